Background: an optimization exercise with open tools, aiming at small area, a short achievable clock period and few clock cycles per item. Do not read the settings as production practice.
At most, simulation tests tie the RTL to the original design; equivalence was not proved.
Runs are listed by start time; runs that overlapped did not see each other's results, and the first one shown may already differ from the original design.
The series may have gaps, and a smaller design here may also do less where the tests do not look.
Function not checked in runs 2 and 3: the RTL went through the layout flow alone.
Power figures rest on the tool's default switching activity, not on a simulated workload.

## config.mk

```make
export PLATFORM = sky130hd
export DESIGN_NAME = smq_top
export DESIGN_NICKNAME = smq_top
export VERILOG_FILES = /design/flow/design.v
export SDC_FILE = /design/flow/constraint.sdc
export NUM_CORES = 4
export LEC_CHECK = 0
export CAP_MARGIN = 20
export CORE_MARGIN = 2
export CORE_UTILIZATION = 40
export SLEW_MARGIN = 20
```

## constraint.sdc

```tcl
create_clock -name core_clock -period 5.5 [get_ports {clk}]
set_input_delay 1.1000 -clock core_clock [delete_from_list [all_inputs] [get_ports {clk}]]
set_output_delay 1.1000 -clock core_clock [all_outputs]
set_load 0.01 [all_outputs]
```

## design.v

```verilog
`default_nettype none
package smq_pkg;
   localparam int ADDR_W = 16;
   localparam int DATA_W = 16;
   localparam int TAG_W  = 4;
   typedef logic [ADDR_W-1:0] addr_t;
   typedef logic [DATA_W-1:0] data_t;
   typedef logic [TAG_W-1:0]  tag_t;
   typedef enum logic [1:0] {
      st_req,
      st_wait,
      st_resp,
      st_done
   } entry_state_e;
endpackage
`default_nettype wire
`timescale 1ns/100ps
`default_nettype none
module smq_entry_table #(
   parameter int num_entries = 16
) (
   input  logic                   clk,
   input  logic                   reset,
   input  logic                   src_cmd_val,
   input  logic                   src_is_read,
   input  smq_pkg::tag_t                   src_tag,
   input  smq_pkg::addr_t                  src_addr,
   input  smq_pkg::data_t                  src_data,
   input  logic                   dest_resp_val,
   input  smq_pkg::tag_t                   dest_resp_tag,
   input  smq_pkg::data_t                  dest_resp_data,
   input  logic [num_entries-1:0] grant_req,
   input  logic [num_entries-1:0] grant_resp,
   output logic [num_entries-1:0] entry_is_read,
   output smq_pkg::addr_t [num_entries-1:0]                  entry_addr,
   output smq_pkg::tag_t [num_entries-1:0]                   entry_tag,
   output smq_pkg::data_t [num_entries-1:0]                  entry_data,
   output logic [num_entries-1:0] req_pending,
   output logic [num_entries-1:0] resp_pending,
   output logic [num_entries-1:0] older_pending,
   output logic [num_entries-1:0] match_older_pending
);
   logic [num_entries-1:0] entry_val;
   smq_pkg::entry_state_e           entry_state [num_entries];
   logic [num_entries-1:0] older_row   [num_entries];
   logic [num_entries-1:0] match_row   [num_entries];
   logic [num_entries-1:0] live_vec;
   logic [num_entries-1:0] free_vec;
   logic [num_entries-1:0] new_slot;
   logic [num_entries-1:0] alloc;
   logic [num_entries-1:0] addr_match;
   logic [num_entries-1:0] resp_hit;
   always_comb begin
      for (int i = 0; i < num_entries; i++) begin
         live_vec[i]            = entry_val[i] & (entry_state[i] != smq_pkg::st_done);
         req_pending[i]         = entry_val[i] & (entry_state[i] == smq_pkg::st_req);
         resp_pending[i]        = entry_val[i] & (entry_state[i] == smq_pkg::st_resp);
         older_pending[i]       = entry_val[i] & (|older_row[i]);
         match_older_pending[i] = entry_val[i] & (|match_row[i]);
         addr_match[i]          = (entry_addr[i] == src_addr);
         resp_hit[i]            = dest_resp_val & entry_val[i] &
                                  (entry_state[i] == smq_pkg::st_wait) &
                                  (entry_tag[i] == dest_resp_tag);
      end
   end
   assign free_vec = ~live_vec;
   assign new_slot = free_vec & (~free_vec + 1'b1);
   assign alloc    = new_slot & {num_entries{src_cmd_val}};
   always_ff @(posedge clk) begin
      if (reset) begin
         entry_val <= '0;
      end else begin
         entry_val <= live_vec | alloc;
      end
   end
   always_ff @(posedge clk) begin
      for (int i = 0; i < num_entries; i++) begin
         if (alloc[i]) begin
            entry_is_read[i] <= src_is_read;
            entry_addr[i]    <= src_addr;
            entry_tag[i]     <= src_tag;
            entry_data[i]    <= src_data;
            entry_state[i]   <= smq_pkg::st_req;
            older_row[i]     <= live_vec;
            match_row[i]     <= live_vec & addr_match;
         end else if (entry_val[i]) begin
            older_row[i] <= older_row[i] & live_vec;
            match_row[i] <= match_row[i] & live_vec;
            case (entry_state[i])
               smq_pkg::st_req: begin
                  if (grant_req[i]) begin
                     entry_state[i] <= smq_pkg::st_wait;
                  end
               end
               smq_pkg::st_wait: begin
                  if (resp_hit[i]) begin
                     entry_state[i] <= smq_pkg::st_resp;
                     entry_data[i]  <= dest_resp_data;
                  end
               end
               smq_pkg::st_resp: begin
                  if (grant_resp[i]) begin
                     entry_state[i] <= smq_pkg::st_done;
                  end
               end
               default: begin
                  entry_state[i] <= smq_pkg::st_done;
               end
            endcase
         end
      end
   end
endmodule
`default_nettype wire
`timescale 1ns/100ps
`default_nettype none
module smq_issue_sched #(
   parameter int num_entries = 16
) (
   input  logic                   clk,
   input  logic                   reset,
   input  logic [num_entries-1:0] req_pending,
   input  logic [num_entries-1:0] entry_is_read,
   input  logic [num_entries-1:0] match_older_pending,
   input  smq_pkg::addr_t [num_entries-1:0]                  entry_addr,
   input  smq_pkg::tag_t [num_entries-1:0]                   entry_tag,
   input  smq_pkg::data_t [num_entries-1:0]                  entry_data,
   output logic [num_entries-1:0] grant_req,
   output logic                   dest_cmd_val,
   output logic                   dest_is_read,
   output smq_pkg::addr_t                  dest_addr,
   output smq_pkg::data_t                  dest_data,
   output smq_pkg::tag_t                   dest_tag
);
   logic [num_entries-1:0] entry_rdy;
   logic [num_entries-1:0] read_rdy;
   logic [num_entries-1:0] write_blk;
   logic [num_entries-1:0] issue_ok;
   assign entry_rdy = req_pending & ~match_older_pending;
   assign read_rdy  = entry_rdy & entry_is_read;
   assign write_blk = ~entry_is_read & {num_entries{|read_rdy}};
   assign issue_ok  = entry_rdy & ~write_blk;
   assign grant_req = issue_ok & (~issue_ok + 1'b1);
   always_ff @(posedge clk) begin
      if (reset) begin
         dest_cmd_val <= 1'b0;
      end else begin
         dest_cmd_val <= |grant_req;
      end
   end
   always_ff @(posedge clk) begin
      for (int i = 0; i < num_entries; i++) begin
         if (grant_req[i]) begin
            dest_is_read <= entry_is_read[i];
            dest_addr    <= entry_addr[i];
            dest_data    <= entry_data[i];
            dest_tag     <= entry_tag[i];
         end
      end
   end
endmodule
`default_nettype wire
`timescale 1ns/100ps
`default_nettype none
module smq_resp_return #(
   parameter int num_entries = 16
) (
   input  logic                   clk,
   input  logic                   reset,
   input  logic [num_entries-1:0] resp_pending,
   input  logic [num_entries-1:0] older_pending,
   input  smq_pkg::tag_t [num_entries-1:0]                   entry_tag,
   input  smq_pkg::data_t [num_entries-1:0]                  entry_data,
   output logic [num_entries-1:0] grant_resp,
   output logic                   src_resp_val,
   output smq_pkg::tag_t                   src_resp_tag,
   output smq_pkg::data_t                  src_resp_data
);
   logic [num_entries-1:0] ret_rdy;
   assign ret_rdy    = resp_pending & ~older_pending;
   assign grant_resp = ret_rdy & (~ret_rdy + 1'b1);
   always_ff @(posedge clk) begin
      if (reset) begin
         src_resp_val <= 1'b0;
      end else begin
         src_resp_val <= |grant_resp;
      end
   end
   always_ff @(posedge clk) begin
      for (int i = 0; i < num_entries; i++) begin
         if (grant_resp[i]) begin
            src_resp_tag  <= entry_tag[i];
            src_resp_data <= entry_data[i];
         end
      end
   end
endmodule
`default_nettype wire
`timescale 1ns/100ps
`default_nettype none
module smq_top #(
   parameter int num_entries = 16
) (
   input  logic  clk,
   input  logic  reset,
   input  logic  src_cmd_val,
   input  logic  src_is_read,
   input  smq_pkg::tag_t  src_tag,
   input  smq_pkg::addr_t src_addr,
   input  smq_pkg::data_t src_data,
   output logic  src_resp_val,
   output smq_pkg::tag_t  src_resp_tag,
   output smq_pkg::data_t src_resp_data,
   output logic  dest_cmd_val,
   output logic  dest_is_read,
   output smq_pkg::addr_t dest_addr,
   output smq_pkg::data_t dest_data,
   output smq_pkg::tag_t  dest_tag,
   input  logic  dest_resp_val,
   input  smq_pkg::tag_t  dest_resp_tag,
   input  smq_pkg::data_t dest_resp_data
);
   logic [num_entries-1:0] entry_is_read;
   smq_pkg::addr_t [num_entries-1:0]                  entry_addr;
   smq_pkg::tag_t [num_entries-1:0]                   entry_tag;
   smq_pkg::data_t [num_entries-1:0]                  entry_data;
   logic [num_entries-1:0] req_pending;
   logic [num_entries-1:0] resp_pending;
   logic [num_entries-1:0] older_pending;
   logic [num_entries-1:0] match_older_pending;
   logic [num_entries-1:0] grant_req;
   logic [num_entries-1:0] grant_resp;
   smq_entry_table #(.num_entries(num_entries)) u_entry_table (
      .clk                 (clk),
      .reset               (reset),
      .src_cmd_val         (src_cmd_val),
      .src_is_read         (src_is_read),
      .src_tag             (src_tag),
      .src_addr            (src_addr),
      .src_data            (src_data),
      .dest_resp_val       (dest_resp_val),
      .dest_resp_tag       (dest_resp_tag),
      .dest_resp_data      (dest_resp_data),
      .grant_req           (grant_req),
      .grant_resp          (grant_resp),
      .entry_is_read       (entry_is_read),
      .entry_addr          (entry_addr),
      .entry_tag           (entry_tag),
      .entry_data          (entry_data),
      .req_pending         (req_pending),
      .resp_pending        (resp_pending),
      .older_pending       (older_pending),
      .match_older_pending (match_older_pending)
   );
   smq_issue_sched #(.num_entries(num_entries)) u_issue_sched (
      .clk                 (clk),
      .reset               (reset),
      .req_pending         (req_pending),
      .entry_is_read       (entry_is_read),
      .match_older_pending (match_older_pending),
      .entry_addr          (entry_addr),
      .entry_tag           (entry_tag),
      .entry_data          (entry_data),
      .grant_req           (grant_req),
      .dest_cmd_val        (dest_cmd_val),
      .dest_is_read        (dest_is_read),
      .dest_addr           (dest_addr),
      .dest_data           (dest_data),
      .dest_tag            (dest_tag)
   );
   smq_resp_return #(.num_entries(num_entries)) u_resp_return (
      .clk           (clk),
      .reset         (reset),
      .resp_pending  (resp_pending),
      .older_pending (older_pending),
      .entry_tag     (entry_tag),
      .entry_data    (entry_data),
      .grant_resp    (grant_resp),
      .src_resp_val  (src_resp_val),
      .src_resp_tag  (src_resp_tag),
      .src_resp_data (src_resp_data)
   );
endmodule
`default_nettype wire
```

## run.sh

```bash
#!/bin/bash
# synth_recipe.tcl (not shown) runs the flow's synth.tcl, then flattens the netlist and writes it again
# the make line also repeats each setting of config.mk as NAME=value (left out here)
make -C /OpenROAD-flow-scripts/flow DESIGN_CONFIG=/design/flow/config.mk WORK_HOME=/design/flow/orfs CLKGATE_MAP_FILE= SYNTH_SCRIPT=/design/flow/synth_recipe.tcl finish
```

==> results.txt, run 1 <==
number of buffers added on ports 119; synthesized flop and latch total 1211; Top FF cell, synth edfxtp_1; Worst Path Max Fanout 12; worst rel slew slack 20.8%; Area after DPL 0.0645 sq mm; Final period util 97.4%; CP endpoint kind register; status timing/DRC/antenna clean; Max IR drop VDD 0.304 mV; initial antenna violation count 17; EDFF count, synth 1161; clk_skew 0.0409 ns; worst min-delay path class reg -> reg; reg2reg start u_entry_table.entry_val[11]$_SDFF_PP0_; PD cells 293 mW/mm^2; H-tree Lvls 4; non-filler cells, final 7883; first-pass GRT wire length 343000 um; die width 391 um; DP HPWL 173000 um; FF-to-FF path depth 13; register area share after synthesis 59.9%; largest net degree at the start of global routing 52; postcts setup bufs 0; Worst-path clk slew 0.06 ns; Nets 5900; DRT Pass-1 Iters 9; RD Place Congestion 1.00; commonest non-fill, non-tap cell in the layout edfxtp_1; RSZ-0062 raised after global routing false; share of layout cells above drive strength 1 11.1%; site row count 141; max frequency 187 MHz; final wirelength 246000 um; fin util 46.5%; Arrival @ worst endpoint 6.00 ns; Via density 6.36; Syn Inst Count 5642; most frequent cells in the layout edfxtp_1, nand2_1, nor2_1, o21ai_0, nand3_1; total of warnings raised by yosys 6; 1st-iter DRT viols 7744; Final Max Slew Viols 0; hold slack 0.505 ns; antenna viol nets, final 0; Post-synth ARST share 0%; DIE AREA 0.153 sq mm; via count 50100; distinct cell type count after synthesis 94; Final Setup Violations 0; Startpoint Class register; Setup TNS Final 0 ns; IO Pins 120; die height 391 um; vias in the first global route 46600; CTS Buf Count 136; wire length per cell 31.2 um; CP Data Required Time 6.14 ns; CTS tree done; clock buffer depth 3; Total GRT Usage 31.3%; Design Area, Final 0.0689 sq mm; root buffer cell clkbuf_16; placed insts 7630; Worst Tran Pin Value 1.18 ns; Clock Sinks 1211; grt ovf 0; CP startpoint u_entry_table.entry_val[11]$_SDFF_PP0_; fillers 13700; Final min period 5.36 ns; Syn-to-layout area delta 15.1%; Hold Path Cell Cnt 2; Fin. Hold Viols 0; Leak 23.8 nW; Mapped Nets 5703; core area 0.148 sq mm; Avg Inst Size Synth 10.6 sq um; clock insertion delay at the later pin of the skew report 0.80 ns; Hold Crit Start u_entry_table.entry_state[11][0]$_SDFFE_PP0P_; maxcap violations 0; Setup Crit Path Kind reg -> reg; Initial Util 40.4%; number of remaining DRC errors 0; Mapped Area 0.0598 sq mm
## stage by stage
| stage | power [W] | setup slack (ns) |
|---|---|---|
| after detailed placement | 0.0112 | -0.138 |
| after CTS | 0.0202 | 0.123 |
| final | 0.0202 | 0.142 |
| after global placement | 0.0112 | -0.104 |
| after floorplan | 0.0108 | 0.891 |
| after global routing | 0.0206 | 0.0868 |
## sequential cells by signal, indices dropped and copies added, names as in the netlist, 4 cells and up
| name | cells |
|---|---|
| u_issue_sched.dest_data | 16 |
| u_issue_sched.dest_addr | 16 |
| u_entry_table.entry_is_read | 16 |
| u_entry_table.entry_addr | 256 |
| u_resp_return.src_resp_tag | 4 |
| u_entry_table.entry_val | 16 |
| u_entry_table.entry_tag | 64 |
| u_issue_sched.dest_tag | 4 |
| u_entry_table.entry_state | 32 |
| u_entry_table.match_row | 256 |
| u_entry_table.entry_data | 256 |
| u_entry_table.older_row | 256 |
| u_resp_return.src_resp_data | 16 |
## worst max-delay path: stages, from the launching register on
cell and delay [ns]:
dfxtp_1 0.44, nor2b_1 0.36, nand3_1 0.23, o32a_1 0.56
and4_1 0.40, a31oi_1 0.63, nor2_2 0.21, or3_1 0.63
buf_4 0.28, nor2_4 0.46, a22o_1 0.28, a221oi_1 0.08
a31oi_1 0.36, o221a_1 0.26
## cells by family after synthesis
| group | share of synthesized area (%) |
|---|---|
| AND/OR/NAND/NOR | 19.5 |
| flip-flops | 59.9 |
| AO/OA/AOI/OAI | 11.8 |
| buffers and inverters | 2.89 |
| XOR/XNOR | 4.68 |
| multiplexers | 1.21 |
## synthesized netlist by cell type, drive strengths merged, types with 19 or more instances
cell type	number	area (sq um)
nand3	358	1790
a22o	29	254
and2	38	238
xnor2	294	2570
nor2b	24	150
a31oi	41	290
a221oi	44	392
o221ai	32	280
nor3b	30	225
nor2	594	2260
nor3	93	480
o211ai	41	308
dfxtp	50	1000
mux2i	25	250
buf	76	358
mux2	42	473
o21ai	387	1940
nand2b	22	138
or3	20	125
clkbuf	311	1170
a221o	27	270
and3	52	325
inv	55	206
nand2	969	3640
o22ai	84	538
a22oi	41	332
o22a	19	166
xor2	26	228
a21oi	150	751
nor4	151	1040
nand4	108	676
a211oi	30	235
edfxtp	1161	34900
## repair_timing
action	in CTS	in global routing
setup endpoints to repair	2	2
gates resized for setup	2	2
hold buffers	0	0
## cell type report
type / instances / area (sq um) / area share, %
Antenna cell: 8 / 20.0 / 0.0291
Multi-Input combinational cell: 3989 / 22400 / 32.6
Timing Repair Buffer: 446 / 3620 / 5.26
Sequential cell: 1211 / 35900 / 52.1
Tap cell: 1930 / 2410 / 3.51
Inverter: 55 / 206 / 0.300
Clock buffer: 184 / 3680 / 5.34
Clock inverter: 60 / 636 / 0.923
## path summary, 6_finish.rpt
kind / endpoint / slack (ns)
setup / recovery: u_issue_sched.dest_addr[2]$_DFFE_PP_ / 0.14
hold / removal: u_entry_table.entry_state[11][0]$_SDFFE_PP0P_ / 0.51
setup reg to reg: u_issue_sched.dest_addr[2]$_DFFE_PP_ / 0.14
hold reg to reg: u_entry_table.entry_state[11][0]$_SDFFE_PP0P_ / 0.51
## power by group
part | switching (W) | internal (W) | leakage (nW)
Sequential | 0.0000441 | 0.0101 | 11.1
Combinational | 0.000611 | 0.000285 | 10.6
Clock | 0.00395 | 0.00515 | 2.09
## layer usage
layer	up-vias	part of all wire, %	GRT usage (%)
met2	3329	45	48.3
met3	646	11	6.75
met4	12	5.7	15.6
li1	21300	-	-
met1	24800	39	41.8
met5	-	0.034	0
Testbench counts, summed over its fixed seeds: cycles 22,389, items 8,000.
==> inputs of run 2 (changes only) <==
==> design.v (replaced) <==
`default_nettype none
package smq_pkg;
   localparam int ADDR_W = 16;
   localparam int DATA_W = 16;
   localparam int TAG_W  = 4;
   typedef logic [ADDR_W-1:0] addr_t;
   typedef logic [DATA_W-1:0] data_t;
   typedef logic [TAG_W-1:0]  tag_t;
   typedef enum logic [1:0] {
      st_req,
      st_wait,
      st_resp,
      st_done
   } entry_state_e;
endpackage
`default_nettype wire
`default_nettype none
module smq_top (
   input  logic        clk,
   input  logic        reset,
   input  logic        src_cmd_val,
   input  logic        src_is_read,
   input  logic [3:0]  src_tag,
   input  logic [15:0] src_addr,
   input  logic [15:0] src_data,
   output logic        src_resp_val,
   output logic [3:0]  src_resp_tag,
   output logic [15:0] src_resp_data,
   output logic        dest_cmd_val,
   output logic        dest_is_read,
   output logic [15:0] dest_addr,
   output logic [15:0] dest_data,
   output logic [3:0]  dest_tag,
   input  logic        dest_resp_val,
   input  logic [3:0]  dest_resp_tag,
   input  logic [15:0] dest_resp_data
);
   localparam int N = 16;
   logic [N-1:0]  v, s, a, rd;
   logic [15:0]   addr [N];
   logic [15:0]   data [N];
   logic [3:0]    tag  [N];
   logic [N-1:0]  dep  [N];
   logic [3:0]    head, tail;
   logic [N-1:0]  hit;       
   logic [N-1:0]  unans;     
   logic [N-1:0]  newdep;
   logic [N-1:0]  rdy, gnt;
   logic [N-1:0]  alloc;
   logic          byp;
   logic          ret;
   always_comb begin
      for (int i = 0; i < N; i++) begin
         hit[i]    = dest_resp_val & v[i] & s[i] & ~a[i] & (tag[i] == dest_resp_tag);
         unans[i]  = v[i] & ~a[i] & ~hit[i];
         newdep[i] = unans[i] & (addr[i] == src_addr) & ~(rd[i] & src_is_read);
         rdy[i]    = v[i] & ~s[i] & ((dep[i] & unans) == '0);
      end
   end
   logic [2*N-1:0] rr, rg;
   logic [N-1:0] rot;
   always_comb begin
      rr  = {rdy, rdy} >> head;
      rot = rr[N-1:0];
      rot = rot & (~rot + 1'b1);
      rg  = {rot, rot} << head;
      gnt = rg[2*N-1:N];
   end
   assign byp   = src_cmd_val & (gnt == '0) & (newdep == '0);
   assign alloc = src_cmd_val ? (N'(1) << tail) : '0;
   assign ret   = v[head] & (a[head]
                  | hit[head]
                  );
   always_ff @(posedge clk) begin
      if (reset) begin
         v <= '0;
         head <= '0;
         tail <= '0;
         dest_cmd_val <= 1'b0;
         src_resp_val <= 1'b0;
      end else begin
         dest_cmd_val <= (gnt != '0) | byp;
         src_resp_val <= ret;
         if (src_cmd_val) tail <= tail + 1'b1;
         if (ret) head <= head + 1'b1;
         for (int i = 0; i < N; i++) begin
            if (alloc[i]) v[i] <= 1'b1;
            else if (ret && head == i) v[i] <= 1'b0;
         end
      end
   end
   always_ff @(posedge clk) begin
      for (int i = 0; i < N; i++) begin
         if (alloc[i]) begin
            s[i]    <= byp;
            a[i]    <= 1'b0;
            rd[i]   <= src_is_read;
            addr[i] <= src_addr;
            data[i] <= src_data;
            tag[i]  <= src_tag;
            dep[i]  <= newdep;
         end else begin
            dep[i] <= dep[i] & unans;
            if (gnt[i]) s[i] <= 1'b1;
            if (hit[i]) begin
               a[i]    <= 1'b1;
               data[i] <= dest_resp_data;
            end
         end
      end
   end
   always_ff @(posedge clk) begin
      if (byp) begin
         dest_is_read <= src_is_read;
         dest_addr    <= src_addr;
         dest_data    <= src_data;
         dest_tag     <= src_tag;
      end
      for (int i = 0; i < N; i++) begin
         if (gnt[i]) begin
            dest_is_read <= rd[i];
            dest_addr    <= addr[i];
            dest_data    <= data[i];
            dest_tag     <= tag[i];
         end
      end
      if (ret) begin
         src_resp_tag  <= tag[head];
         src_resp_data <= a[head] ? data[head] : dest_resp_data;
      end
   end
endmodule
`default_nettype wire
==> run 2 against run 1 <==
Against the previous run: now fails the layout checks on setup timing; synthesized area is 16% lower; first-iteration DRC count is 1.7% higher; clock-buffer cell count is 43 lower; sequential share of layout area is 13 points lower; register-to-register slack worse by 0.63 ns; sequential power down 21%; highest routed layer unchanged.
==> results.txt, run 2 <==
worst min-delay path class reg -> reg; fillers 10700 (-22%); Final Setup Violations 96 (+96); DIE AREA 0.128 sq mm (-16%); vias in the first global route 44800 (-3.9%); Tot Pwr 0.0170 W (-16%); commonest non-fill, non-tap cell in the layout nand2_1; Initial Util 40.4% (+0.051 points); site row count 129 (-8.5%); most frequent cell after synthesis nand2_1; Largest regs addr x256, data x256, dep x256; largest net degree at the start of global routing 40 (-23%); CTS tree done; Final min period 6.12 ns (+0.767 ns); Area after DPL 0.0587 sq mm (-9.1%); most used cell, CP buf_12; RD Place Congestion 0.999 (-0.28%); grt ovf 0 (unchanged); status complete, but fails checks; clock buffer depth 3 (unchanged); wire length per cell 31.5 um (+1.0%); root buffer cell clkbuf_16; RSZ-0062 raised after global routing true; Max IR drop VDD 0.258 mV (-15%); Register Area 0.0259 sq mm (-28%); Nets 5857 (-0.73%); fin util 54.1% (+7.6 points); Post-CTS Hold Fix Bufs 0 (unchanged); Worst Path Max Fanout 5 (-7); Final period util 111% (+14 points); die width 358 um (-8.3%); worst rel slew slack 11.6% (-9.2 points); number of buffers added on ports 119 (unchanged); Synth area leader edfxtp_1; Worst-path clk slew 0.06 ns (about the same); total of warnings raised by yosys 5 (-1); Post-synth ARST share 0% (unchanged); post-synth top area share 39.8% (-18 points); EDFF count, synth 665 (-43%); list of most frequent post-synthesis cells nand2_1, edfxtp_1, o21ai_0; CP endpoint kind register; R2R setup slack -0.49 ns (-0.63 ns); Mapped Area 0.0502 sq mm (-16%); maxcap violations 0 (unchanged); Avg Inst Size Synth 9.93 sq um (-6.4%); register area share after synthesis 51.7% (-8.3 points); Syn-to-layout area delta 33.7%; Setup Crit Path Kind in -> reg; layout check fault list setup timing; 1st-iter DRT viols 7875 (+1.7%); DP HPWL 156000 um (-10%); IO Pins 120 (unchanged); die height 358 um (-8.3%); distinct cell type count after synthesis 111 (+18%); clk_skew 0.0715 ns (+0.0305 ns); Fin. Hold Viols 0 (unchanged); slowest CP cell or4_4; clock insertion delay at the later pin of the skew report 0.76 ns (-0.04 ns); Syn Inst Count 5053 (-10%); Top FF cell, synth edfxtp_1; first-pass GRT wire length 327000 um (-4.5%); hold slack 0.455 ns (-0.0498 ns); Startpoint Class input port; Worst Tran Pin Value 1.33 ns (+0.141 ns); initial antenna violation count 8 (-9); Mapped Nets 5124 (-10%); via count 48300 (-3.7%); number of remaining DRC errors 0 (unchanged); area of the multi-input gates 0.0248 sq mm (+11%); Clock Sinks 963 (-20%); Arrival @ worst endpoint 6.60 ns (+0.60 ns); CTS Buf Count 108 (-21%); most frequent cells in the layout nand2_1, buf_4, edfxtp_1, o21ai_0, dfxtp_1; final wirelength 237000 um (-3.7%); Crit path largest cell delay 0.60 ns (-0.03 ns); Setup TNS Final -50.51 ns (-50.51 ns); Synth area leaders edfxtp_1, dfxtp_1, o21ai_0; share of layout cells above drive strength 1 27.8% (+17 points); Leak 23.6 nW (-0.46%); Final Max Slew Viols 0 (unchanged); Total GRT Usage 35.5% (+4.1 points); max frequency 163 MHz (-13%); core area 0.124 sq mm (-16%); synthesized flop and latch total 963 (-20%); CP Data Required Time 5.98 ns (-0.16 ns); antenna viol nets, final 0 (unchanged); Design Area, Final 0.0671 sq mm (-2.6%); DRT Pass-1 Iters 8 (-1); PD cells 253 mW/mm^2 (-14%); worst setup margin -0.625 ns (-0.767 ns); Via density 6.43 (+1.0%); H-tree Lvls 3 (-1)
-- run 2: changes by cell type after synthesis, sizes merged, moves of 110 or more --
cell	change
xor2	+114
xnor2	-110
a22oi	+138
nor2	-459
o21ai	+233
edfxtp	-496
dfxtp	+248
nor4	-116
nand3	-179
nand2	-185
a21oi	+141
-- run 2: through the flow --
| step | cells | worst slack [ns] |
|---|---|---|
| 6_report | 7515 | -0.625 |
| 3_3_place_gp | 7147 | -2.70 |
| 3_5_place_dp | 7148 | -2.68 |
| 4_1_cts | 7460 | -0.527 |
| 5_1_grt | 7511 | -0.719 |
| 2_1_floorplan | 5053 | -0.436 |
-- run 2: where the power goes --
part / leakage [nW] / internal, W / total [W] / switching [W]
Clock: 1.73 / 0.00415 / 0.00736 / 0.00321
Sequential: 8.44 / 0.00790 / 0.00801 / 0.000116
Combinational: 13.5 / 0.000671 / 0.00160 / 0.000931
-- run 2: cell families (layout without fill, tap and decap cells) --
family	after synthesis	count (layout)	synth area share, %
fa+ha+maj	10	10	0.249
mux	101	101	2.48
xor+xnor	324	324	5.70
simple gates	1500	1502	14.2
buf+inv	524	1342	4.58
flops	963	963	51.7
compound gates	1631	1632	21.1
other cells	0	4	0
-- run 2: layout make-up --
type	count	area share (%)
clock inverter	57	0.811
timing repair buffer	1068	15.6
tap	1637	3.05
multi-input combinational	3569	36.9
sequential	963	38.7
inverter	76	0.425
clock buffer	141	4.50
antenna	4	0.0149
-- run 2: final timing paths --
kind	from	end	cells after the start
hold reg to reg	dep[3][8]$_DFF_P_	dep[3][8]$_DFF_P_	2
setup reg to reg	tag[11][0]$_DFFE_PP_	dest_data[2]$_DFFE_PP_	22
setup / recovery	dest_resp_tag[3]	dest_data[2]$_DFFE_PP_	25
hold / removal	dep[3][8]$_DFF_P_	dep[3][8]$_DFF_P_	2
-- run 2: metal layers --
metal	routed length (um)	GRT usage, %	part of all wire [%]	vias up
li1	-	-	-	20500
met1	91900	48.6	39	23300
met2	97500	50.6	41	3710
met3	32200	10.8	14	781
met4	15000	17.7	6.3	4
met5	26	0	0.011	-
-- run 2: worst max-delay path, delay by kind of cell --
family / cells / cell delay, ns
simple gates: 9 / 2.73
mux: 1 / 0.11
buf+inv: 9 / 1.24
xor+xnor: 1 / 0.23
compound gates: 5 / 1.14
-- run 2: timing repair --
action | 4_1_cts | 5_1_grt
gates resized for setup | 377 | 218
setup buffers | 105 | 58
gates cloned | 16 | 6
pin swaps | 93 | 75
setup endpoints to repair | 107 | 107
==> inputs of run 3 (changes only) <==
==> design.v (replaced) <==
`default_nettype none
package smq_pkg;
   localparam int ADDR_W = 16;
   localparam int DATA_W = 16;
   localparam int TAG_W  = 4;
   typedef logic [ADDR_W-1:0] addr_t;
   typedef logic [DATA_W-1:0] data_t;
   typedef logic [TAG_W-1:0]  tag_t;
   typedef enum logic [1:0] {
      st_req,
      st_wait,
      st_resp,
      st_done
   } entry_state_e;
endpackage
`default_nettype wire
`default_nettype none
module smq_top (
   input  logic        clk,
   input  logic        reset,
   input  logic        src_cmd_val,
   input  logic        src_is_read,
   input  logic [3:0]  src_tag,
   input  logic [15:0] src_addr,
   input  logic [15:0] src_data,
   output logic        src_resp_val,
   output logic [3:0]  src_resp_tag,
   output logic [15:0] src_resp_data,
   output logic        dest_cmd_val,
   output logic        dest_is_read,
   output logic [15:0] dest_addr,
   output logic [15:0] dest_data,
   output logic [3:0]  dest_tag,
   input  logic        dest_resp_val,
   input  logic [3:0]  dest_resp_tag,
   input  logic [15:0] dest_resp_data
);
   localparam int N = 16;
   logic [N-1:0]  v;      
   logic [N-1:0]  s;      
   logic [N-1:0]  a;      
   logic [N-1:0]  pv;     
   logic [N-1:0]  y;      
   logic [N-1:0]  rd;
   logic [15:0]   addr [N];
   logic [15:0]   data [N];    
   logic [3:0]    tag  [N];
   logic [3:0]    ptag [N];    
   logic [N-1:0]  hd;          
   logic [3:0]    tl;          
   logic [N-1:0]  hit, wake, match, sel, rdy, gnt, alloc;
   logic [3:0]    ptag_new;
   logic          pnew, byp, ret, ret_a;
   logic [3:0]    hd_tag;
   logic [15:0]   hd_data;
   always_comb begin
      for (int i = 0; i < N; i++) begin
         hit[i]   = dest_resp_val & (tag[i] == dest_resp_tag);
         wake[i]  = dest_resp_val & (ptag[i] == dest_resp_tag);
         match[i] = v[i] & (addr[i] == src_addr);
      end
      sel = match & y & ~a;
      pnew = |(sel & ~hit);
      ptag_new = '0;
      for (int i = 0; i < N; i++)
         if (sel[i]) ptag_new = ptag_new | tag[i];
      rdy = v & ~s & ~pv;
      gnt = rdy & (~rdy + 1'b1);
      byp = src_cmd_val & ~(|rdy) & ~pnew;
      alloc = src_cmd_val ? (N'(1) << tl) : '0;
      ret_a = |(hd & a);
      ret   = |(hd & v & (a | hit));
      hd_tag  = '0;
      hd_data = '0;
      for (int i = 0; i < N; i++) begin
         if (hd[i]) begin
            hd_tag  = hd_tag | tag[i];
            hd_data = hd_data | data[i];
         end
      end
   end
   always_ff @(posedge clk) begin
      if (reset) begin
         v  <= '0;
         hd <= N'(1);
         tl <= '0;
         dest_cmd_val <= 1'b0;
         src_resp_val <= 1'b0;
      end else begin
         dest_cmd_val <= (|rdy) | byp;
         src_resp_val <= ret;
         if (src_cmd_val) tl <= tl + 1'b1;
         if (ret) hd <= {hd[N-2:0], hd[N-1]};
         v <= (v & ~(hd & {N{ret}})) | alloc;
      end
   end
   always_ff @(posedge clk) begin
      for (int i = 0; i < N; i++) begin
         if (alloc[i]) begin
            s[i]    <= byp;
            a[i]    <= 1'b0;
            pv[i]   <= pnew;
            y[i]    <= 1'b1;
            rd[i]   <= src_is_read;
            addr[i] <= src_addr;
            data[i] <= src_data;
            tag[i]  <= src_tag;
            ptag[i] <= ptag_new;
         end else begin
            if (gnt[i]) s[i] <= 1'b1;
            if (wake[i]) pv[i] <= 1'b0;
            if (src_cmd_val & match[i]) y[i] <= 1'b0;
            if (hit[i]) begin
               a[i]    <= 1'b1;
               data[i] <= dest_resp_data;
            end
         end
      end
   end
   always_ff @(posedge clk) begin
      if (|rdy) begin
         for (int i = 0; i < N; i++) begin
            if (gnt[i]) begin
               dest_is_read <= rd[i];
               dest_addr    <= addr[i];
               dest_data    <= data[i];
               dest_tag     <= tag[i];
            end
         end
      end else if (byp) begin
         dest_is_read <= src_is_read;
         dest_addr    <= src_addr;
         dest_data    <= src_data;
         dest_tag     <= src_tag;
      end
      if (ret) begin
         src_resp_tag  <= hd_tag;
         src_resp_data <= ret_a ? hd_data : dest_resp_data;
      end
   end
endmodule
`default_nettype wire
==> run 3 against run 2 <==
Against the previous run: now clean on timing, DRC and antenna; worst setup slack improved by 1.1 ns; first-iteration DRC count decreased by 5.6%; combinational power is 8% lower; die area shrank 16%; wire length down 5.0%; via count decreased by 21%; synthesized cell count is 22% lower; core utilization down 7.4 points; sequential share of layout area rose by 9.8 points; synthesized area decreased by 16%; critical endpoint is now dest_data[5]$_DFFE_PP_.
==> results.txt, run 3 <==
placed insts 5360 (-25%); post-synthesis compound-gate area fraction 16.4% (-4.8 points); Startpoint Class register; core area 0.105 sq mm (-15%); DRT Pass-1 Iters 7 (-1); most frequent cells in the layout edfxtp_1, nand2_1, xor2_1, o21ai_0, buf_4; CTS Buf Count 93 (-14%); vias in the first global route 34900 (-22%); Top FF cell, synth edfxtp_1; Synth area leaders edfxtp_1, nand2_1, xor2_1; post-synth top area share 53.0% (+13 points); clk_skew 0.0410 ns (-0.0305 ns); die height 329 um (-8.2%); Post-synth ARST share 0% (unchanged); worst min-delay path class reg -> reg; first-pass GRT wire length 301000 um (-8.1%); status timing/DRC/antenna clean; fin util 46.7% (-7.4 points); share of layout cells above drive strength 1 12.4% (-15 points); initial antenna violation count 15 (+7); via count 38100 (-21%); Final min period 5.00 ns (-1.12 ns); Max IR drop VDD 0.261 mV (+1.4%); Synth area leader edfxtp_1; Worst Hold Path EP y[10]$_SDFFE_PP1P_; R2R setup slack 0.50 ns (+0.99 ns); Final Max Slew Viols 0 (unchanged); site row count 119 (-7.8%); CP Data Required Time 5.83 ns (-0.15 ns); maxcap violations 0 (unchanged); reg2reg start pv[1]$_SDFFCE_PN0P_; wire length per cell 40.6 um (+29%); area of the multi-input gates 0.0171 sq mm (-31%); Register Area 0.0238 sq mm (-8.3%); postcts setup bufs 0 (-100%); most frequent cell after synthesis edfxtp_1; main combinational cell family by area after synthesis compound AO/OA/AOI/OAI gates; number of buffers added on ports 119 (unchanged); RSZ-0062 raised after global routing false; Setup Crit Path Kind reg -> reg; Avg Inst Size Synth 10.8 sq um (+8.3%); fillers 9678 (-9.3%); Leak 16.6 nW (-30%); CTS tree done; Mapped Area 0.0422 sq mm (-16%); Setup TNS Final 0 ns (+50.51 ns); die width 329 um (-8.2%); IO Pins 120 (unchanged); Hold Crit Start y[10]$_SDFFE_PP1P_; synthesized flop and latch total 815 (-15%); Largest regs addr x256, data x256; final wirelength 225000 um (-5.0%); non-filler cells, final 5537 (-26%); largest net degree at the start of global routing 56 (+40%); post-synthesis mux area share 0.607% (-1.9 points); distinct cell type count after synthesis 87 (-22%); DIE AREA 0.108 sq mm (-16%); 1st-iter DRT viols 7437 (-5.6%); DP HPWL 155000 um (-0.60%); Syn Inst Count 3928 (-22%); Via density 6.89 (+7.2%); FF-to-FF path depth 8 (-64%); clock insertion delay at the later pin of the skew report 0.72 ns (-0.04 ns); worst rel slew slack 18.5% (+6.8 points); antenna viol nets, final 0 (unchanged); post-synthesis adder-cell area fraction 0.178% (-0.072 points); Worst Tran Pin Value 1.22 ns (-0.107 ns); number of remaining DRC errors 0 (unchanged); register area share after synthesis 56.3% (+4.6 points); Post-CTS Hold Fix Bufs 0 (unchanged); EDFF count, synth 745 (+12%); PD cells 308 mW/mm^2 (+22%); root buffer cell clkbuf_16; commonest non-fill, non-tap cell in the layout edfxtp_1; Worst Path Max Fanout 16 (+11); Mapped Nets 3995 (-22%); Worst-path clk slew 0.06 ns (about the same); Final period util 91.0% (-20 points); RD Place Congestion 1.03 (+3.4%); Clock Sinks 815 (-15%); Final Setup Violations 0 (-100%); Initial Util 40.2% (-0.20 points); Syn-to-layout area delta 16.1%; max frequency 200 MHz (+22%); Nets 4132 (-29%); post-cts resize count 0 (-100%); Arrival @ worst endpoint 5.33 ns (-1.27 ns); Fin. Hold Viols 0 (unchanged); clock buffer depth 3 (unchanged); Total GRT Usage 40.8% (+5.3 points); Hold Path Cell Cnt 2 (unchanged); FF-to-FF End dest_data[5]$_DFFE_PP_; grt ovf 0 (unchanged); list of most frequent post-synthesis cells edfxtp_1, nand2_1, xor2_1; post-synthesis simple-gate area fraction 14.9% (+0.77 points); XOR/XNOR share of the synthesized area 8.01% (+2.3 points); total of warnings raised by yosys 5 (unchanged); H-tree Lvls 3 (unchanged); CP endpoint kind register
run 3: kinds of logic (layout without fill, tap and decap cells):
| family | count (synthesis) | after routing |
|---|---|---|
| mux | 25 | 25 |
| flops | 815 | 815 |
| xor+xnor | 386 | 386 |
| compound gates | 997 | 997 |
| buf+inv | 369 | 581 |
| other cells | 0 | 6 |
| simple gates | 1330 | 1330 |
| fa+ha+maj | 6 | 6 |
run 3: critical path, stage by stage, from the launching register on:
cell and delay, ns:
edfxtp_1 1.08, nor3b_4 0.26, nor4_2 0.23, buf_4 0.27
and4_1 0.97, buf_4 0.47, a221o_1 0.18, o221ai_1 0.12
a221oi_1 0.99
run 3: how the worst max path moves through the flow:
stage	slack, ns	from	end	cells past startpoint
floorplan	1.14	src_addr[8]	dest_addr[0]$_DFFE_PP_	9
global placement	0.34	dest_resp_val	dest_data[2]$_DFFE_PP_	8
detailed placement	0.24	dest_resp_tag[3]	dest_data[4]$_DFFE_PP_	10
CTS	0.95	dest_resp_tag[3]	dest_data[9]$_DFFE_PP_	10
global route	0.74	dest_resp_tag[1]	dest_data[9]$_DFFE_PP_	10
finish	0.50	pv[1]$_SDFFCE_PN0P_	dest_data[5]$_DFFE_PP_	8
run 3: where the power goes:
group          total, W  switching (W)  internal (W)
clock           0.00650        0.00275       0.00375
combinational   0.00147       0.000996      0.000473
sequential      0.00711       0.000159       0.00695
total            0.0151        0.00391        0.0112
run 3: area by class of cell:
type                    instances  area share (%)
diodes                          6          0.0306
clock buffers                 121            5.21
clock inverters                49            1.10
inverters                      53           0.406
multi-input cells            2744            34.9
flip-flops and latches        815            48.5
well taps                    1391            3.55
repair buffers                358            6.34
run 3: metal layers:
layer / track usage [%] / wire length, um
met5: 0 / 103
met4: 22.6 / 16300
met3: 15.4 / 33700
met2: 56.6 / 90300
met1: 54.6 / 84400
run 3: metrics by stage:
step | power, W | instance area, sq um | setup WS [ns] | hold slack, ns
3_3_place_gp | 0.00863 | 45900 | 0.335 | 0.443
4_1_cts | 0.0150 | 49000 | 0.949 | 0.452
6_report | 0.0151 | 49000 | 0.497 | 0.455
5_1_grt | 0.0154 | 49000 | 0.738 | 0.489
3_5_place_dp | 0.00863 | 45900 | 0.243 | 0.443
2_1_floorplan | 0.00791 | 42200 | 1.14 | 0.429
==> inputs of run 4 (changes only) <==
--- a/design.v
+++ b/design.v
@@ -64,7 +64,7 @@
       ptag_new = '0;
       for (int i = 0; i < N; i++)
          if (sel[i]) ptag_new = ptag_new | tag[i];
-      rdy = v & ~s & ~pv;
+      rdy = v & ~s & (~pv | wake);
       gnt = rdy & (~rdy + 1'b1);
       byp = src_cmd_val & ~(|rdy) & ~pnew;
       alloc = src_cmd_val ? (N'(1) << tl) : '0;
--- a/config.mk
+++ b/config.mk
@@ -8,4 +8,5 @@
 export CAP_MARGIN = 20
 export CORE_MARGIN = 2
 export CORE_UTILIZATION = 40
+export SETUP_SLACK_MARGIN = 2.0
 export SLEW_MARGIN = 20
==> run 4 against run 3 <==
Against the previous run: wire length down 10%; synthesized cell count fell by 3.9%; total power is 1.5% higher; clock power is 3% higher; sequential power up 0.6%; sequential cell count unchanged; largest cell class unchanged.
==> results.txt, run 4 <==
Initial Util 40.2% (about the same); placed insts 5198 (-3.0%); Total GRT Usage 36.6% (-4.2 points); status timing/DRC/antenna clean; antenna viol nets, final 0 (unchanged); grt ovf 0 (unchanged); DIE AREA 0.107 sq mm (-1.5%); hold slack 0.449 ns (-0.00625 ns); Final period util 65.1% (-26 points); Synth area leaders edfxtp_1, xnor2_1, nand2_1; initial antenna violation count 8 (-7); fin util 49.1% (+2.3 points); wire length per cell 36.9 um (-9.0%); Syn Inst Count 3774 (-3.9%); number of remaining DRC errors 0 (unchanged); list of most frequent post-synthesis cells edfxtp_1, nand2_1, o21ai_0; Worst-path clk slew 0.07 ns (about the same); core area 0.103 sq mm (-1.5%); die width 326 um (-0.76%); first-pass GRT wire length 274000 um (-9.1%); root buffer cell clkbuf_16; Setup Crit Path Kind reg -> reg; Mapped Nets 3841 (-3.9%); via count 36500 (-4.3%); CTS tree done; total of warnings raised by yosys 5 (unchanged); Leak 17.1 nW (+3.1%); most frequent cell after synthesis edfxtp_1; final wirelength 201000 um (-10%); RD Place Congestion 1.05 (+1.6%); Syn-to-layout area delta 21.9%; PD cells 302 mW/mm^2 (-1.8%); H-tree Lvls 3 (unchanged); distinct cell type count after synthesis 87 (unchanged); Largest regs addr x256, data x256; CP Data Required Time 5.93 ns (+0.10 ns); Max IR drop VDD 0.218 mV (-17%); Avg Inst Size Synth 11.0 sq um (+2.5%); share of layout cells above drive strength 1 18.2% (+5.8 points); largest net degree at the start of global routing 59 (+5.4%); Via density 6.69 (-2.8%); Post-synth ARST share 0% (unchanged); IO Pins 120 (unchanged); most frequent cells in the layout edfxtp_1, nand2_1, o21ai_0, xnor2_1, buf_4; CTS Buf Count 92 (-1.1%); Final Setup Violations 0 (unchanged); Final min period 3.58 ns (-1.42 ns); clk_skew 0.0270 ns (-0.0140 ns); EDFF count, synth 745 (unchanged); synthesized flop and latch total 815 (unchanged); Startpoint Class register; Worst Path Max Fanout 5 (-11); number of buffers added on ports 119 (unchanged); Nets 4061 (-1.7%); commonest non-fill, non-tap cell in the layout edfxtp_1; max frequency 279 MHz (+40%); site row count 118 (-0.84%); vias in the first global route 34100 (-2.3%); clock insertion delay at the later pin of the skew report 0.69 ns (-0.03 ns); non-filler cells, final 5453 (-1.5%); DP HPWL 130000 um (-16%); Clock Sinks 815 (unchanged); Final Max Slew Viols 0 (unchanged); post-synth top area share 53.8% (+0.82 points); DRT Pass-1 Iters 7 (unchanged); Mapped Area 0.0416 sq mm (-1.5%); register area share after synthesis 57.2% (+0.88 points); Synth area leader edfxtp_1; Worst Tran Pin Value 1.23 ns (+0.0113 ns); worst rel slew slack 17.9% (-0.53 points); Fin. Hold Viols 0 (unchanged); Top FF cell, synth edfxtp_1; CP endpoint kind register; Arrival @ worst endpoint 4.00 ns (-1.33 ns); 1st-iter DRT viols 6788 (-8.7%); maxcap violations 0 (unchanged); clock buffer depth 3 (unchanged); RSZ-0062 raised after global routing true; worst min-delay path class reg -> reg; Setup TNS Final 0 ns (unchanged); die height 326 um (-0.76%)
run 4: cell types whose count changed in the layout (fill, tap and decap cells not counted), sizes merged, moves of 27 or more:
cell,before,now
nand3,67,94
nor2,165,202
nand2,696,540
a21oi,107,170
xor2,290,118
buf,258,325
mux2,5,40
o21ai,288,315
xnor2,96,268
nand4,62,90
nor4,119,38
run 4: worst max-delay path: stages, from the launching register on:
cell      delay, ns
dfxtp_1        0.50
nor2b_2        0.32
nor2b_1        0.37
a41oi_4        0.08
buf_4          0.20
nor2_4         0.17
buf_12         0.16
nand3_2        0.15
buf_6          0.20
o211ai_1       0.22
a211oi_2       0.19
o32a_1         0.46
o21ai_1        0.18
a21oi_1        0.10
run 4: final cells by class:
cell class,count,area [sq um]
antenna,1,2.50
clock buffer,102,2420
clock inverter,70,793
fill,9305,52700
inverter,36,135
multi-input combinational,2612,17500
sequential,815,23800
tap,1380,1730
timing repair buffer,437,4320
run 4: final timing paths:
path,to,startpoint,slack (ns),depth (start not counted)
min,y[6]$_SDFFE_PP1P_,y[6]$_SDFFE_PP1P_,0.45,2
max reg2reg,dest_addr[5]$_DFFE_PP_,v[3]$_SDFF_PP0_,1.92,13
min reg2reg,y[6]$_SDFFE_PP1P_,y[6]$_SDFFE_PP1P_,0.45,2
max,dest_addr[5]$_DFFE_PP_,v[3]$_SDFF_PP0_,1.92,13
run 4: cell families (layout without fill, tap and decap cells):
kind of cell             count (synthesis)  after routing  synth area share, %
AO/OA/AOI/OAI                         1024           1024                 16.5
XOR/XNOR                               386            386                 8.13
adder cells (fa/ha/maj)                  6              6                0.181
buffers and inverters                  349            645                 3.72
flip-flops                             815            815                 57.2
multiplexers                            62             62                 1.61
other                                    0              1                    0
AND/OR/NAND/NOR                       1132           1134                 12.7
run 4: per-stage QoR:
stage / setup WS [ns] / power, W / cell area, sq um
final: 1.92 / 0.0153 / 50700
after floorplan: 1.87 / 0.00795 / 41900
after detailed placement: 0.358 / 0.00861 / 45400
after global placement: 0.429 / 0.00860 / 45400
after global routing: 1.86 / 0.0156 / 50700
after CTS: 1.95 / 0.0152 / 49800
run 4: power breakdown:
group	switching, W	total [W]	internal (W)	leakage [nW]
Sequential	0.000170	0.00715	0.00698	7.42
Clock	0.00274	0.00668	0.00394	1.55
Combinational	0.000940	0.00149	0.000548	8.14
run 4: routing by layer:
metal	GRT usage [%]	routed length [um]	up-vias	part of all wire, %
met5	0	109	-	0.054
met4	23.7	16100	16	8.0
met3	13.0	31300	826	16
met2	51.7	82100	3454	41
met1	47.4	71700	17600	36
li1	-	-	14600	-
run 4: repair_timing:
| item | in CTS | in global routing |
|---|---|---|
| setup endpoints to repair | 220 | 180 |
| gates resized for setup | 141 | 135 |
| setup buffers | 41 | 31 |
| pin swaps | 30 | 35 |
| hold buffers | 0 | 0 |
| endpoints found under the hold margin | 0 | 0 |
| cloned | 7 | 3 |
Testbench counts for the RTL of run 4, summed over its fixed seeds: cycles 10,498, items 8,000.
==> inputs of run 5 (changes only) <==
==> design.v (replaced) <==
`default_nettype none
package smq_pkg;
   localparam int ADDR_W = 16;
   localparam int DATA_W = 16;
   localparam int TAG_W  = 4;
   typedef logic [ADDR_W-1:0] addr_t;
   typedef logic [DATA_W-1:0] data_t;
   typedef logic [TAG_W-1:0]  tag_t;
   typedef enum logic [1:0] {
      st_req,
      st_wait,
      st_resp,
      st_done
   } entry_state_e;
endpackage
`default_nettype wire
`default_nettype none
module smq_top (
   input  logic        clk,
   input  logic        reset,
   input  logic        src_cmd_val,
   input  logic        src_is_read,
   input  logic [3:0]  src_tag,
   input  logic [15:0] src_addr,
   input  logic [15:0] src_data,
   output logic        src_resp_val,
   output logic [3:0]  src_resp_tag,
   output logic [15:0] src_resp_data,
   output logic        dest_cmd_val,
   output logic        dest_is_read,
   output logic [15:0] dest_addr,
   output logic [15:0] dest_data,
   output logic [3:0]  dest_tag,
   input  logic        dest_resp_val,
   input  logic [3:0]  dest_resp_tag,
   input  logic [15:0] dest_resp_data
);
   localparam int N = 16;
   localparam int HB = 10;
   logic [N-1:0]  v;      
   logic [N-1:0]  s;      
   logic [N-1:0]  a;      
   logic [N-1:0]  pv;     
   logic [N-1:0]  y;      
   logic [N-1:0]  rd;
   logic [15:0]   addr [N];
   logic [15:0]   data [N];    
   logic [3:0]    ptag [N];    
   logic [3:0]    ord  [N];
   logic [3:0]    hd, tl;
   logic [N-1:0]  hs;          
   logic [N-1:0]  hit, wake, match, sel, rdy, gnt, alloc, hs_stay, hs_next;
   logic [3:0]    ptag_new, gnt_tag, hd_tag;
   logic          pnew, ret, ret_a;
   logic [15:0]   hd_data;
   always_comb begin
      alloc = src_cmd_val   ? (N'(1) << src_tag)       : '0;
      hit   = dest_resp_val ? (N'(1) << dest_resp_tag) : '0;
      for (int i = 0; i < N; i++) begin
         wake[i]  = dest_resp_val & (ptag[i] == dest_resp_tag);
         match[i] = v[i] & (addr[i][HB-1:0] == src_addr[HB-1:0]);
      end
      sel  = match & y & ~a;
      pnew = |(sel & ~hit);
      ptag_new = '0;
      for (int i = 0; i < N; i++)
         if (sel[i]) ptag_new = ptag_new | 4'(i);
      rdy = v & ~s & (~pv | wake);
      gnt = rdy & (~rdy + 1'b1);
      gnt_tag = '0;
      for (int i = 0; i < N; i++)
         if (gnt[i]) gnt_tag = gnt_tag | 4'(i);
      hd_tag = '0;
      for (int i = 0; i < N; i++)
         if (hs[i]) hd_tag = hd_tag | 4'(i);
      hs_stay = (src_cmd_val && tl == hd) ? alloc : hs;
      hs_next = (src_cmd_val && tl == 4'(hd + 1'b1)) ? alloc : (N'(1) << ord[4'(hd + 1'b1)]);
      ret_a  = |(hs & a);
      ret    = |(hs & v & (a | hit));
      hd_data = '0;
      for (int i = 0; i < N; i++)
         if (hs[i]) hd_data = hd_data | data[i];
   end
   always_ff @(posedge clk) begin
      if (reset) begin
         v  <= '0;
         hd <= '0;
         hs <= '0;
         tl <= '0;
         dest_cmd_val <= 1'b0;
         src_resp_val <= 1'b0;
      end else begin
         dest_cmd_val <= (|rdy) | (src_cmd_val & ~pnew);
         src_resp_val <= ret;
         if (src_cmd_val) tl <= tl + 1'b1;
         if (ret) hd <= hd + 1'b1;
         hs <= ret ? hs_next : hs_stay;
         v <= (v & ~(hs & {N{ret}})) | alloc;
      end
   end
   always_ff @(posedge clk) begin
      if (src_cmd_val) ord[tl] <= src_tag;
      for (int i = 0; i < N; i++) begin
         if (alloc[i]) begin
            s[i]    <= ~(|rdy) & ~pnew;
            a[i]    <= 1'b0;
            pv[i]   <= pnew;
            y[i]    <= 1'b1;
            rd[i]   <= src_is_read;
            addr[i] <= src_addr;
            data[i] <= src_data;
            ptag[i] <= ptag_new;
         end else begin
            if (gnt[i]) s[i] <= 1'b1;
            if (wake[i]) pv[i] <= 1'b0;
            if (src_cmd_val & match[i]) y[i] <= 1'b0;
            if (hit[i]) begin
               a[i]    <= 1'b1;
               data[i] <= dest_resp_data;
            end
         end
      end
   end
   always_ff @(posedge clk) begin
      if (|rdy) begin
         dest_is_read <= 1'b0;
         dest_addr    <= '0;
         dest_data    <= '0;
         for (int i = 0; i < N; i++) begin
            if (gnt[i]) begin
               dest_is_read <= rd[i];
               dest_addr    <= addr[i];
               dest_data    <= data[i];
            end
         end
         dest_tag <= gnt_tag;
      end else begin
         dest_is_read <= src_is_read;
         dest_addr    <= src_addr;
         dest_data    <= src_data;
         dest_tag     <= src_tag;
      end
      src_resp_tag  <= hd_tag;
      src_resp_data <= ret_a ? hd_data : dest_resp_data;
   end
endmodule
`default_nettype wire
--- a/config.mk
+++ b/config.mk
@@ -7,6 +7,6 @@
 export LEC_CHECK = 0
 export CAP_MARGIN = 20
 export CORE_MARGIN = 2
-export CORE_UTILIZATION = 40
+export CORE_UTILIZATION = 60
 export SETUP_SLACK_MARGIN = 2.0
 export SLEW_MARGIN = 20
==> run 5 against run 4 <==
Against the previous run: synthesized area down 6.9%; cell area down 8.8%; via count down 6.5%; core utilization up 23 points; first-iteration DRC count down 4.1%; clock-buffer cell count up 13; wire length down 16%; sequential cell count up 4; synthesized cell count down 7.0%; total power down 1.8%; cell count down 15%; die area down 38%; largest cell class unchanged; highest routed layer unchanged.
==> results.txt, run 5 <==
status timing/DRC/antenna clean; root buffer cell clkbuf_16; worst rel slew slack 30.7% (+13 points); Mapped Nets 3576 (-6.9%); Synth area leaders edfxtp_1, nand2_1, dfxtp_1; Final Max Slew Viols 0 (unchanged); post-synth top area share 53.4% (-0.41 points); Syn-to-layout area delta 19.5%; R2R setup slack 2.07 ns (+0.15 ns); initial antenna violation count 9 (+1); Fin. Hold Viols 0 (unchanged); most frequent cells in the layout nand2_1, edfxtp_1, buf_4, o21ai_0, nor2_1; CP startpoint dest_resp_tag[3]; total of warnings raised by yosys 4 (-1); Arrival @ worst endpoint 4.16 ns (+0.16 ns); maxcap violations 0 (unchanged); reg2reg start v[0]$_SDFF_PP0_; via count 34100 (-6.5%); Leak 16.4 nW (-4.1%); DRT Pass-1 Iters 10 (+3); 1st-iter DRT viols 6512 (-4.1%); H-tree Lvls 3 (unchanged); Setup TNS Final 0 ns (unchanged); first-pass GRT wire length 233000 um (-15%); wire length per cell 36.3 um (-1.7%); RSZ-0062 raised after global routing true; site row count 93 (-21%); Syn Inst Count 3510 (-7.0%); CTS tree done; Top FF cell, synth edfxtp_1; PD cells 325 mW/mm^2 (+7.7%); CTS Buf Count 86 (-6.5%); CP endpoint kind register; DP HPWL 108000 um (-17%); FF-to-FF End dest_data[6]$_DFF_P_; die width 258 um (-21%); vias in the first global route 32200 (-5.8%); Worst-path clk slew 0.06 ns (about the same); Worst Path Max Fanout 9 (+4); number of remaining DRC errors 0 (unchanged); share of layout cells above drive strength 1 16.8% (-1.4 points); Total GRT Usage 49.9% (+13 points); Mapped Area 0.0387 sq mm (-6.9%); worst min-delay path class reg -> reg; Clock Sinks 819 (+0.49%); antenna viol nets, final 0 (unchanged); Max IR drop VDD 0.354 mV (+62%); Hold Crit Start y[7]$_SDFFE_PP1P_; final wirelength 169000 um (-16%); number of buffers added on ports 119 (unchanged); die height 258 um (-21%); core area 0.0641 sq mm (-38%); Post-CTS Hold Fix Bufs 0 (unchanged); synthesized flop and latch total 819 (+0.49%); Avg Inst Size Synth 11.0 sq um (about the same); Initial Util 60.4% (+20 points); Largest regs addr x256, data x256; fin util 72.1% (+23 points); largest net degree at the start of global routing 52 (-12%); commonest non-fill, non-tap cell in the layout nand2_1; grt ovf 0 (unchanged); Final min period 3.58 ns (-0.00223 ns); Worst Tran Pin Value 1.04 ns (-0.192 ns); RD Place Congestion 1.06 (+0.72%); Startpoint Class input port; Via density 7.34 (+9.6%); Setup Crit Path Kind in -> reg; clock insertion delay at the later pin of the skew report 0.67 ns (-0.02 ns); Synth area leader edfxtp_1; clk_skew 0.0285 ns (+0.00148 ns); EDFF count, synth 688 (-7.7%); list of most frequent post-synthesis cells nand2_1, edfxtp_1, clkbuf_1; Tot Pwr 0.0150 W (-1.8%); distinct cell type count after synthesis 79 (-9.2%); FF-to-FF path depth 12 (-1); CP Data Required Time 6.09 ns (+0.16 ns); clock buffer depth 3 (unchanged); Final Setup Violations 0 (unchanged); Nets 3782 (-6.9%); Final period util 65.0% (about the same); register area share after synthesis 60.2% (+3.0 points); DIE AREA 0.0665 sq mm (-38%); CP Capture Point dest_addr[2]$_DFF_P_; Post-synth ARST share 0% (unchanged); fillers 4417 (-53%); max frequency 280 MHz (about the same); most frequent cell after synthesis nand2_1; IO Pins 120 (unchanged)
[run 5: per-stage QoR]
stage	worst slack, ns	cell area (sq um)	cells	hold slack [ns]
after floorplan	1.84	39100	3510	0.419
after global placement	0.354	41900	4411	0.428
after detailed placement	0.256	41900	4411	0.442
after CTS	2.00	45600	4621	0.456
after global routing	1.89	46200	4646	0.463
final	1.92	46200	4653	0.452
[run 5: worst min path at each step]
stage | endpoint | slack [ns] | cells after the start
final | y[7]$_SDFFE_PP1P_ | 0.45 | 1
after global routing | y[3]$_SDFFE_PP1P_ | 0.46 | 1
after CTS | y[14]$_SDFFE_PP1P_ | 0.46 | 1
after detailed placement | y[14]$_SDFFE_PP1P_ | 0.44 | 1
after global placement | y[11]$_SDFFE_PP1P_ | 0.43 | 1
after floorplan | y[11]$_SDFFE_PP1P_ | 0.42 | 1
[run 5: kinds of logic after synthesis]
family | after synthesis | synth area share (%)
mux | 69 | 2.37
flops | 819 | 60.2
simple gates | 1290 | 14.6
buf+inv | 314 | 3.31
fa+ha+maj | 5 | 0.162
compound gates | 774 | 14.0
xor+xnor | 239 | 5.41
[run 5: metal layers]
metal	global-route usage [%]	wire length (um)	up-vias	part of all wire, %
met5	0	54	-	0.032
met4	35.5	15800	8	9.3
met3	17.3	28400	1007	17
met2	71.4	69900	3553	41
met1	63.6	54700	16100	32
li1	-	-	13400	-
[run 5: final cells by class]
type	instances	area, sq um	share of cell area, %
Sequential cell	819	23300	50.4
Multi-Input combinational cell	2378	15000	32.5
Timing Repair Buffer	400	3840	8.30
Clock buffer	115	2350	5.09
Tap cell	855	1070	2.31
Clock inverter	47	504	1.09
Inverter	31	139	0.300
Antenna cell	8	20.0	0.0433
[run 5: power by group]
group | internal (W) | switching, W | leakage [nW]
combinational | 0.000685 | 0.00113 | 7.75
clock | 0.00341 | 0.00258 | 1.40
sequential | 0.00702 | 0.000214 | 7.27
total | 0.0111 | 0.00392 | 16.4
[run 5: worst max-delay path, stage by stage]
cell	delay [ns]
buf_8	0.10
buf_12	0.14
buf_12	0.15
xor2_2	0.17
nor3_2	0.24
buf_4	0.16
a41oi_2	0.19
nor3_4	0.61
buf_4	0.44
a22oi_1	0.12
a31oi_1	0.27
a211oi_1	0.07
o21a_1	0.23
o22ai_1	0.17
[run 5: what timing repair did]
item / 4_1_cts / 5_1_grt
pin swaps: 19 / 28
resized for setup: 147 / 97
hold endpoints to repair: 0 / 0
setup buffers: 45 / 24
endpoints found under the setup margin: 285 / 167
gates cloned: 3 / 0
Testbench counts for the RTL of run 5, summed over its fixed seeds: cycles 10,503, items 8,000.
==> inputs of run 6 (changes only) <==
--- a/design.v
+++ b/design.v
@@ -38,10 +38,12 @@
    localparam int N = 16;
    localparam int HB = 10;
    logic [N-1:0]  v;      
-   logic [N-1:0]  s;      
    logic [N-1:0]  a;      
    logic [N-1:0]  pv;     
    logic [N-1:0]  y;      
+   logic [N-1:0]  rdy;    
+   logic [N-1:0]  gnt;    
+   logic          any;    
    logic [N-1:0]  rd;
    logic [15:0]   addr [N];
    logic [15:0]   data [N];    
@@ -49,9 +51,12 @@
    logic [3:0]    ord  [N];
    logic [3:0]    hd, tl;
    logic [N-1:0]  hs;          
-   logic [N-1:0]  hit, wake, match, sel, rdy, gnt, alloc, hs_stay, hs_next;
-   logic [3:0]    ptag_new, gnt_tag, hd_tag;
-   logic          pnew, ret, ret_a;
+   logic [3:0]    hd_tag;      
+   logic [N-1:0]  hit, wake, match, sel, alloc, hs_stay, hs_next;
+   logic [N-1:0]  rdy_n, gnt_n, rdy_o, wk, new_rdy;
+   logic [3:0]    ptag_new, gnt_tag;
+   logic          pnew, byp, ret, ret_a, hd_v;
+   logic [3:0]    hdt_stay, hdt_next;
    logic [15:0]   hd_data;
    always_comb begin
       alloc = src_cmd_val   ? (N'(1) << src_tag)       : '0;
@@ -65,36 +70,49 @@
       ptag_new = '0;
       for (int i = 0; i < N; i++)
          if (sel[i]) ptag_new = ptag_new | 4'(i);
-      rdy = v & ~s & (~pv | wake);
-      gnt = rdy & (~rdy + 1'b1);
+      byp = src_cmd_val & ~any & ~pnew;
+      rdy_o = rdy & ~gnt;
+      wk    = v & pv & wake;
+      new_rdy = alloc & {N{any & ~pnew}};
+      rdy_n = rdy_o | wk | new_rdy;
+      gnt_n = (|rdy_o) ? (rdy_o & (~rdy_o + 1'b1)) :
+              (src_cmd_val & any & ~pnew) ? new_rdy : wk;
       gnt_tag = '0;
       for (int i = 0; i < N; i++)
          if (gnt[i]) gnt_tag = gnt_tag | 4'(i);
-      hd_tag = '0;
-      for (int i = 0; i < N; i++)
-         if (hs[i]) hd_tag = hd_tag | 4'(i);
       hs_stay = (src_cmd_val && tl == hd) ? alloc : hs;
       hs_next = (src_cmd_val && tl == 4'(hd + 1'b1)) ? alloc : (N'(1) << ord[4'(hd + 1'b1)]);
-      ret_a  = |(hs & a);
-      ret    = |(hs & v & (a | hit));
+      hdt_stay = (src_cmd_val && tl == hd) ? src_tag : hd_tag;
+      hdt_next = (src_cmd_val && tl == 4'(hd + 1'b1)) ? src_tag : ord[4'(hd + 1'b1)];
+      hd_v   = |(hs & v);
+      ret_a  = |(hs & v & a);
+      ret    = ret_a | (hd_v & dest_resp_val & (dest_resp_tag == hd_tag));
       hd_data = '0;
       for (int i = 0; i < N; i++)
          if (hs[i]) hd_data = hd_data | data[i];
    end
    always_ff @(posedge clk) begin
       if (reset) begin
-         v  <= '0;
-         hd <= '0;
-         hs <= '0;
-         tl <= '0;
+         v   <= '0;
+         rdy <= '0;
+         gnt <= '0;
+         any <= 1'b0;
+         hd  <= '0;
+         hs  <= '0;
+         hd_tag <= '0;
+         tl  <= '0;
          dest_cmd_val <= 1'b0;
          src_resp_val <= 1'b0;
       end else begin
-         dest_cmd_val <= (|rdy) | (src_cmd_val & ~pnew);
+         rdy <= rdy_n;
+         gnt <= gnt_n;
+         any <= (|rdy_o) | (|wk) | (src_cmd_val & any & ~pnew);
+         dest_cmd_val <= any | byp;
          src_resp_val <= ret;
          if (src_cmd_val) tl <= tl + 1'b1;
          if (ret) hd <= hd + 1'b1;
          hs <= ret ? hs_next : hs_stay;
+         hd_tag <= ret ? hdt_next : hdt_stay;
          v <= (v & ~(hs & {N{ret}})) | alloc;
       end
    end
@@ -102,7 +120,6 @@
       if (src_cmd_val) ord[tl] <= src_tag;
       for (int i = 0; i < N; i++) begin
          if (alloc[i]) begin
-            s[i]    <= ~(|rdy) & ~pnew;
             a[i]    <= 1'b0;
             pv[i]   <= pnew;
             y[i]    <= 1'b1;
@@ -111,7 +128,6 @@
             data[i] <= src_data;
             ptag[i] <= ptag_new;
          end else begin
-            if (gnt[i]) s[i] <= 1'b1;
             if (wake[i]) pv[i] <= 1'b0;
             if (src_cmd_val & match[i]) y[i] <= 1'b0;
             if (hit[i]) begin
@@ -122,7 +138,7 @@
       end
    end
    always_ff @(posedge clk) begin
-      if (|rdy) begin
+      if (any) begin
          dest_is_read <= 1'b0;
          dest_addr    <= '0;
          dest_data    <= '0;
--- a/config.mk
+++ b/config.mk
@@ -8,5 +8,5 @@
 export CAP_MARGIN = 20
 export CORE_MARGIN = 2
 export CORE_UTILIZATION = 60
-export SETUP_SLACK_MARGIN = 2.0
+export SETUP_SLACK_MARGIN = 3.0
 export SLEW_MARGIN = 20
==> run 6 against run 5 <==
Against the previous run: synthesized cell count is 7.7% higher; worst setup slack better by 0.77 ns; first-iteration DRC count is 2.4% higher; wire length is 0.73% higher; non-clock buffer count is 5 lower; largest cell class unchanged.
==> results.txt, run 6 <==
share of layout cells above drive strength 1 16.9% (+0.19 points); Post-CTS Hold Fix Bufs 0 (unchanged); DIE AREA 0.0687 sq mm (+3.2%); post-synthesis mux area share 1.49% (-0.88 points); register area share after synthesis 58.9% (-1.2 points); number of remaining DRC errors 0 (unchanged); first-pass GRT wire length 235000 um (+0.72%); DRT Pass-1 Iters 14 (+4); post-synthesis simple-gate area fraction 17.4% (+2.8 points); Synth area leader edfxtp_1; Initial Util 60.7% (+0.31 points); clock buffer depth 3 (unchanged); max frequency 356 MHz (+27%); post-synthesis adder-cell area fraction 0.157% (-0.0051 points); Synth area leaders edfxtp_1, nand2_1, dfxtp_1; RD Place Congestion 1.01 (-4.8%); pre-CTS setup slack 0.919 ns (+0.663 ns); post-synth top area share 50.5% (-2.9 points); 1st-iter DRT viols 6670 (+2.4%); Max IR drop VDD 0.257 mV (-27%); main combinational cell family by area after synthesis simple AND/OR/NAND/NOR gates; Via density 7.27 (-0.94%); commonest non-fill, non-tap cell in the layout nand2_1; non-filler cells, final 4886 (+5.0%); die height 262 um (+1.6%); worst min-delay path class reg -> reg; PD cells 312 mW/mm^2 (-3.9%); Fin. Hold Viols 0 (unchanged); grt ovf 0 (unchanged); CTS tree done; Setup Crit Path Kind in -> reg; Avg Inst Size Synth 10.6 sq um (-4.1%); list of most frequent post-synthesis cells nand2_1, edfxtp_1, clkbuf_1; fillers 4415 (-0.045%); largest net degree at the start of global routing 64 (+23%); Nets 4006 (+5.9%); worst setup margin 2.69 ns (+0.770 ns); Final period util 51.0% (-14 points); site row count 94 (+1.1%); register share of total power 47.6% (-0.5 points); post-synthesis compound-gate area fraction 12.8% (-1.2 points); Leak 17.6 nW (+7.2%); maxcap violations 0 (unchanged); initial antenna violation count 9 (unchanged); Final Setup Violations 0 (unchanged); IO Pins 120 (unchanged); core area 0.0659 sq mm (+2.7%); Setup TNS Final 0 ns (unchanged); via count 35500 (+4.0%); Final min period 2.81 ns (-0.770 ns); combinational share of power 10.9% (-1.1 points); Post-synth ARST share 0% (unchanged); synthesized flop and latch total 840 (+2.6%); CP Data Required Time 6.08 ns (about the same); most frequent cells in the layout nand2_1, edfxtp_1, nor2_1, xnor2_1; root buffer cell clkbuf_16; clock insertion delay at the later pin of the skew report 0.67 ns (about the same); clk_skew 0.0262 ns (-0.00228 ns); Final Max Slew Viols 0 (unchanged); DP HPWL 95700 um (-11%); number of buffers added on ports 119 (unchanged); Total GRT Usage 48.6% (-1.3 points); vias in the first global route 33500 (+4.1%); status timing/DRC/antenna clean; Top FF cell, synth edfxtp_1; RSZ-0062 raised after global routing true; final wirelength 170000 um (+0.73%); Worst Path Max Fanout 5 (-4); Startpoint Class input port; total of warnings raised by yosys 4 (unchanged); EDFF count, synth 672 (-2.3%); placed insts 4552 (+3.2%); Worst Tran Pin Value 0.943 ns (-0.0950 ns); H-tree Lvls 3 (unchanged); Largest regs addr x256, data x256; wire length per cell 34.8 um (-4.1%); Sw Ratio 25.2% (-0.88 points); most frequent cell after synthesis nand2_1; Arrival @ worst endpoint 3.39 ns (-0.77 ns); Register Area 0.0236 sq mm (+1.3%); distinct cell type count after synthesis 73 (-7.6%); Pint 0.0114 W (+2.8%); Mapped Nets 3846 (+7.6%); Area after DPL 0.0420 sq mm (+0.33%); Design Area, Final 0.0489 sq mm (+5.7%); die width 262 um (+1.6%); fin util 74.2% (+2.1 points); CP endpoint kind register; CTS Buf Count 87 (+1.2%); worst rel slew slack 37.2% (+6.4 points); antenna viol nets, final 0 (unchanged); Syn Inst Count 3780 (+7.7%); clock power share 41.6% (+1.8 points); Switch Pwr 0.00385 W (-1.8%); Clock Sinks 840 (+2.6%); XOR/XNOR share of the synthesized area 5.33% (-0.083 points); Worst-path clk slew 0.06 ns (about the same); Mapped Area 0.0400 sq mm (+3.3%); Syn-to-layout area delta 22.3%; area of the multi-input gates 0.0161 sq mm (+6.9%)
[run 6: cell types whose count changed after synthesis, moves of 28 or more]
cell / before / now
nand4_1: 58 / 86
clkbuf_1: 198 / 231
o31ai_1: 2 / 31
o21ai_0: 192 / 86
nand2_1: 762 / 941
dfxtp_1: 131 / 168
nor2b_1: 30 / 62
a221oi_1: 80 / 115
inv_1: 21 / 55
[run 6: final cells by class]
cell class / instances / area share (%)
repair inverters: 3 / 0.0538
clock inverters: 43 / 1.11
flip-flops and latches: 840 / 48.2
clock buffers: 118 / 5.16
well taps: 864 / 2.21
repair buffers: 395 / 9.48
inverters: 56 / 0.822
diodes: 10 / 0.0512
multi-input cells: 2557 / 32.9
[run 6: power by group through the flow]
stage | combinational, W | sequential (W) | clock, W
after floorplan | 0.000835 | 0.00734 | 0
after global routing | 0.00170 | 0.00728 | 0.00655
after CTS | 0.00150 | 0.00725 | 0.00631
after global placement | 0.00136 | 0.00738 | 0
final | 0.00166 | 0.00727 | 0.00635
after detailed placement | 0.00138 | 0.00739 | 0
[run 6: stage by stage]
stage               hold slack, ns  power [W]
finish                       0.448     0.0153
global route                 0.444     0.0155
CTS                          0.448     0.0151
detailed placement           0.439    0.00878
global placement             0.430    0.00874
floorplan                    0.363    0.00818
[run 6: timing repair]
action,in CTS,in global routing
resized for setup,443,134
setup buffers,91,45
pin swaps,54,37
gates cloned,19,8
setup endpoints to repair,1142,705
[run 6: final timing paths]
| check | startpoint | to | slack [ns] | cells past startpoint |
|---|---|---|---|---|
| worst max-delay path | dest_resp_tag[0] | gnt[9]$_SDFF_PP0_ | 2.69 | 11 |
| worst min-delay path | hd_tag[2]$_SDFFE_PP0P_ | src_resp_tag[2]$_DFF_P_ | 0.45 | 0 |
| worst max register to register | hd[0]$_SDFFE_PP0N_ | hs[10]$_SDFFE_PP0P_ | 2.74 | 8 |
| worst min register to register | hd_tag[2]$_SDFFE_PP0P_ | src_resp_tag[2]$_DFF_P_ | 0.45 | 0 |
[run 6: logic make-up after synthesis]
| logic type | count (synthesis) |
|---|---|
| simple gates | 1567 |
| flops | 840 |
| compound gates | 709 |
| buf+inv | 387 |
| xor+xnor | 243 |
| mux | 29 |
| fa+ha+maj | 5 |
[run 6: per-layer routing]
layer,track usage [%],share of wire [%],up-vias
met4,30.2,8.6,2
met3,22.3,18,1029
met2,66.8,40,3541
li1,-,-,14100
met5,0.208,0.0071,-
met1,62.3,33,16800
[run 6: critical path, cell delays in order]
cell       delay (ns)
buf_12           0.11
or3b_4           0.44
or2_4            0.27
and4_4           0.17
a2111oi_4        0.31
and4_4           0.36
buf_12           0.15
buf_12           0.10
buf_16           0.13
a31oi_1          0.10
o21ai_1          0.13
Testbench counts for the RTL of run 6, summed over its fixed seeds: cycles 10,745, items 8,000.
==> inputs of run 7 (changes only) <==
--- a/config.mk
+++ b/config.mk
@@ -8,5 +8,6 @@
 export CAP_MARGIN = 20
 export CORE_MARGIN = 2
 export CORE_UTILIZATION = 60
+export CTS_BUF_LIST = sky130_fd_sc_hd__clkbuf_8
 export SETUP_SLACK_MARGIN = 3.0
 export SLEW_MARGIN = 20
==> run 7 against run 6 <==
Against the previous run: still clean; cell count is 1.5% higher; register-to-register slack better by 0.09 ns; synthesized cell count stayed put; first-iteration DRC count is 2.0% lower; global-route usage is 0.63 points lower; wire length is 2.7% lower; total power is 6.3% lower; non-clock buffer count is 14 lower; critical endpoint is now hd_tag[3]$_SDFFE_PP0P_; highest routed layer unchanged.
==> results.txt, run 7 <==
CTS Buf Count 140 (+61%); site row count 94 (unchanged); root buffer cell clkbuf_8; Max IR drop VDD 0.314 mV (+22%); met3 wire length 28900 um (-4.9%); Post-synth ARST share 0% (unchanged); IO Pins 120 (unchanged); list of most frequent post-synthesis cells nand2_1, edfxtp_1, clkbuf_1; antenna viol nets, final 0 (unchanged); Final period util 48.6% (-2.4 points); Avg Inst Size Synth 10.6 sq um (unchanged); crit-path leading delay family multiplexers; DIE AREA 0.0687 sq mm (unchanged); Bufs and invs on worst path 6 (+2); Total GRT Usage 47.9% (-0.63 points); share of layout cells above drive strength 1 17.9% (+0.97 points); vias in the first global route 33500 (+0.018%); number of buffers added on ports 119 (unchanged); Largest regs addr x256, data x256; EDFF count, synth 672 (unchanged); routed length on met2 67500 um (-0.91%); 1st-iter DRT viols 6534 (-2.0%); Startpoint Class register; Worst-path clk slew 0.06 ns (about the same); M1 WL 55800 um (-2.0%); register area share after synthesis 58.9% (unchanged); PD cells 299 mW/mm^2 (-4.3%); CP cell instances buf_12 -> ha_4 -> buf_6 -> mux4_1 -> mux4_2 -> buf_6 -> buf_4 -> buf_6 -> buf_6 -> mux2i_1 -> a211oi_2; most used cell, CP buf_6; core area 0.0659 sq mm (unchanged); slowest CP cell mux4_2; largest net degree at the start of global routing 64 (unchanged); Fin. Hold Viols 0 (unchanged); Top FF cell, synth edfxtp_1; Syn-to-layout area delta 19.8%; most frequent cells in the layout nand2_1, edfxtp_1, nor2_1, xnor2_1, clkbuf_8; Mapped Area 0.0400 sq mm (unchanged); final wirelength 165000 um (-2.7%); CTS tree done; Synth area leaders edfxtp_1, nand2_1, dfxtp_1; reg2reg start hd[0]$_SDFFE_PP0N_; via count 35400 (-0.39%); Clock Sinks 840 (unchanged); Syn Inst Count 3780 (unchanged); number of remaining DRC errors 0 (unchanged); Arrival @ worst endpoint 3.33 ns (-0.06 ns); Worst Path Max Fanout 7 (+2); maxcap violations 0 (unchanged); commonest non-fill, non-tap cell in the layout nand2_1; fillers 4619 (+4.6%); status timing/DRC/antenna clean; synthesized flop and latch total 840 (unchanged); total of warnings raised by yosys 4 (unchanged); wire length per cell 33.3 um (-4.2%); Mapped Nets 3846 (unchanged); clock insertion delay at the later pin of the skew report 0.83 ns (+0.16 ns); RSZ-0062 raised after global routing true; Initial Util 60.7% (unchanged); most frequent cell after synthesis nand2_1; worst rel slew slack 41.2% (+4.1 points); Worst Tran Pin Value 0.881 ns (-0.0614 ns); DRT Pass-1 Iters 12 (-2); CP startpoint hd[0]$_SDFFE_PP0N_; Top Layer Used met5; initial antenna violation count 8 (-1); H-tree Lvls 4 (+1); Final Max Slew Viols 0 (unchanged); die height 262 um (unchanged); CP Data Required Time 6.16 ns (+0.08 ns); Setup TNS Final 0 ns (unchanged); clock buffer depth 3 (unchanged); worst min-delay path class reg -> reg; Via density 7.13 (-1.9%); Crit path largest cell delay 0.55 ns (+0.11 ns); Register Area 0.0236 sq mm (about the same); Final min period 2.67 ns (-0.133 ns); area of the multi-input gates 0.0160 sq mm (-0.25%); first-pass GRT wire length 232000 um (-1.3%); die width 262 um (unchanged); Synth area leader edfxtp_1; Nets 4042 (+0.90%); Hold Crit Start hd_tag[0]$_SDFFE_PP0P_; grt ovf 0 (unchanged); Leak 17.4 nW (-1.4%); worst setup margin 2.83 ns (+0.133 ns); pre-CTS setup slack 0.919 ns (unchanged); RD Place Congestion 1.01 (unchanged); Setup Crit Path Kind reg -> reg; max frequency 374 MHz (+5.0%); post-synth top area share 50.5% (unchanged); distinct cell type count after synthesis 73 (unchanged); clk_skew 0.0503 ns (+0.0241 ns); CP endpoint kind register; Final Setup Violations 0 (unchanged); DP HPWL 95700 um (unchanged)
## run 7: metrics by stage
| step | utilization [%] | hold slack [ns] | area [sq um] | std cells | total power (W) |
|---|---|---|---|---|---|
| after floorplan | - | 0.363 | 40400 | 3780 | 0.00818 |
| final | 72.7 | 0.443 | 47900 | 4961 | 0.0143 |
| after global placement | 63.8 | 0.430 | 42000 | 4552 | 0.00874 |
| after detailed placement | 63.8 | 0.439 | 42000 | 4552 | 0.00878 |
| after global routing | 72.7 | 0.434 | 47900 | 4957 | 0.0146 |
| after CTS | 71.2 | 0.430 | 46900 | 4906 | 0.0141 |
## run 7: routing by layer
layer | vias up | global-route usage (%)
li1 | 14200 | -
met1 | 16700 | 61.6
met2 | 3580 | 66.6
met3 | 941 | 20.7
met4 | 6 | 30.1
met5 | - | 0.139
## run 7: final timing paths
| kind | to | slack, ns | depth (start not counted) |
|---|---|---|---|
| worst max register to register | hd_tag[3]$_SDFFE_PP0P_ | 2.83 | 11 |
| worst min register to register | src_resp_tag[0]$_DFF_P_ | 0.44 | 0 |
| worst max-delay path | hd_tag[3]$_SDFFE_PP0P_ | 2.83 | 11 |
| worst min-delay path | src_resp_tag[0]$_DFF_P_ | 0.44 | 0 |
## run 7: layout make-up
cell class | count | area share [%]
flip-flops and latches | 840 | 49.3
multi-input cells | 2557 | 33.5
repair buffers | 381 | 8.62
clock buffers | 156 | 4.49
well taps | 864 | 2.26
clock inverters | 100 | 1.14
inverters | 56 | 0.714
diodes | 7 | 0.0366
## run 7: cell families (layout without fill, tap and decap cells)
logic type,after synthesis,after routing,share of synthesized area (%)
fa+ha+maj,5,5,0.157
mux,29,29,1.49
flops,840,840,58.9
compound gates,709,711,12.8
other cells,0,7,0
simple gates,1567,1569,17.4
buf+inv,387,693,3.94
xor+xnor,243,243,5.33
## run 7: what timing repair did
| item | CTS | global route |
|---|---|---|
| endpoints found under the setup margin | 1104 | 729 |
| setup buffers | 85 | 45 |
| gates cloned | 13 | 3 |
| pin swaps | 51 | 46 |
| hold buffers | 0 | 0 |
| resized for setup | 429 | 180 |
## run 7: report_power, final
group / switching [W] / total (W) / internal (W)
clock network: 0.00270 / 0.00543 / 0.00273
registers: 0.000171 / 0.00727 / 0.00710
logic: 0.00105 / 0.00161 / 0.000563
==> inputs of run 8 (changes only) <==
--- a/design.v
+++ b/design.v
@@ -76,7 +76,7 @@
       new_rdy = alloc & {N{any & ~pnew}};
       rdy_n = rdy_o | wk | new_rdy;
       gnt_n = (|rdy_o) ? (rdy_o & (~rdy_o + 1'b1)) :
-              (src_cmd_val & any & ~pnew) ? new_rdy : wk;
+              new_rdy;
       gnt_tag = '0;
       for (int i = 0; i < N; i++)
          if (gnt[i]) gnt_tag = gnt_tag | 4'(i);
@@ -106,7 +106,7 @@
       end else begin
          rdy <= rdy_n;
          gnt <= gnt_n;
-         any <= (|rdy_o) | (|wk) | (src_cmd_val & any & ~pnew);
+         any <= (|rdy_o) | (src_cmd_val & any & ~pnew);
          dest_cmd_val <= any | byp;
          src_resp_val <= ret;
          if (src_cmd_val) tl <= tl + 1'b1;
==> run 8 against run 7 <==
Against the previous run: clock skew is 0.017 ns lower; sequential share of layout area rose by 0.61 points; clock-buffer cell count grew 2; worst setup slack worse by 0.074 ns; highest routed layer unchanged.
==> results.txt, run 8 <==
DP HPWL 95000 um (-0.76%); max frequency 364 MHz (-2.7%); Clock Sinks 840 (unchanged); final wirelength 165000 um (about the same); Mapped Area 0.0391 sq mm (-2.2%); site row count 93 (-1.1%); Final Max Slew Viols 0 (unchanged); clk_skew 0.0337 ns (-0.0166 ns); grt ovf 0 (unchanged); worst min-delay path class reg -> reg; Fin. Hold Viols 0 (unchanged); fillers 4453 (-3.6%); distinct cell type count after synthesis 69 (-5.5%); Largest regs addr x256, data x256; Worst Tran Pin Value 1.17 ns (+0.289 ns); Final Setup Violations 0 (unchanged); CP Data Required Time 6.08 ns (-0.08 ns); Worst Path Max Fanout 20 (+13); Final min period 2.75 ns (+0.0742 ns); largest net degree at the start of global routing 56 (-13%); RD Place Congestion 1.07 (+6.0%); list of most frequent post-synthesis cells nand2_1, edfxtp_1, clkbuf_1; root buffer cell clkbuf_8; die height 259 um (-1.1%); Startpoint Class input port; CTS tree done; synthesized flop and latch total 840 (unchanged); most frequent cells in the layout edfxtp_1, nand2_1, o21ai_0, xnor2_1, clkbuf_8; Area after DPL 0.0414 sq mm (-1.6%); maxcap violations 0 (unchanged); Syn-to-layout area delta 21.1%; wire length per cell 35.3 um (+5.9%); Nets 3775 (-6.6%); register area share after synthesis 60.3% (+1.3 points); DRT Pass-1 Iters 11 (-1); Synth area leaders edfxtp_1, dfxtp_1, nand2_1; Hold Crit Start hd_tag[2]$_SDFFE_PP0P_; commonest non-fill, non-tap cell in the layout edfxtp_1; most frequent cell after synthesis nand2_1; FF-to-FF path depth 9 (-2); H-tree Lvls 4 (unchanged); Hold Path Cell Cnt 0 (unchanged); number of remaining DRC errors 0 (unchanged); IO Pins 120 (unchanged); Design Area, Final 0.0473 sq mm (-1.2%); CTS Buf Count 142 (+1.4%); clock buffer depth 3 (unchanged); vias in the first global route 32700 (-2.4%); via count 34200 (-3.2%); Mapped Nets 3563 (-7.4%); Synth area leader edfxtp_1; met2 usage 66.3% (-0.34 points); RSZ-0062 raised after global routing true; met1 Use GR 61.7% (about the same); status timing/DRC/antenna clean; Initial Util 60.6% (-0.062 points); Worst Hold Path EP src_resp_tag[2]$_DFF_P_; number of buffers added on ports 119 (unchanged); Final period util 50.0% (+1.3 points); 1st-iter DRT viols 6731 (+3.0%); Setup TNS Final 0 ns (unchanged); first-pass GRT wire length 229000 um (-1.2%); total of warnings raised by yosys 4 (unchanged); Avg Inst Size Synth 11.2 sq um (+5.7%); Via density 7.30 (+2.5%); antenna viol nets, final 0 (unchanged); initial antenna violation count 8 (unchanged); Arrival @ worst endpoint 3.33 ns (about the same); PD cells 291 mW/mm^2 (-2.7%); post-synth top area share 51.7% (+1.1 points); Setup Crit Path Kind in -> reg; FF-to-FF End pv[7]$_SDFFCE_PN0P_; met3 Use GR 22.9% (+2.1 points); DIE AREA 0.0672 sq mm (-2.2%); worst rel slew slack 21.7% (-20 points); Leak 16.7 nW (-3.8%); clock insertion delay at the later pin of the skew report 0.84 ns (about the same); Post-synth ARST share 0% (unchanged); die width 259 um (-1.1%); Max IR drop VDD 0.297 mV (-5.4%); Tot Pwr 0.0138 W (-3.9%); gr busiest metal met2; core area 0.0645 sq mm (-2.1%); R2R setup slack 2.84 ns (about the same); EDFF count, synth 672 (unchanged); Worst-path clk slew 0.06 ns (about the same); Post-CTS Hold Fix Bufs 0 (unchanged); Total GRT Usage 48.3% (+0.39 points); Top FF cell, synth edfxtp_1; reg2reg start addr[15][4]$_DFFE_PP_; CP endpoint kind register; share of layout cells above drive strength 1 19.3% (+1.4 points); Syn Inst Count 3497 (-7.5%)
run 8: final cells by class:
type	instances	area, sq um	share of cell area [%]
Tap cell	855	1070	2.26
Sequential cell	840	23600	49.9
Antenna cell	4	10.0	0.0212
Timing Repair Buffer	370	4330	9.16
Clock buffer	158	2170	4.60
Inverter	49	322	0.680
Multi-Input combinational cell	2306	15200	32.2
Clock inverter	104	561	1.18
run 8: worst max path at each step:
| stage | from | endpoint | slack [ns] | cells past startpoint |
|---|---|---|---|---|
| global route | dest_resp_val | pv[7]$_SDFFCE_PN0P_ | 2.79 | 10 |
| finish | dest_resp_tag[3] | pv[7]$_SDFFCE_PN0P_ | 2.75 | 10 |
| floorplan | dest_resp_tag[0] | pv[10]$_SDFFCE_PN0P_ | 2.46 | 8 |
| CTS | dest_resp_val | pv[9]$_SDFFCE_PN0P_ | 2.92 | 9 |
| detailed placement | src_addr[2] | pv[9]$_SDFFCE_PN0P_ | 0.55 | 10 |
| global placement | src_addr[7] | pv[5]$_SDFFCE_PN0P_ | 0.58 | 10 |
run 8: logic make-up (layout without fill, tap and decap cells):
family | count (synthesis) | count (layout) | synth area share [%]
flops | 840 | 840 | 60.3
mux | 40 | 40 | 1.71
fa+ha+maj | 5 | 5 | 0.160
other cells | 0 | 4 | 0
compound gates | 829 | 829 | 15.2
simple gates | 1187 | 1190 | 13.6
buf+inv | 354 | 681 | 3.66
xor+xnor | 242 | 242 | 5.43
run 8: critical path, cell delays in order:
cell	delay, ns
buf_4	0.15
buf_12	0.17
nor3b_2	0.38
a21oi_1	0.18
a32oi_1	0.29
nand4_1	0.23
or2_4	0.36
buf_4	0.16
buf_16	0.14
and2_4	0.15
run 8: repair_timing:
| action | 4_1_cts | 5_1_grt |
|---|---|---|
| pin swaps | 31 | 45 |
| setup buffers | 62 | 37 |
| gates resized for setup | 469 | 158 |
| cloned | 20 | 7 |
| setup endpoints to repair | 1081 | 521 |
run 8: layer usage:
| layer | wire, um | share of wire, % |
|---|---|---|
| met4 | 13600 | 8.2 |
| met2 | 66400 | 40 |
| met3 | 30200 | 18 |
| met1 | 55000 | 33 |
| met5 | 239 | 0.14 |
run 8: per-stage QoR:
stage | setup WS [ns] | utilization, % | hold slack (ns) | std cells
floorplan | 2.46 | - | 0.363 | 3497
global placement | 0.577 | 64.1 | 0.389 | 4294
detailed placement | 0.546 | 64.2 | 0.374 | 4294
CTS | 2.92 | 71.7 | 0.381 | 4638
global route | 2.79 | 73.4 | 0.391 | 4683
finish | 2.75 | 73.4 | 0.388 | 4686
run 8: power breakdown:
part           total (W)  switching, W  internal, W  leakage, nW
Combinational    0.00104      0.000655     0.000380         7.58
Clock            0.00549       0.00272      0.00277         1.64
Sequential       0.00723      0.000155      0.00708         7.48
Testbench counts for the RTL of run 8, summed over its fixed seeds: cycles 10,990, items 8,000.
==> inputs of run 9 (changes only) <==
--- a/design.v
+++ b/design.v
@@ -50,9 +50,8 @@
    logic [3:0]    ptag [N];    
    logic [3:0]    ord  [N];
    logic [3:0]    hd, tl;
-   logic [N-1:0]  hs;          
    logic [3:0]    hd_tag;      
-   logic [N-1:0]  hit, wake, match, sel, alloc, hs_stay, hs_next;
+   logic [N-1:0]  hit, wake, match, sel, alloc, hs;
    logic [N-1:0]  rdy_n, gnt_n, rdy_o, wk, new_rdy;
    logic [3:0]    ptag_new, gnt_tag;
    logic          pnew, byp, ret, ret_a, hd_v;
@@ -76,12 +75,11 @@
       new_rdy = alloc & {N{any & ~pnew}};
       rdy_n = rdy_o | wk | new_rdy;
       gnt_n = (|rdy_o) ? (rdy_o & (~rdy_o + 1'b1)) :
-              new_rdy;
+              (src_cmd_val & any & ~pnew) ? new_rdy : wk;
       gnt_tag = '0;
       for (int i = 0; i < N; i++)
          if (gnt[i]) gnt_tag = gnt_tag | 4'(i);
-      hs_stay = (src_cmd_val && tl == hd) ? alloc : hs;
-      hs_next = (src_cmd_val && tl == 4'(hd + 1'b1)) ? alloc : (N'(1) << ord[4'(hd + 1'b1)]);
+      hs = N'(1) << hd_tag;
       hdt_stay = (src_cmd_val && tl == hd) ? src_tag : hd_tag;
       hdt_next = (src_cmd_val && tl == 4'(hd + 1'b1)) ? src_tag : ord[4'(hd + 1'b1)];
       hd_v   = |(hs & v);
@@ -98,7 +96,6 @@
          gnt <= '0;
          any <= 1'b0;
          hd  <= '0;
-         hs  <= '0;
          hd_tag <= '0;
          tl  <= '0;
          dest_cmd_val <= 1'b0;
@@ -106,12 +103,11 @@
       end else begin
          rdy <= rdy_n;
          gnt <= gnt_n;
-         any <= (|rdy_o) | (src_cmd_val & any & ~pnew);
+         any <= (|rdy_o) | (|wk) | (src_cmd_val & any & ~pnew);
          dest_cmd_val <= any | byp;
          src_resp_val <= ret;
          if (src_cmd_val) tl <= tl + 1'b1;
          if (ret) hd <= hd + 1'b1;
-         hs <= ret ? hs_next : hs_stay;
          hd_tag <= ret ? hdt_next : hdt_stay;
          v <= (v & ~(hs & {N{ret}})) | alloc;
       end
==> run 9 against run 8 <==
Against the previous run: combinational power is 46% higher; still clean on timing, DRC and antenna; global-route usage is 0.94 points lower; synthesized cell count is 4.1% lower; maximum frequency is 0.26% lower; largest cell class unchanged; highest routed layer unchanged; cell count is 1.6% lower; critical path type unchanged.
==> results.txt, run 9 <==
die width 260 um (+0.14%); Total GRT Usage 47.4% (-0.94 points); root buffer cell clkbuf_8; R2R setup slack 2.76 ns (-0.08 ns); list of most frequent post-synthesis cells edfxtp_1, nand2_1, clkbuf_1; most used cell, CP buf_6; CTS tree done; die height 260 um (+0.14%); commonest non-fill, non-tap cell in the layout edfxtp_1; antenna viol nets, final 0 (unchanged); FF-to-FF End hd_tag[1]$_SDFFE_PP0P_; 1st-iter DRT viols 6509 (-3.3%); Nets 3702 (-1.9%); CP cell instances buf_6 -> buf_6 -> or3b_4 -> nor2_1 -> nor4_2 -> a2111oi_2 -> nand4_1 -> buf_6 -> nor2_4 -> buf_4 -> buf_8 -> nand2_1 -> a31oi_1; CP endpoint kind register; Via density 7.30 (-0.11%); clock insertion delay at the later pin of the skew report 0.83 ns (about the same); status timing/DRC/antenna clean; grt ovf 0 (unchanged); Mapped Nets 3420 (-4.0%); Register Area 0.0233 sq mm (-1.4%); area of the multi-input gates 0.0168 sq mm (+10%); Synth area leaders edfxtp_1, dfxtp_1, nand2_1; Setup TNS Final 0 ns (unchanged); Final min period 2.76 ns (+0.00727 ns); distinct cell type count after synthesis 70 (+1.4%); IO Pins 120 (unchanged); Final period util 50.1% (+0.13 points); wire length per cell 35.6 um (+0.74%); final wirelength 164000 um (-0.83%); share of layout cells above drive strength 1 26.0% (+6.7 points); CTS Buf Count 139 (-2.1%); Crit path largest cell delay 0.46 ns (+0.08 ns); Area after DPL 0.0421 sq mm (+1.7%); number of remaining DRC errors 0 (unchanged); number of buffers added on ports 119 (unchanged); Setup Crit Path Kind in -> reg; Syn Inst Count 3354 (-4.1%); Fin. Hold Viols 0 (unchanged); CP startpoint dest_resp_val; reg2reg start hd_tag[3]$_SDFFE_PP0P_; EDFF count, synth 672 (unchanged); vias in the first global route 32200 (-1.6%); DIE AREA 0.0674 sq mm (+0.28%); fillers 4102 (-7.9%); initial antenna violation count 7 (-1); Worst Tran Pin Value 1.33 ns (+0.160 ns); FF-to-FF path depth 13 (+4); worst rel slew slack 11.2% (-10 points); clk_skew 0.0369 ns (+0.00317 ns); Syn-to-layout area delta 24.1%; Tot Pwr 0.0141 W (+2.5%); Mapped Area 0.0392 sq mm (+0.29%); core area 0.0645 sq mm (unchanged); site row count 93 (unchanged); RD Place Congestion 1.05 (-2.0%); DP HPWL 91700 um (-3.5%); Arrival @ worst endpoint 3.48 ns (+0.15 ns); Largest regs addr x256, data x256; pre-CTS setup slack 0.562 ns (+0.0160 ns); CP Data Required Time 6.22 ns (+0.14 ns); hold slack 0.456 ns (+0.0680 ns); register area share after synthesis 59.3% (-0.99 points); H-tree Lvls 4 (unchanged); max frequency 363 MHz (-0.26%); DRT Pass-1 Iters 10 (-1); Leak 17.5 nW (+4.8%); PD cells 290 mW/mm^2 (-0.23%); Synth area leader edfxtp_1; Worst-path clk slew 0.05 ns (about the same); CP Capture Point rdy[7]$_SDFF_PP0_; clock buffer depth 3 (unchanged); Post-synth ARST share 0% (unchanged); most frequent cell after synthesis edfxtp_1; post-synth top area share 51.5% (-0.15 points); RSZ-0062 raised after global routing true; via count 33700 (-1.7%); largest net degree at the start of global routing 56 (unchanged); Avg Inst Size Synth 11.7 sq um (+4.6%); most frequent cells in the layout edfxtp_1, nand2_1, buf_4, nor2_1, clkbuf_8; worst min-delay path class reg -> reg; Final Setup Violations 0 (unchanged); first-pass GRT wire length 225000 um (-2.0%); slowest CP cell or3b_4; total of warnings raised by yosys 4 (unchanged); maxcap violations 0 (unchanged); Post-CTS Hold Fix Bufs 0 (unchanged); Final Max Slew Viols 0 (unchanged); synthesized flop and latch total 824 (-1.9%); Design Area, Final 0.0486 sq mm (+2.8%); Max IR drop VDD 0.277 mV (-6.7%); Worst Path Max Fanout 6 (-70%); Initial Util 60.8% (+0.17 points); worst setup margin 2.74 ns (-0.00727 ns); Startpoint Class input port; Top FF cell, synth edfxtp_1; Clock Sinks 824 (-1.9%)
[run 9: cell count changes after synthesis, moves of 31 or more]
cell / previous run / this run
a221oi_1: 114 / 145
a22oi_1: 86 / 30
mux2_2: 13 / 147
nand2_1: 687 / 519
nand3_1: 90 / 51
nor2_1: 115 / 188
o21ai_0: 194 / 84
[run 9: logic make-up after synthesis]
| family | after synthesis | share of synthesized area (%) |
|---|---|---|
| flip-flops | 824 | 59.3 |
| multiplexers | 181 | 5.73 |
| AO/OA/AOI/OAI | 660 | 12.4 |
| AND/OR/NAND/NOR | 1113 | 13.5 |
| XOR/XNOR | 242 | 5.41 |
| buffers and inverters | 329 | 3.52 |
| adder cells (fa/ha/maj) | 5 | 0.160 |
[run 9: report_power, final]
group | switching [W] | internal (W) | leakage, nW
Sequential | 0.000150 | 0.00697 | 7.41
Clock | 0.00264 | 0.00283 | 1.57
Combinational | 0.000898 | 0.000620 | 8.51
[run 9: per-layer routing]
layer  global-route usage, %  part of all wire [%]  up-vias
met3                    20.5                    18      971
met1                    60.2                    33    16000
met4                    28.6                   7.7       10
li1                        -                     -    13200
met2                    67.0                    41     3514
met5                    1.28                  0.19        -
[run 9: worst min-delay path by stage]
stage                                      start                       to  slack (ns)  cells past startpoint
after CTS                      y[2]$_SDFFE_PP1P_        y[2]$_SDFFE_PP1P_        0.45                      2
final                         y[12]$_SDFFE_PP1P_       y[12]$_SDFFE_PP1P_        0.46                      1
after detailed placement       y[2]$_SDFFE_PP1P_        y[2]$_SDFFE_PP1P_        0.44                      2
after global routing          y[12]$_SDFFE_PP1P_       y[12]$_SDFFE_PP1P_        0.47                      1
after global placement         y[2]$_SDFFE_PP1P_        y[2]$_SDFFE_PP1P_        0.42                      2
after floorplan           hd_tag[1]$_SDFFE_PP0P_  src_resp_tag[1]$_DFF_P_        0.37                      0
[run 9: cell type report]
| type | count | share of cell area [%] |
|---|---|---|
| flip-flops and latches | 824 | 47.9 |
| multi-input cells | 2208 | 34.5 |
| repair buffers | 404 | 8.99 |
| clock buffers | 151 | 4.27 |
| well taps | 855 | 2.20 |
| clock inverters | 104 | 1.30 |
| inverters | 53 | 0.728 |
| repair inverters | 6 | 0.103 |
| diodes | 8 | 0.0412 |
[run 9: worst max-delay path, delay by kind of cell]
kind	cells	cell delay [ns]
AO/OA/AOI/OAI	2	0.48
AND/OR/NAND/NOR	6	1.20
buffers and inverters	5	0.67
[run 9: what timing repair did]
item | in CTS | in global routing
cloned | 12 | 10
endpoints found under the setup margin | 1110 | 515
pin swaps | 51 | 71
setup buffers | 82 | 68
gates resized for setup | 488 | 237
[run 9: metrics by stage]
step                      cells  utilization [%]
after floorplan            3354                -
after global placement     4178             65.2
after detailed placement   4178             65.2
after CTS                  4527             72.6
after global routing       4607             75.4
final                      4613             75.4
Testbench counts for the RTL of run 9, summed over its fixed seeds: cycles 10,745, items 8,000.
==> inputs of run 10 (changes only) <==
--- a/design.v
+++ b/design.v
@@ -50,8 +50,9 @@
    logic [3:0]    ptag [N];    
    logic [3:0]    ord  [N];
    logic [3:0]    hd, tl;
+   logic [N-1:0]  hs;          
    logic [3:0]    hd_tag;      
-   logic [N-1:0]  hit, wake, match, sel, alloc, hs;
+   logic [N-1:0]  hit, wake, match, sel, alloc, hs_stay, hs_next;
    logic [N-1:0]  rdy_n, gnt_n, rdy_o, wk, new_rdy;
    logic [3:0]    ptag_new, gnt_tag;
    logic          pnew, byp, ret, ret_a, hd_v;
@@ -79,7 +80,8 @@
       gnt_tag = '0;
       for (int i = 0; i < N; i++)
          if (gnt[i]) gnt_tag = gnt_tag | 4'(i);
-      hs = N'(1) << hd_tag;
+      hs_stay = (src_cmd_val && tl == hd) ? alloc : hs;
+      hs_next = (src_cmd_val && tl == 4'(hd + 1'b1)) ? alloc : (N'(1) << ord[4'(hd + 1'b1)]);
       hdt_stay = (src_cmd_val && tl == hd) ? src_tag : hd_tag;
       hdt_next = (src_cmd_val && tl == 4'(hd + 1'b1)) ? src_tag : ord[4'(hd + 1'b1)];
       hd_v   = |(hs & v);
@@ -96,6 +98,7 @@
          gnt <= '0;
          any <= 1'b0;
          hd  <= '0;
+         hs  <= '0;
          hd_tag <= '0;
          tl  <= '0;
          dest_cmd_val <= 1'b0;
@@ -108,6 +111,7 @@
          src_resp_val <= ret;
          if (src_cmd_val) tl <= tl + 1'b1;
          if (ret) hd <= hd + 1'b1;
+         hs <= ret ? hs_next : hs_stay;
          hd_tag <= ret ? hdt_next : hdt_stay;
          v <= (v & ~(hs & {N{ret}})) | alloc;
       end
--- a/config.mk
+++ b/config.mk
@@ -7,7 +7,7 @@
 export LEC_CHECK = 0
 export CAP_MARGIN = 20
 export CORE_MARGIN = 2
-export CORE_UTILIZATION = 60
+export CORE_UTILIZATION = 50
 export CTS_BUF_LIST = sky130_fd_sc_hd__clkbuf_8
 export SETUP_SLACK_MARGIN = 3.0
 export SLEW_MARGIN = 20
==> run 10 against run 9 <==
Against the previous run: non-clock buffer count is 16 lower; still clean; hold slack worse by 0.051 ns; largest power group unchanged; synthesized area is 2.0% higher; die area is 22% higher; cell count is 12% higher; clock power is 2% higher; clock-buffer cell count is 3 higher; synthesized cell count is 13% higher.
==> results.txt, run 10 <==
register area share after synthesis 58.9% (-0.35 points); CP endpoint kind register; Tot Pwr 0.0145 W (+2.6%); most frequent cells in the layout nand2_1, edfxtp_1, nor2_1, buf_4, xnor2_1; Fin. Hold Viols 0 (unchanged); Setup Crit Path Kind reg -> reg; Setup TNS Final 0 ns (unchanged); pre-CTS setup slack 0.666 ns (+0.103 ns); combinational share of power 11.2% (+0.4 points); share of layout cells above drive strength 1 19.7% (-6.3 points); IO Pins 120 (unchanged); via count 34900 (+3.6%); Syn Inst Count 3780 (+13%); EDFF count, synth 672 (unchanged); Top FF cell, synth edfxtp_1; Initial Util 50.6% (-10 points); synthesized flop and latch total 840 (+1.9%); Synth area leader edfxtp_1; list of most frequent post-synthesis cells nand2_1, edfxtp_1, clkbuf_1; Mapped Nets 3846 (+12%); gr busiest metal met2; clock buffer depth 3 (unchanged); distinct cell type count after synthesis 73 (+4.3%); Clock Sinks 840 (+1.9%); total of warnings raised by yosys 4 (unchanged); Final period util 49.4% (-0.67 points); first-pass GRT wire length 240000 um (+7.0%); clock power share 38.5% (-0.3 points); initial antenna violation count 9 (+2); vias in the first global route 33100 (+2.9%); Pint 0.0105 W (+0.70%); DP HPWL 101000 um (+9.8%); die height 287 um (+10%); met2 usage 59.6% (-7.4 points); Synth area leaders edfxtp_1, nand2_1, dfxtp_1; Largest regs addr x256, data x256; Nets 4057 (+9.6%); wire length per cell 33.4 um (-6.0%); grt ovf 0 (unchanged); Design Area, Final 0.0485 sq mm (-0.26%); worst rel slew slack 28.7% (+17 points); Arrival @ worst endpoint 3.46 ns (-0.02 ns); met1 Use GR 55.0% (-5.2 points); Worst-path clk slew 0.06 ns (about the same); met3 Use GR 13.8% (-6.7 points); 1st-iter DRT viols 6266 (-3.7%); DIE AREA 0.0822 sq mm (+22%); die width 287 um (+10%); most frequent cell after synthesis nand2_1; number of remaining DRC errors 0 (unchanged); final wirelength 173000 um (+5.3%); fin util 61.4% (-14 points); antenna viol nets, final 0 (unchanged); register share of total power 50.3% (-0.2 points); Post-synth ARST share 0% (unchanged); Syn-to-layout area delta 21.4%; number of buffers added on ports 119 (unchanged); Worst Tran Pin Value 1.07 ns (-0.265 ns); Sw Ratio 27.5% (+1.4 points); Max IR drop VDD 0.198 mV (-29%); worst setup margin 2.78 ns (+0.0371 ns); Total GRT Usage 41.3% (-6.1 points); maxcap violations 0 (unchanged); commonest non-fill, non-tap cell in the layout nand2_1; site row count 103 (+11%); Mapped Area 0.0400 sq mm (+2.0%); CTS tree done; clk_skew 0.0434 ns (+0.00647 ns); largest net degree at the start of global routing 67 (+20%); Startpoint Class register; RD Place Congestion 0.971 (-7.1%); RSZ-0062 raised after global routing true; Final min period 2.72 ns (-0.0371 ns); DRT Pass-1 Iters 6 (-4); clock insertion delay at the later pin of the skew report 0.85 ns (+0.02 ns); Switch Pwr 0.00398 W (+7.9%); max frequency 368 MHz (+1.4%); post-synth top area share 50.5% (-1.0 points); CP Data Required Time 6.24 ns (+0.02 ns); Via density 6.75 (-7.5%); Worst Path Max Fanout 6 (unchanged); Final Setup Violations 0 (unchanged); status timing/DRC/antenna clean; Avg Inst Size Synth 10.6 sq um (-9.5%); PD cells 298 mW/mm^2 (+2.9%); Leak 17.6 nW (+0.59%); core area 0.0790 sq mm (+23%); CTS Buf Count 146 (+5.0%); H-tree Lvls 4 (unchanged); worst min-delay path class reg -> reg; Final Max Slew Viols 0 (unchanged); root buffer cell clkbuf_8; Area after DPL 0.0423 sq mm (+0.57%)
==> run 10: changes by cell type in the layout (fill, tap and decap cells not counted), moves of 20 or more <==
| cell | change |
|---|---|
| nand2_1 | +423 |
| mux2_4 | -111 |
| a22oi_1 | +57 |
| mux2_2 | -33 |
| a221oi_1 | -30 |
| a22o_1 | -27 |
| buf_2 | +26 |
| clkdlybuf4s15_1 | -26 |
| nor2b_1 | +26 |
| a21oi_1 | +20 |
==> run 10: final cells by class <==
cell class	count	area, sq um
clock buffer	154	2120
multi-input combinational	2559	16300
tap	1050	1310
antenna	8	20.0
fill	6473	30500
sequential	840	23600
timing repair buffer	388	4240
inverter	56	314
clock inverter	114	638
==> run 10: repair_timing <==
item / in CTS / in global routing
setup buffers: 77 / 49
gates cloned: 21 / 5
resized for setup: 514 / 202
endpoints found under the setup margin: 1149 / 513
pin swaps: 64 / 61
hold buffers: 0 / 0
==> run 10: kinds of logic (layout without fill, tap and decap cells) <==
group / count (synthesis) / in the layout / synth area share (%)
buffers and inverters: 387 / 712 / 3.94
DFF: 840 / 840 / 58.9
muxes: 29 / 29 / 1.49
and+or+nand+nor: 1567 / 1572 / 17.4
xor gates and xnor gates: 243 / 243 / 5.33
other: 0 / 8 / 0
adders and majority gates: 5 / 5 / 0.157
AOI/OAI and AO/OA: 709 / 710 / 12.8
==> run 10: worst max-delay path, stage by stage (launching register included) <==
cell	delay (ns)
dfxtp_4	0.35
buf_12	0.13
ha_4	0.31
buf_12	0.13
mux4_2	0.30
mux4_2	0.57
a2111oi_4	0.43
a22oi_1	0.15
a211oi_1	0.26
==> run 10: power groups by stage <==
stage	registers [W]	clock network (W)	logic, W
detailed placement	0.00741	0	0.00140
global route	0.00729	0.00584	0.00168
finish	0.00728	0.00557	0.00162
CTS	0.00728	0.00557	0.00151
global placement	0.00741	0	0.00138
floorplan	0.00734	0	0.000835
==> run 10: layer usage <==
layer,wire length [um],part of all wire (%),up-vias
li1,-,-,14200
met1,63200,37,16800
met2,72500,42,3118
met3,25700,15,745
met4,11300,6.6,10
met5,152,0.088,-
==> run 10: through the flow <==
| stage | std cells | hold slack [ns] |
|---|---|---|
| finish | 5169 | 0.404 |
| global route | 5166 | 0.406 |
| CTS | 5106 | 0.393 |
| detailed placement | 4740 | 0.415 |
| global placement | 4740 | 0.422 |
| floorplan | 3780 | 0.363 |
==> run 10: final timing paths <==
check	to	depth (start not counted)	from	slack (ns)
max	hs[0]$_SDFFE_PP0P_	8	hd[0]$_SDFFE_PP0N_	2.78
min	src_resp_tag[0]$_DFF_P_	0	hd_tag[0]$_SDFFE_PP0P_	0.40
max reg2reg	hs[0]$_SDFFE_PP0P_	8	hd[0]$_SDFFE_PP0N_	2.78
min reg2reg	src_resp_tag[0]$_DFF_P_	0	hd_tag[0]$_SDFFE_PP0P_	0.40
Testbench counts for the RTL of run 10, summed over its fixed seeds: cycles 10,745, items 8,000.
==> inputs of run 11 (changes only) <==
--- a/config.mk
+++ b/config.mk
@@ -7,7 +7,8 @@
 export LEC_CHECK = 0
 export CAP_MARGIN = 20
 export CORE_MARGIN = 2
-export CORE_UTILIZATION = 50
+export CORE_UTILIZATION = 60
 export CTS_BUF_LIST = sky130_fd_sc_hd__clkbuf_8
+export CTS_CLUSTER_DIAMETER = 40
 export SETUP_SLACK_MARGIN = 3.0
 export SLEW_MARGIN = 20
==> run 11 against run 10 <==
Against the previous run: still clean; sequential cell count unchanged; die area down 16%; cell count is 3.9% lower; clock skew is 0.0053 ns higher; largest cell class unchanged; largest power group unchanged.
==> results.txt, run 11 <==
status timing/DRC/antenna clean; Worst Path Max Fanout 21 (+15); Total GRT Usage 48.2% (+6.9 points); CTS tree done; total of warnings raised by yosys 4 (unchanged); CP startpoint gnt[9]$_SDFF_PP0_; Nets 4037 (-0.49%); die width 262 um (-8.6%); core area 0.0659 sq mm (-17%); DRT Pass-1 Iters 12 (+6); initial antenna violation count 11 (+2); fillers 4521 (-30%); RD Place Congestion 1.01 (+3.7%); die height 262 um (-8.6%); Syn Inst Count 3780 (unchanged); CP Data Required Time 6.21 ns (-0.03 ns); Worst-path clk slew 0.07 ns (about the same); 1st-iter DRT viols 6575 (+4.9%); PD cells 303 mW/mm^2 (+1.6%); Avg Inst Size Synth 10.6 sq um (unchanged); number of buffers added on ports 119 (unchanged); worst rel slew slack 41.0% (+12 points); Worst Tran Pin Value 0.885 ns (-0.181 ns); Largest regs addr x256, data x256; Arrival @ worst endpoint 3.40 ns (-0.06 ns); IO Pins 120 (unchanged); reg2reg start gnt[9]$_SDFF_PP0_; hold slack 0.448 ns (+0.0432 ns); Startpoint Class register; DIE AREA 0.0687 sq mm (-16%); Hold Crit Start hd_tag[0]$_SDFFE_PP0P_; most frequent cell after synthesis nand2_1; commonest non-fill, non-tap cell in the layout nand2_1; Worst Hold Path EP src_resp_tag[0]$_DFF_P_; FF-to-FF End gnt[9]$_SDFF_PP0_; register area share after synthesis 58.9% (unchanged); largest net degree at the start of global routing 64 (-4.5%); fin util 73.5% (+12 points); antenna viol nets, final 0 (unchanged); Via density 7.12 (+5.5%); Post-synth ARST share 0% (unchanged); Mapped Nets 3846 (unchanged); EDFF count, synth 672 (unchanged); via count 35400 (+1.4%); share of layout cells above drive strength 1 17.8% (-1.9 points); synthesized flop and latch total 840 (unchanged); Top FF cell, synth edfxtp_1; Setup Crit Path Kind reg -> reg; Setup TNS Final 0 ns (unchanged); worst min-delay path class reg -> reg; first-pass GRT wire length 233000 um (-3.0%); Mapped Area 0.0400 sq mm (unchanged); Hold Path Cell Cnt 0 (unchanged); CTS Buf Count 146 (unchanged); Final min period 2.70 ns (-0.0219 ns); DP HPWL 95700 um (-4.8%); Clock Sinks 840 (unchanged); maxcap violations 0 (unchanged); H-tree Lvls 4 (unchanged); clk_skew 0.0487 ns (+0.00530 ns); distinct cell type count after synthesis 73 (unchanged); Synth area leader edfxtp_1; Design Area, Final 0.0484 sq mm (-0.15%); wire length per cell 33.5 um (+0.13%); Leak 17.5 nW (-0.32%); Register Area 0.0236 sq mm (about the same); Initial Util 60.7% (+10 points); Fin. Hold Viols 0 (unchanged); Final Max Slew Viols 0 (unchanged); most frequent cells in the layout nand2_1, edfxtp_1, nor2_1, xnor2_1, clkbuf_8; CP endpoint kind register; Area after DPL 0.0420 sq mm (-0.65%); vias in the first global route 33500 (+1.1%); list of most frequent post-synthesis cells nand2_1, edfxtp_1, clkbuf_1; site row count 94 (-8.7%); Final period util 49.0% (-0.40 points); Max IR drop VDD 0.316 mV (+59%); clock buffer depth 3 (unchanged); Synth area leaders edfxtp_1, nand2_1, dfxtp_1; root buffer cell clkbuf_8; Syn-to-layout area delta 21.2%; final wirelength 166000 um (-3.8%); Final Setup Violations 0 (unchanged); RSZ-0062 raised after global routing true; clock insertion delay at the later pin of the skew report 0.83 ns (-0.02 ns); area of the multi-input gates 0.0161 sq mm (-1.0%); max frequency 371 MHz (+0.81%); FF-to-FF path depth 9 (+1); post-synth top area share 50.5% (unchanged); grt ovf 0 (unchanged); number of remaining DRC errors 0 (unchanged); R2R setup slack 2.80 ns (+0.02 ns)
[run 11: cell counts after synthesis]
No cell type changed its count.
[run 11: through the flow]
stage               worst slack (ns)  total power, W  std cells
floorplan                       2.41         0.00818       3780
global placement               0.908         0.00874       4552
detailed placement             0.919         0.00878       4552
CTS                             2.85          0.0145       4919
global route                    2.76          0.0150       4962
finish                          2.80          0.0147       4966
[run 11: report_power, final]
part | internal (W) | total [W] | switching [W]
Combinational | 0.000580 | 0.00163 | 0.00105
Sequential | 0.00710 | 0.00728 | 0.000173
Clock | 0.00304 | 0.00578 | 0.00274
[run 11: critical path, cell delays in order (launching register included)]
cell and delay (ns):
dfxtp_2 0.34, buf_4 0.38, clkinvlp_4 0.33, nand2_1 0.20, nand4b_1 0.20, or2_2 0.36, nor2_4 0.27, o21ai_4 0.11
buf_12 0.17, o21ai_1 0.21
[run 11: area by class of cell]
cell class / instances / area share, %
sequential: 840 / 48.7
multi-input combinational: 2558 / 33.2
timing repair buffer: 368 / 8.97
clock buffer: 156 / 4.43
tap: 864 / 2.23
clock inverter: 116 / 1.64
inverter: 56 / 0.754
antenna: 7 / 0.0362
timing repair inverter: 1 / 0.0181
[run 11: cell families after synthesis]
| kind of cell | count (synthesis) | synth area share (%) |
|---|---|---|
| AO/OA/AOI/OAI | 709 | 12.8 |
| flip-flops | 840 | 58.9 |
| XOR/XNOR | 243 | 5.33 |
| adder cells (fa/ha/maj) | 5 | 0.157 |
| multiplexers | 29 | 1.49 |
| AND/OR/NAND/NOR | 1567 | 17.4 |
| buffers and inverters | 387 | 3.94 |
[run 11: worst max-delay path by stage]
stage | slack [ns] | depth (start not counted) | end
3_5_place_dp | 0.92 | 8 | gnt[3]$_SDFF_PP0_
6_report | 2.80 | 9 | gnt[9]$_SDFF_PP0_
3_3_place_gp | 0.91 | 8 | gnt[5]$_SDFF_PP0_
2_1_floorplan | 2.41 | 9 | gnt[14]$_SDFF_PP0_
4_1_cts | 2.85 | 11 | gnt[4]$_SDFF_PP0_
5_1_grt | 2.76 | 9 | hs[7]$_SDFFE_PP0P_
[run 11: layer usage]
metal	global-route usage (%)	part of all wire (%)
met4	30.1	8.4
met5	0	0.078
met2	66.9	40
met3	21.1	18
met1	61.8	33
[run 11: repair_timing]
item | in CTS | in global routing
resized for setup | 451 | 166
gates cloned | 14 | 5
endpoints found under the setup margin | 1103 | 743
pin swaps | 51 | 53
hold buffers | 0 | 0
setup buffers | 81 | 35
==> inputs of run 12 (changes only) <==
--- a/design.v
+++ b/design.v
@@ -76,7 +76,7 @@
       new_rdy = alloc & {N{any & ~pnew}};
       rdy_n = rdy_o | wk | new_rdy;
       gnt_n = (|rdy_o) ? (rdy_o & (~rdy_o + 1'b1)) :
-              (src_cmd_val & any & ~pnew) ? new_rdy : wk;
+              (|wk) ? wk : new_rdy;
       gnt_tag = '0;
       for (int i = 0; i < N; i++)
          if (gnt[i]) gnt_tag = gnt_tag | 4'(i);
--- a/config.mk
+++ b/config.mk
@@ -9,6 +9,5 @@
 export CORE_MARGIN = 2
 export CORE_UTILIZATION = 60
 export CTS_BUF_LIST = sky130_fd_sc_hd__clkbuf_8
-export CTS_CLUSTER_DIAMETER = 40
 export SETUP_SLACK_MARGIN = 3.0
 export SLEW_MARGIN = 20
==> run 12 against run 11 <==
Against the previous run: still clean; cell area grew 2.3%; worst setup slack lost 0.060 ns; critical path depth grew 2; sequential power is essentially flat; core utilization grew 1.9 points; highest routed layer unchanged.
==> results.txt, run 12 <==
die width 261 um (-0.33%); Setup Crit Path Kind reg -> reg; number of remaining DRC errors 0 (unchanged); Worst Path Max Fanout 12 (-43%); CTS Buf Count 140 (-4.1%); Area after DPL 0.0426 sq mm (+1.3%); area of the multi-input gates 0.0172 sq mm (+7.1%); initial antenna violation count 7 (-4); Mapped Area 0.0397 sq mm (-0.66%); most frequent cell after synthesis edfxtp_1; wire length per cell 35.1 um (+4.8%); root buffer cell clkbuf_8; total of warnings raised by yosys 4 (unchanged); Hold Path Cell Cnt 0 (unchanged); FF-to-FF path depth 11 (+2); Fin. Hold Viols 0 (unchanged); Nets 3764 (-6.8%); Pint 0.0106 W (-1.5%); CP endpoint kind register; Worst Hold Path EP src_resp_tag[1]$_DFF_P_; RD Place Congestion 0.969 (-3.7%); Setup TNS Final 0 ns (unchanged); RSZ-0062 raised after global routing true; grt ovf 0 (unchanged); Worst Tran Pin Value 1.17 ns (+0.287 ns); Post-synth ARST share 0% (unchanged); Design Area, Final 0.0495 sq mm (+2.3%); hold slack 0.425 ns (-0.0225 ns); DIE AREA 0.0682 sq mm (-0.65%); FF-to-FF End gnt[1]$_SDFF_PP0_; commonest non-fill, non-tap cell in the layout edfxtp_1; Leak 17.6 nW (+0.51%); register share of total power 49.7% (+0.2 points); clock insertion delay at the later pin of the skew report 0.83 ns (about the same); Clock Sinks 840 (unchanged); Final Max Slew Viols 0 (unchanged); vias in the first global route 32300 (-3.6%); Via density 7.30 (+2.5%); site row count 94 (unchanged); Worst-path clk slew 0.07 ns (about the same); first-pass GRT wire length 226000 um (-3.2%); worst rel slew slack 21.5% (-19 points); H-tree Lvls 4 (unchanged); 1st-iter DRT viols 6217 (-5.4%); R2R setup slack 2.74 ns (-0.06 ns); number of buffers added on ports 119 (unchanged); IO Pins 120 (unchanged); EDFF count, synth 672 (unchanged); Mapped Nets 3490 (-9.3%); clk_skew 0.0297 ns (-0.0189 ns); Largest regs addr x256, data x256; clock power share 36.9% (-2.5 points); Total GRT Usage 46.9% (-1.3 points); Synth area leaders edfxtp_1, dfxtp_1, mux2_2; register area share after synthesis 59.3% (+0.39 points); Synth area leader edfxtp_1; synthesized flop and latch total 840 (unchanged); Final period util 50.1% (+1.1 points); Top FF cell, synth edfxtp_1; Final min period 2.76 ns (+0.0596 ns); largest net degree at the start of global routing 51 (-20%); Hold Crit Start hd_tag[1]$_SDFFE_PP0P_; maxcap violations 0 (unchanged); combinational share of power 13.5% (+2.4 points); max frequency 363 MHz (-2.2%); via count 34200 (-3.4%); Max IR drop VDD 0.270 mV (-15%); core area 0.0656 sq mm (-0.36%); CP Data Required Time 6.20 ns (about the same); Startpoint Class register; Arrival @ worst endpoint 3.46 ns (+0.06 ns); Register Area 0.0236 sq mm (about the same); status timing/DRC/antenna clean; Initial Util 60.5% (-0.18 points); distinct cell type count after synthesis 65 (-11%); fillers 4168 (-7.8%); PD cells 296 mW/mm^2 (-2.3%); worst min-delay path class reg -> reg; most frequent cells in the layout edfxtp_1, nand2_1, nor2_1, buf_4, clkbuf_8; die height 261 um (-0.33%); Switch Pwr 0.00411 W (+3.8%); reg2reg start gnt[0]$_SDFF_PP0_; post-synth top area share 50.8% (+0.34 points); clock buffer depth 3 (unchanged); list of most frequent post-synthesis cells edfxtp_1, nand2_1, nor2_1; share of layout cells above drive strength 1 27.9% (+10 points); DRT Pass-1 Iters 10 (-2); DP HPWL 90700 um (-5.3%); final wirelength 164000 um (-1.2%); Avg Inst Size Synth 11.6 sq um (+9.7%); CTS tree done; Sw Ratio 28.0% (+1.0 points); Final Setup Violations 0 (unchanged); Syn Inst Count 3424 (-9.4%); Syn-to-layout area delta 24.8%; antenna viol nets, final 0 (unchanged)
-- run 12: layout make-up --
class	instances	area share, %
repair buffers	405	9.33
diodes	3	0.0152
inverters	70	0.644
multi-input cells	2241	34.8
well taps	864	2.18
flip-flops and latches	840	47.6
clock inverters	108	1.24
clock buffers	149	4.14
-- run 12: per-stage QoR --
step | utilization (%) | total power (W) | worst slack (ns) | cells
final | 75.4 | 0.0147 | 2.74 | 4680
after global routing | 75.4 | 0.0150 | 2.67 | 4678
after CTS | 73.1 | 0.0144 | 2.74 | 4619
after detailed placement | 64.9 | 0.00900 | 0.822 | 4244
after global placement | 64.9 | 0.00896 | 0.947 | 4244
after floorplan | - | 0.00835 | 2.33 | 3424
-- run 12: worst max-delay path, stage by stage (launching register included) --
cell and delay (ns):
dfxtp_2 0.33, buf_6 0.10, buf_4 0.18, nand2b_1 0.18, nand4_1 0.25, nor3_4 0.26, nand3_2 0.16, or3b_4 0.45
nor2_4 0.18, buf_6 0.19, a21oi_1 0.08, a311oi_2 0.27
-- run 12: repair_timing --
action | CTS | global route
gates resized for setup | 503 | 228
setup buffers | 94 | 53
setup endpoints to repair | 1106 | 422
pin swaps | 96 | 108
hold buffers | 0 | 0
cloned | 24 | 5
-- run 12: logic make-up (layout without fill, tap and decap cells) --
family / Yosys count / count (layout) / share of synthesized area [%]
simple gates: 1099 / 1105 / 13.0
xor+xnor: 243 / 243 / 5.36
other cells: 0 / 3 / 0
fa+ha+maj: 5 / 5 / 0.158
flops: 840 / 840 / 59.3
mux: 191 / 191 / 5.94
compound gates: 696 / 697 / 12.7
buf+inv: 350 / 732 / 3.54
-- run 12: routing by layer --
layer,track usage (%),part of all wire [%]
met5,0.208,0.024
met4,31.3,8.9
met3,16.2,16
met2,69.1,42
met1,58.8,33
-- run 12: worst max path at each step --
stage                               to  slack (ns)              start
finish               gnt[1]$_SDFF_PP0_        2.74  gnt[0]$_SDFF_PP0_
detailed placement   gnt[1]$_SDFF_PP0_        0.82   dest_resp_tag[1]
floorplan            gnt[7]$_SDFF_PP0_        2.33      dest_resp_val
CTS                 gnt[13]$_SDFF_PP0_        2.74   dest_resp_tag[1]
global route         gnt[1]$_SDFF_PP0_        2.67  gnt[0]$_SDFF_PP0_
global placement    gnt[15]$_SDFF_PP0_        0.95   dest_resp_tag[1]
-- run 12: power groups by stage --
stage	sequential, W	combinational [W]	clock (W)
finish	0.00729	0.00198	0.00541
global route	0.00730	0.00201	0.00564
CTS	0.00728	0.00178	0.00536
detailed placement	0.00741	0.00159	0
global placement	0.00740	0.00156	0
floorplan	0.00735	0.00100	0
Testbench counts for the RTL of run 12, summed over its fixed seeds: cycles 10,689, items 8,000.

re-timing with driven ports:
How much do the figures lean on ideal ports? The routed layouts below were timed once more, with nothing changed but the port constraints. Step 1, drivers: a clkbuf_16 drives clk and a buf_2 each remaining input, both assumed. Step 2, shift: input delay + t, output delay - t, t = (earliest + latest rising clock arrival at the registers) / 2. This alone moves slack from input paths to output paths. a / b / c = no drivers / after step 1 / after step 2; a / b = the first two.
run	t (ns)	setup slack, ns	latest minus earliest clock arrival (ns)	worst slew at a driven data input, ns	cell pins on the clock port's net
run 1	0.863	0.142 / 0.142 / 0.142	0.041 / 0.041	0.21	1
run 2	0.807	-0.625 / -0.591 / -1.398	0.072 / 0.072	0.16	1
run 3	0.774	0.497 / 0.497 / 0.023	0.042 / 0.042	0.25	1
run 4	0.758	1.921 / 1.921 / 1.224	0.027 / 0.028	0.09	1
run 5	0.724	1.923 / 1.941 / 1.217	0.033 / 0.033	0.15	1
run 6	0.730	2.694 / 2.717 / 1.987	0.028 / 0.027	0.15	1
run 7	0.875	2.826 / 2.826 / 1.962	0.050 / 0.051	0.14	1
run 8	0.889	2.752 / 2.801 / 1.912	0.034 / 0.035	0.17	1
run 9	0.875	2.745 / 2.761 / 1.890	0.041 / 0.041	0.10	1
run 10	0.889	2.782 / 2.782 / 1.933	0.050 / 0.050	0.20	1
run 11	0.871	2.804 / 2.755 / 1.883	0.051 / 0.051	0.19	1
run 12	0.875	2.744 / 2.744 / 1.937	0.032 / 0.032	0.10	1
The setup slack of run 11, which loses most, moves by -0.049 ns with the drivers and by -0.921 ns with both steps.
